Background: an optimization exercise with open tools, aiming at small area. Do not read the settings as production practice.
Function was checked by simulation only, so behaviour that the tests miss may differ from the original.
The runs stand in the order in which they began. Some may have run side by side, so a run need not build on the results above it, and the first need not be the original design.
Not every run is shown, and edits may drop behaviour that the tests do not exercise.
No activity file was given, so power comes from the tool's default toggle rates.

$ cat flow/run.sh
#!/bin/bash
# synth_recipe.tcl (not shown) runs the flow's synth.tcl, then flattens the netlist and writes it again
# the make line also repeats each setting of config.mk as NAME=value (left out here)
make -C /OpenROAD-flow-scripts/flow DESIGN_CONFIG=/design/flow/config.mk WORK_HOME=/design/flow/orfs CLKGATE_MAP_FILE= SYNTH_SCRIPT=/design/flow/synth_recipe.tcl finish
$ cat flow/config.mk
export PLATFORM = sky130hd
export DESIGN_NAME = l2_mcu_proto_mon
export DESIGN_NICKNAME = l2_mcu_proto_mon
export VERILOG_FILES = /design/flow/design.v
export SDC_FILE = /design/flow/constraint.sdc
export NUM_CORES = 4
export LEC_CHECK = 0
export CAP_MARGIN = 20
export CORE_MARGIN = 2
export CORE_UTILIZATION = 40
export SLEW_MARGIN = 20
$ cat flow/constraint.sdc
create_clock -name core_clock -period 5.0 [get_ports {cmp_clk}]
set_input_delay 1.0000 -clock core_clock [delete_from_list [all_inputs] [get_ports {cmp_clk}]]
set_output_delay 1.0000 -clock core_clock [all_outputs]
set_load 0.01 [all_outputs]
$ cat flow/design.v
`timescale 1ns/10ps
package mcu_if_pkg;
    localparam int MCU_ADDR_W = 33;
    localparam int REQ_ID_W   = 3;
    localparam int RD_DATA_W  = 128;
    localparam int RD_ECC_W   = 28;
    localparam int WR_DATA_W  = 64;
    localparam int RD_CHUNKS  = 4;
    localparam int WR_BEATS   = 8;
    localparam int RD_CHUNK_W = $clog2(RD_CHUNKS);
    typedef struct packed {
        logic [MCU_ADDR_W-1:0] addr;
        logic [REQ_ID_W-1:0]   id;
    } rd_req_t;
    typedef struct packed {
        logic [MCU_ADDR_W-1:0] addr;
    } wr_req_t;
    typedef struct packed {
        logic [RD_DATA_W-1:0] data;
        logic [RD_ECC_W-1:0]  ecc;
    } rd_data_t;
endpackage
`timescale 1ns/10ps
package mon_pkg;
    localparam int MCU_ADDR_W = 33;
    localparam int REQ_ID_W   = 3;
    localparam int RD_DATA_W  = 128;
    localparam int RD_ECC_W   = 28;
    typedef enum logic {
        EVT_RD = 1'b0,
        EVT_WR = 1'b1
    } evt_kind_t;
    typedef struct packed {
        logic [MCU_ADDR_W-1:0] addr;
        logic [REQ_ID_W-1:0]   id;
        logic [RD_DATA_W-1:0]  data_sig;
        logic [RD_ECC_W-1:0]   ecc_sig;
    } mon_cmpl_t;
    typedef struct packed {
        evt_kind_t kind;
        mon_cmpl_t cmpl;
    } mon_evt_t;
    localparam int ERR_W = 4;
    localparam int ERR_ACK_NO_REQ      = 0;
    localparam int ERR_RD_CHUNK_ORDER  = 1;
    localparam int ERR_WR_DATA_MISSING = 2;
    localparam int ERR_QUEUE_OVERFLOW  = 3;
endpackage
`timescale 1ns/10ps
module req_queue #(
    parameter int WIDTH = 1,
    parameter int DEPTH = 4
) (
    input  logic   cmp_clk,
    input  logic   flush_reset_complete,
    input  logic   push,
    input  logic [WIDTH-1:0] push_data,
    input  logic   pop,
    output logic [WIDTH-1:0] head,
    output logic   empty,
    output logic   full
);
    localparam int PTR_W = (DEPTH > 1) ? $clog2(DEPTH) : 1;
    localparam int CNT_W = $clog2(DEPTH + 1);
    logic [WIDTH-1:0] mem [DEPTH];
    logic [PTR_W-1:0] wr_ptr;
    logic [PTR_W-1:0] rd_ptr;
    logic [CNT_W-1:0] count;
    logic             do_push;
    logic             do_pop;
    assign empty   = (count == '0);
    assign full    = (count == CNT_W'(DEPTH));
    assign do_push = push && !full;  
    assign do_pop  = pop && !empty;
    assign head    = mem[rd_ptr];
    always_ff @(posedge cmp_clk)
    begin
        if (do_push)
        begin
            mem[wr_ptr] <= push_data;
        end
    end
    always_ff @(posedge cmp_clk)
    begin
        if (!flush_reset_complete)
        begin
            wr_ptr <= '0;
            rd_ptr <= '0;
            count  <= '0;
        end
        else
        begin
            if (do_push)
            begin
                wr_ptr <= (wr_ptr == PTR_W'(DEPTH - 1)) ? '0 : wr_ptr + 1'b1;
            end
            if (do_pop)
            begin
                rd_ptr <= (rd_ptr == PTR_W'(DEPTH - 1)) ? '0 : rd_ptr + 1'b1;
            end
            count <= count + CNT_W'(do_push) - CNT_W'(do_pop);
        end
    end
endmodule
`timescale 1ns/10ps
module mcu_rd_tracker #(
    parameter int QUEUE_DEPTH   = 4,
    parameter int RD_DATA_DELAY = 3
) (
    input  logic                              cmp_clk,
    input  logic                              flush_reset_complete,
    input  logic                              rd_req,
    input  mcu_if_pkg::rd_req_t               rd_req_info,
    input  logic                              rd_ack,
    input  logic                              rd_data_vld,
    input  logic [mcu_if_pkg::RD_CHUNK_W-1:0] rd_chunk_id,
    input  mcu_if_pkg::rd_data_t              rd_data,
    output logic                              cmpl_valid,
    output mon_pkg::mon_cmpl_t                cmpl,
    output logic                              err_ack_no_req,
    output logic                              err_chunk_order,
    output logic                              err_overflow
);
    localparam int CNT_W = $clog2(QUEUE_DEPTH + 1);
    mcu_if_pkg::rd_req_t                  head;
    logic                     q_full;
    logic                     q_pop;
    logic                     push_ok;
    logic                     ack_ok;
    logic [CNT_W-1:0]         unacked_cnt;
    logic [CNT_W-1:0]         acked_cnt;
    logic [RD_DATA_DELAY-1:0] vld_dly;
    logic [mcu_if_pkg::RD_CHUNK_W-1:0]    id_dly [RD_DATA_DELAY];
    logic                     tap_vld;
    logic [mcu_if_pkg::RD_CHUNK_W-1:0]    tap_id;
    logic [mcu_if_pkg::RD_CHUNK_W-1:0]    exp_chunk;
    logic                     chunk_ok;
    logic                     chunk_bad;
    logic                     chunk_last;
    logic [mcu_if_pkg::RD_DATA_W-1:0]     data_acc;
    logic [mcu_if_pkg::RD_ECC_W-1:0]      ecc_acc;
    req_queue #(
        .WIDTH   (mcu_if_pkg::MCU_ADDR_W + mcu_if_pkg::REQ_ID_W),
        .DEPTH   (QUEUE_DEPTH)
    ) u_rd_queue (
        .cmp_clk              (cmp_clk),
        .flush_reset_complete (flush_reset_complete),
        .push                 (rd_req),
        .push_data            (rd_req_info),
        .pop                  (q_pop),
        .head                 (head),
        .empty                (),
        .full                 (q_full)
    );
    assign tap_vld    = vld_dly[RD_DATA_DELAY-1];
    assign tap_id     = id_dly[RD_DATA_DELAY-1];
    assign push_ok    = rd_req && !q_full;
    assign ack_ok     = rd_ack && (unacked_cnt != '0);
    assign chunk_ok   = tap_vld && (acked_cnt != '0) && (tap_id == exp_chunk);
    assign chunk_bad  = tap_vld && (acked_cnt != '0) && (tap_id != exp_chunk);
    assign chunk_last = chunk_ok && (exp_chunk == mcu_if_pkg::RD_CHUNK_W'(mcu_if_pkg::RD_CHUNKS - 1));
    assign q_pop      = chunk_last || chunk_bad;  
    assign err_ack_no_req  = (rd_ack && (unacked_cnt == '0)) || (tap_vld && (acked_cnt == '0));
    assign err_chunk_order = chunk_bad;
    assign err_overflow    = rd_req && q_full;
    always_ff @(posedge cmp_clk)
    begin
        id_dly[0] <= rd_chunk_id;
        for (int i = 1; i < RD_DATA_DELAY; i++)
        begin
            id_dly[i] <= id_dly[i-1];
        end
    end
    always_ff @(posedge cmp_clk)
    begin
        if (!flush_reset_complete)
        begin
            vld_dly     <= '0;
            unacked_cnt <= '0;
            acked_cnt   <= '0;
            exp_chunk   <= '0;
            cmpl_valid  <= 1'b0;
        end
        else
        begin
            vld_dly     <= RD_DATA_DELAY'({vld_dly, rd_data_vld});
            unacked_cnt <= unacked_cnt + CNT_W'(push_ok) - CNT_W'(ack_ok);
            acked_cnt   <= acked_cnt + CNT_W'(ack_ok) - CNT_W'(q_pop);
            cmpl_valid  <= chunk_last;
            if (q_pop)
            begin
                exp_chunk <= '0;
            end
            else if (chunk_ok)
            begin
                exp_chunk <= exp_chunk + 1'b1;
            end
        end
    end
    always_ff @(posedge cmp_clk)
    begin
        if (chunk_ok)
        begin
            data_acc <= (exp_chunk == '0) ? rd_data.data : data_acc ^ rd_data.data;
            ecc_acc  <= (exp_chunk == '0) ? rd_data.ecc : ecc_acc ^ rd_data.ecc;
        end
        if (chunk_last)
        begin
            cmpl.addr     <= head.addr;  
            cmpl.id       <= head.id;
            cmpl.data_sig <= data_acc ^ rd_data.data;
            cmpl.ecc_sig  <= ecc_acc ^ rd_data.ecc;
        end
    end
endmodule
`timescale 1ns/10ps
module mcu_wr_tracker #(
    parameter int QUEUE_DEPTH   = 4,
    parameter int WR_DATA_DELAY = 5
) (
    input  logic                             cmp_clk,
    input  logic                             flush_reset_complete,
    input  logic                             wr_req,
    input  mcu_if_pkg::wr_req_t              wr_req_info,
    input  logic                             wr_ack,
    input  logic                             wr_data_vld,
    input  logic [mcu_if_pkg::WR_DATA_W-1:0] wr_data,
    output logic                             cmpl_valid,
    output mon_pkg::mon_cmpl_t               cmpl,
    output logic                             err_ack_no_req,
    output logic                             err_data_missing,
    output logic                             err_overflow
);
    localparam int WAIT_W = $clog2(WR_DATA_DELAY + 1);
    localparam int BEAT_W = $clog2(mcu_if_pkg::WR_BEATS);
    mcu_if_pkg::wr_req_t               head;
    logic                  q_empty;
    logic                  q_full;
    logic                  ack_ok;
    logic                  waiting;
    logic                  streaming;
    logic [WAIT_W-1:0]     wait_cnt;
    logic [BEAT_W-1:0]     beat_cnt;
    logic                  check_pt;
    logic                  beat_last;
    logic [mcu_if_pkg::WR_DATA_W-1:0]  data_acc;
    logic [mcu_if_pkg::MCU_ADDR_W-1:0] act_addr;
    req_queue #(
        .WIDTH   (mcu_if_pkg::MCU_ADDR_W),
        .DEPTH   (QUEUE_DEPTH)
    ) u_wr_queue (
        .cmp_clk              (cmp_clk),
        .flush_reset_complete (flush_reset_complete),
        .push                 (wr_req),
        .push_data            (wr_req_info),
        .pop                  (ack_ok),
        .head                 (head),
        .empty                (q_empty),
        .full                 (q_full)
    );
    assign ack_ok    = wr_ack && !q_empty && !waiting && !streaming;
    assign check_pt  = waiting && (wait_cnt == '0);  
    assign beat_last = streaming && (beat_cnt == BEAT_W'(mcu_if_pkg::WR_BEATS - 1));
    assign err_ack_no_req   = wr_ack && q_empty;
    assign err_data_missing = check_pt && !wr_data_vld;
    assign err_overflow     = wr_req && q_full;
    always_ff @(posedge cmp_clk)
    begin
        if (!flush_reset_complete)
        begin
            waiting    <= 1'b0;
            streaming  <= 1'b0;
            wait_cnt   <= '0;
            beat_cnt   <= '0;
            cmpl_valid <= 1'b0;
        end
        else
        begin
            cmpl_valid <= beat_last;
            if (ack_ok)
            begin
                waiting  <= 1'b1;
                wait_cnt <= WAIT_W'(WR_DATA_DELAY - 1);
            end
            else if (check_pt)
            begin
                waiting   <= 1'b0;
                streaming <= wr_data_vld;  
                beat_cnt  <= BEAT_W'(1);
            end
            else if (waiting)
            begin
                wait_cnt <= wait_cnt - 1'b1;
            end
            if (beat_last)
            begin
                streaming <= 1'b0;
            end
            else if (streaming)
            begin
                beat_cnt <= beat_cnt + 1'b1;
            end
        end
    end
    always_ff @(posedge cmp_clk)
    begin
        if (ack_ok)
        begin
            act_addr <= head.addr;
        end
        if (check_pt)
        begin
            data_acc <= wr_data;
        end
        else if (streaming)
        begin
            data_acc <= data_acc ^ wr_data;
        end
        if (beat_last)
        begin
            cmpl.addr     <= act_addr;
            cmpl.id       <= '0;
            cmpl.data_sig <= mcu_if_pkg::RD_DATA_W'(data_acc ^ wr_data);
            cmpl.ecc_sig  <= '0;
        end
    end
endmodule
`timescale 1ns/10ps
module mon_event_merge (
    input  logic                      cmp_clk,
    input  logic                      flush_reset_complete,
    input  logic                      rd_cmpl_valid,
    input  mon_pkg::mon_cmpl_t        rd_cmpl,
    input  logic                      wr_cmpl_valid,
    input  mon_pkg::mon_cmpl_t        wr_cmpl,
    input  logic [2:0]                rd_err,
    input  logic [2:0]                wr_err,
    output logic                      evt_valid,
    output mon_pkg::mon_evt_t         evt,
    output logic [15:0]               rd_count,
    output logic [15:0]               wr_count,
    output logic [mon_pkg::ERR_W-1:0] err
);
    mon_pkg::mon_cmpl_t        hold_cmpl;
    logic             hold_valid;
    logic             wr_emit;
    logic [mon_pkg::ERR_W-1:0] err_in;
    assign wr_emit = !rd_cmpl_valid && (hold_valid || wr_cmpl_valid);
    always_comb
    begin
        err_in                      = '0;
        err_in[mon_pkg::ERR_ACK_NO_REQ]      = rd_err[0] | wr_err[0];
        err_in[mon_pkg::ERR_RD_CHUNK_ORDER]  = rd_err[1];
        err_in[mon_pkg::ERR_WR_DATA_MISSING] = wr_err[1];
        err_in[mon_pkg::ERR_QUEUE_OVERFLOW]  = rd_err[2] | wr_err[2];
    end
    always_ff @(posedge cmp_clk)
    begin
        if (!flush_reset_complete)
        begin
            evt_valid  <= 1'b0;
            hold_valid <= 1'b0;
            rd_count   <= '0;
            wr_count   <= '0;
            err        <= '0;
        end
        else
        begin
            evt_valid  <= rd_cmpl_valid || wr_emit;
            hold_valid <= rd_cmpl_valid && (wr_cmpl_valid || hold_valid);
            rd_count   <= rd_count + 16'(rd_cmpl_valid);
            wr_count   <= wr_count + 16'(wr_emit);
            err        <= err | err_in;
        end
    end
    always_ff @(posedge cmp_clk)
    begin
        if (wr_cmpl_valid)
        begin
            hold_cmpl <= wr_cmpl;
        end
        if (rd_cmpl_valid)
        begin
            evt.kind <= mon_pkg::EVT_RD;
            evt.cmpl <= rd_cmpl;
        end
        else if (wr_emit)
        begin
            evt.kind <= mon_pkg::EVT_WR;
            evt.cmpl <= hold_valid ? hold_cmpl : wr_cmpl;
        end
    end
endmodule
`timescale 1ns/10ps
module l2_mcu_proto_mon #(
    parameter int QUEUE_DEPTH   = 4,
    parameter int RD_DATA_DELAY = 3,
    parameter int WR_DATA_DELAY = 5
) (
    input  logic                              cmp_clk,
    input  logic                              flush_reset_complete,
    input  logic                              rd_req,
    input  logic [35:0]                       rd_req_info,
    input  logic                              rd_ack,
    input  logic                              rd_data_vld,
    input  logic [mcu_if_pkg::RD_CHUNK_W-1:0] rd_chunk_id,
    input  logic [155:0]                      rd_data,
    input  logic                              wr_req,
    input  logic [32:0]                       wr_req_info,
    input  logic                              wr_ack,
    input  logic                              wr_data_vld,
    input  logic [mcu_if_pkg::WR_DATA_W-1:0]  wr_data,
    output logic                              evt_valid,
    output logic [192:0]                      evt,
    output logic [15:0]                       rd_count,
    output logic [15:0]                       wr_count,
    output logic [3:0]                        err
);
    mon_pkg::mon_cmpl_t  rd_cmpl;
    mon_pkg::mon_cmpl_t  wr_cmpl;
    logic       rd_cmpl_valid;
    logic       wr_cmpl_valid;
    logic [2:0] rd_err;  
    logic [2:0] wr_err;  
    mcu_if_pkg::rd_req_t  rd_req_s;
    mcu_if_pkg::rd_data_t rd_data_s;
    mcu_if_pkg::wr_req_t  wr_req_s;
    mon_pkg::mon_evt_t             evt_s;
    assign rd_req_s  = rd_req_info;
    assign rd_data_s = rd_data;
    assign wr_req_s  = wr_req_info;
    assign evt       = evt_s;
    mcu_rd_tracker #(
        .QUEUE_DEPTH   (QUEUE_DEPTH),
        .RD_DATA_DELAY (RD_DATA_DELAY)
    ) u_mcu_rd_tracker (
        .cmp_clk              (cmp_clk),
        .flush_reset_complete (flush_reset_complete),
        .rd_req               (rd_req),
        .rd_req_info          (rd_req_s),
        .rd_ack               (rd_ack),
        .rd_data_vld          (rd_data_vld),
        .rd_chunk_id          (rd_chunk_id),
        .rd_data              (rd_data_s),
        .cmpl_valid           (rd_cmpl_valid),
        .cmpl                 (rd_cmpl),
        .err_ack_no_req       (rd_err[0]),
        .err_chunk_order      (rd_err[1]),
        .err_overflow         (rd_err[2])
    );
    mcu_wr_tracker #(
        .QUEUE_DEPTH   (QUEUE_DEPTH),
        .WR_DATA_DELAY (WR_DATA_DELAY)
    ) u_mcu_wr_tracker (
        .cmp_clk              (cmp_clk),
        .flush_reset_complete (flush_reset_complete),
        .wr_req               (wr_req),
        .wr_req_info          (wr_req_s),
        .wr_ack               (wr_ack),
        .wr_data_vld          (wr_data_vld),
        .wr_data              (wr_data),
        .cmpl_valid           (wr_cmpl_valid),
        .cmpl                 (wr_cmpl),
        .err_ack_no_req       (wr_err[0]),
        .err_data_missing     (wr_err[1]),
        .err_overflow         (wr_err[2])
    );
    mon_event_merge u_mon_event_merge (
        .cmp_clk              (cmp_clk),
        .flush_reset_complete (flush_reset_complete),
        .rd_cmpl_valid        (rd_cmpl_valid),
        .rd_cmpl              (rd_cmpl),
        .wr_cmpl_valid        (wr_cmpl_valid),
        .wr_cmpl              (wr_cmpl),
        .rd_err               (rd_err),
        .wr_err               (wr_err),
        .evt_valid            (evt_valid),
        .evt                  (evt_s),
        .rd_count             (rd_count),
        .wr_count             (wr_count),
        .err                  (err)
    );
endmodule
==> out/metrics.yaml, run 1 <==
status:
  outcome: "no timing/DRC/antenna violations"
clocking:
  cts_resized: 0
  clock_path_buffers: 3
  cts_setup_buffers: 0
  cts_buffers: 130
  clk_latency_ps: 730
  htreeDepth: 4
  cts_hold_buf: 0
  cts_tree: "done"
  clock-sinks: 1187
  cts_root_buf: "clkbuf_16"
  clk_pin_slew_ps: 60
synth:
  synth_top_area_share_pct: 71.93
  yosysTopAreaCell: "edfxtp_1"
  synthCells: 2686
  ys_types: 44
  syn_area_per_cell_um2: 17.21
  syn-num-nets: 3017
  synthArstFlopShare_pct: 0
  synth-seq-cells: 1187
  synth_edf_count: 1107
  ys_dominant_reg_cell: "edfxtp_1"
  yosysWarnings: 6
  synth_area_um2: 46220
  ys_seq_area_share_pct: 75.39
  synth_common_cells: "edfxtp_1 (1107), xnor2_1 (237), xor2_1 (235)"
  synth_most_common_cell: "edfxtp_1"
  synthTopCellsByArea: "edfxtp_1 (72%), xnor2_1 (4.5%), xor2_1 (4.5%)"
detailed_routing:
  wl_per_cell_um: 21.39
  via_per_inst: 4.850
  wl_mm: 104.9
  firstDrtPassIters: 4
  drc_errors: 0
  drt_iter0_markers: 1552
  vias: 23770
  ant_nets: 0
sta:
  maxSlewViolCount: 0
  hold_viol: 0
  tightest_slew_ps: 1138
  rsz0062_at_grt: "no"
  finalCritPeriodShare_pct: 57.88
  period_needed_ps: 2894
  holdWs_ps: 328.8
  final-setup-viol-count: 0
  slew_headroom_pct: 24.13
  fmax_mhz: 345.5
  worst_clock_skew_ps: 21.13
placed_design:
  dp_hpwl_mm: 67.75
  io_buffers: 528
  dp.cells: 4656
  gp_congestion: 0.7927
worst_setup_path:
  cp-end-kind: "flop"
  crit_chain: "clkdlybuf4s50_1 > a21boi_1 > inv_1 > ha_1 > inv_1 > ha_1 > fa_1 > xnor2_1 > xnor2_1 > nor2_1"
  slowest_stage: "a21boi_1"
  crit_fanout: 7
  startpoint_type: "input pin"
  max_stage_delay_ps: 550
  rr_worst_depth: 4
  critPathKind: "in -> reg"
  timing.rr.start: "u_mcu_rd_tracker.exp_chunk[1]"
  arrival_ps: 3490
  reg2reg_to: "u_mcu_rd_tracker.cmpl[63]"
  required_ps: 5600
  reg2reg_slack_ps: 2130
global_routing:
  grt_pass1_vias: 24960
  track_usage_pct: 17.59
  gr-total-overflow: 0
  antenna_found_initial: 16
  grt_pass1_wl_mm: 155.6
  grt_max_degree: 145
die:
  num_rows: 124
  num_io_pins: 529
  core-area_um2: 114500
  initial_utilization_pct: 40.36
  die_w_um: 343.9
  die-area_um2: 118300
  die_h_um: 343.9
finish:
  finish.utilization_pct: 50.27
  drive_gt1_share_pct: 9.121
  stdcell_count: 4902
  layout.nets: 3607
  area_growth_pct: 24.56
power_and_ir_drop:
  peakVddDrop_uv: 332.7
  pwr_density_cell_nw_per_um2: 402.2
  p_leak_nw: 18.80
min_path:
  whs_path_depth: 0
  hp-start: "u_mcu_rd_tracker.id_dly[0][1]"
  hold_class: "reg -> reg"
  worstHoldEndpoint: "u_mcu_rd_tracker.id_dly[1][1]"
flow_run:
  cap_violations: 0
-- logic make-up after synthesis --
family                   Yosys count  synth area share (%)
buffers and inverters            118                 1.042
flip-flops                      1187                 75.39
XOR/XNOR                         472                 8.945
multiplexers                     177                 5.702
AO/OA/AOI/OAI                    122                 1.410
adder cells (fa/ha/maj)           32                0.9313
AND/OR/NAND/NOR                  578                 6.576
-- flip-flops by register name, summed over array words and instances, names as in the netlist, 28 cells and up --
register	count
u_mon_event_merge.hold_cmpl	97
u_mcu_wr_tracker.cmpl	97
u_mcu_rd_tracker.cmpl	192
u_mcu_rd_tracker.data_acc	128
u_mcu_wr_tracker.data_acc	64
u_mcu_rd_tracker.ecc_acc	28
u_mcu_wr_tracker.u_wr_queue.mem	132
u_mcu_wr_tracker.act_addr	33
u_mcu_rd_tracker.u_rd_queue.mem	144
u_mon_event_merge.evt	193
-- worst max-delay path by stage --
stage	endpoint	slack (ps)	cells after the start	from
2_1_floorplan	u_mcu_rd_tracker.cmpl[0]	-2440	3	u_mcu_rd_tracker.exp_chunk[1]
5_1_grt	u_mcu_rd_tracker.unacked_cnt[2]	1870	10	rd_req
3_3_place_gp	u_mcu_wr_tracker.u_wr_queue.count[2]	1380	11	wr_req
6_report	u_mcu_rd_tracker.unacked_cnt[2]	2110	10	rd_req
3_5_place_dp	u_mcu_wr_tracker.u_wr_queue.count[2]	1340	11	wr_req
4_1_cts	u_mcu_rd_tracker.cmpl[53]	2090	4	u_mcu_rd_tracker.exp_chunk[1]
-- worst max-delay path, delay by kind of cell --
kind	cells	cell delay (ps)
adder cells (fa/ha/maj)	3	890
buffers and inverters	3	670
AO/OA/AOI/OAI	1	550
XOR/XNOR	2	330
AND/OR/NAND/NOR	1	60
-- stage by stage --
step	setup slack [ps]	TNS (ps)	power, W	cell area, um^2
6_report	2106	0	0.02315	57560
5_1_grt	1875	0	0.02401	57540
4_1_cts	2094	0	0.02344	57530
3_5_place_dp	1341	0	0.01403	53350
3_3_place_gp	1385	0	0.01391	53320
2_1_floorplan	-2439	-468350	0.01323	46250
-- layout make-up --
type                       count  area, um^2
fill                        9399       56940
sequential                  1187       34860
multi-input combinational   1381       10970
timing repair buffer         550        5533
clock buffer                 158        3431
tap                         1512        1892
clock inverter                75       748.2
inverter                      26       97.59
antenna                       13       32.53
-- routing by layer --
metal  up-vias  global-route usage (%)  part of all wire [%]
met1     12000                   22.47                    41
met2       613                   30.13                    50
met3       157                   4.056                   6.4
li1      10990                       -                     -
met5         -                       0                 0.066
met4        12                   4.792                   1.8
-- cells in the final DEF (no fill, tap or decap), types with 5 or more instances in the layout --
cell,count
and2_2,7
buf_4,16
nor2_1,57
xnor2_1,237
diode_2,13
clkbuf_16,132
nand2b_1,160
dfxtp_1,71
nand3_1,12
clkdlybuf4s50_1,528
inv_1,26
dfxtp_2,5
buf_12,5
edfxtp_1,1107
clkinvlp_4,5
nand2_1,182
a21oi_1,8
xor2_1,233
o21ai_0,100
clkinv_8,5
nor3_1,12
bufinv_16,12
clkbuf_1,23
mux2i_1,108
and2_1,110
inv_6,5
clkinv_1,27
nor4_1,5
mux4_2,69
clkinv_2,19
ha_1,27
-- power by group --
| group | switching (W) | internal (W) | leakage, nW |
|---|---|---|---|
| clock network | 0.00385 | 0.00552 | 2.03 |
| registers | 0.000245 | 0.0116 | 10.9 |
| logic | 0.00100 | 0.000927 | 5.84 |
==> run 2: changes to the inputs <==
==> flow/design.v (replaced) <==
`timescale 1ns/10ps
package mcu_if_pkg;
    localparam int MCU_ADDR_W = 33;
    localparam int REQ_ID_W   = 3;
    localparam int RD_DATA_W  = 128;
    localparam int RD_ECC_W   = 28;
    localparam int WR_DATA_W  = 64;
    localparam int RD_CHUNKS  = 4;
    localparam int WR_BEATS   = 8;
    localparam int RD_CHUNK_W = $clog2(RD_CHUNKS);
    typedef struct packed {
        logic [MCU_ADDR_W-1:0] addr;
        logic [REQ_ID_W-1:0]   id;
    } rd_req_t;
    typedef struct packed {
        logic [MCU_ADDR_W-1:0] addr;
    } wr_req_t;
    typedef struct packed {
        logic [RD_DATA_W-1:0] data;
        logic [RD_ECC_W-1:0]  ecc;
    } rd_data_t;
endpackage
`timescale 1ns/10ps
package mon_pkg;
    localparam int MCU_ADDR_W = 33;
    localparam int REQ_ID_W   = 3;
    localparam int RD_DATA_W  = 128;
    localparam int RD_ECC_W   = 28;
    typedef enum logic {
        EVT_RD = 1'b0,
        EVT_WR = 1'b1
    } evt_kind_t;
    typedef struct packed {
        logic [MCU_ADDR_W-1:0] addr;
        logic [REQ_ID_W-1:0]   id;
        logic [RD_DATA_W-1:0]  data_sig;
        logic [RD_ECC_W-1:0]   ecc_sig;
    } mon_cmpl_t;
    typedef struct packed {
        evt_kind_t kind;
        mon_cmpl_t cmpl;
    } mon_evt_t;
    localparam int ERR_W = 4;
    localparam int ERR_ACK_NO_REQ      = 0;
    localparam int ERR_RD_CHUNK_ORDER  = 1;
    localparam int ERR_WR_DATA_MISSING = 2;
    localparam int ERR_QUEUE_OVERFLOW  = 3;
endpackage
`timescale 1ns/10ps
`timescale 1ns/10ps
`timescale 1ns/10ps
`timescale 1ns/10ps
`timescale 1ns/10ps
module l2_mcu_proto_mon #(
    parameter int QUEUE_DEPTH   = 4,
    parameter int RD_DATA_DELAY = 3,
    parameter int WR_DATA_DELAY = 5
) (
    input  logic                              cmp_clk,
    input  logic                              flush_reset_complete,
    input  logic                              rd_req,
    input  logic [35:0]                       rd_req_info,
    input  logic                              rd_ack,
    input  logic                              rd_data_vld,
    input  logic [mcu_if_pkg::RD_CHUNK_W-1:0] rd_chunk_id,
    input  logic [155:0]                      rd_data,
    input  logic                              wr_req,
    input  logic [32:0]                       wr_req_info,
    input  logic                              wr_ack,
    input  logic                              wr_data_vld,
    input  logic [mcu_if_pkg::WR_DATA_W-1:0]  wr_data,
    output logic                              evt_valid,
    output logic [192:0]                      evt,
    output logic [15:0]                       rd_count,
    output logic [15:0]                       wr_count,
    output logic [3:0]                        err
);
    logic rst;
    assign rst = !flush_reset_complete;
    logic [35:0]  rq [4];
    logic [2:0]   rq_cnt;       
    logic [2:0]   rq_acked;     
    logic [2:0]   vld_dly;
    logic [1:0]   id_d0, id_d1, id_d2;
    logic [1:0]   exp_chunk;
    logic         rd_done;      
    logic [155:0] racc;         
    logic r_full, r_unacked, r_acked, r_push, r_ack, r_chunk, r_match;
    logic r_ok, r_bad, r_last, r_pop, r_first;
    assign r_full    = rq_cnt[2];
    assign r_unacked = (rq_cnt != rq_acked);
    assign r_acked   = (rq_acked != 3'd0);
    assign r_push    = rd_req && !r_full;
    assign r_ack     = rd_ack && r_unacked;
    assign r_chunk   = vld_dly[2] && r_acked;
    assign r_match   = (id_d2 == exp_chunk);
    assign r_ok      = r_chunk && r_match;
    assign r_bad     = r_chunk && !r_match;
    assign r_last    = r_ok && (exp_chunk == 2'd3);
    assign r_pop     = r_last || r_bad;
    assign r_first   = r_ok && (exp_chunk == 2'd0);
    always_ff @(posedge cmp_clk)
    begin
        id_d0 <= rd_chunk_id;
        id_d1 <= id_d0;
        id_d2 <= id_d1;
        if (r_push)
        begin
            rq[0] <= rd_req_info;
            rq[1] <= rq[0];
            rq[2] <= rq[1];
            rq[3] <= rq[2];
        end
        racc <= (racc & ~{156{r_first}}) ^ (rd_data & {156{r_ok}});
    end
    always_ff @(posedge cmp_clk)
    begin
        if (rst)
        begin
            vld_dly   <= '0;
            rq_cnt    <= '0;
            rq_acked  <= '0;
            exp_chunk <= '0;
            rd_done   <= 1'b0;
        end
        else
        begin
            vld_dly   <= {vld_dly[1:0], rd_data_vld};
            rq_cnt    <= rq_cnt + 3'(r_push) - 3'(r_pop);
            rq_acked  <= rq_acked + 3'(r_ack) - 3'(r_pop);
            exp_chunk <= r_bad ? 2'd0 : exp_chunk + 2'(r_ok);
            rd_done   <= r_last;
        end
    end
    logic [32:0] wq [4];
    logic [2:0]  wq_cnt;
    logic        w_acked;       
    logic [32:0] act_addr;
    logic [3:0]  w_st;          
    logic        wr_done;       
    logic [63:0] wacc;
    logic w_full, w_empty, w_push, w_ack, w_busy, w_check, w_stream, w_last;
    assign w_full   = wq_cnt[2];
    assign w_empty  = (wq_cnt == 3'd0);
    assign w_push   = wr_req && !w_full;
    assign w_busy   = (w_st != 4'd0);
    assign w_ack    = wr_ack && !w_empty && !w_busy;
    assign w_check  = (w_st == 4'd5);
    assign w_stream = (w_st >= 4'd6);
    assign w_last   = (w_st == 4'd12);
    always_ff @(posedge cmp_clk)
    begin
        if (w_push)
        begin
            wq[0] <= wr_req_info;
            wq[1] <= wq[0];
            wq[2] <= wq[1];
            wq[3] <= wq[2];
        end
        if (w_acked)
        begin
            act_addr <= wq[wq_cnt[1:0]];
        end
        wacc <= (wacc & ~{64{w_check}}) ^ (wr_data & {64{w_check || w_stream}});
    end
    always_ff @(posedge cmp_clk)
    begin
        if (rst)
        begin
            wq_cnt  <= '0;
            w_acked <= 1'b0;
            w_st    <= '0;
            wr_done <= 1'b0;
        end
        else
        begin
            wq_cnt  <= wq_cnt + 3'(w_push) - 3'(w_ack);
            w_acked <= w_ack;
            wr_done <= w_last;
            if (w_ack)
                w_st <= 4'd1;
            else if (w_check)
                w_st <= wr_data_vld ? 4'd6 : 4'd0;
            else if (w_last)
                w_st <= 4'd0;
            else if (w_busy)
                w_st <= w_st + 4'd1;
        end
    end
    logic hold_valid, wr_emit;
    logic [3:0] err_in;
    assign wr_emit   = !rd_done && (hold_valid || wr_done);
    assign err_in[0] = (rd_ack && !r_unacked) || (vld_dly[2] && !r_acked) || (wr_ack && w_empty);
    assign err_in[1] = r_bad;
    assign err_in[2] = w_check && !wr_data_vld;
    assign err_in[3] = (rd_req && r_full) || (wr_req && w_full);
    always_ff @(posedge cmp_clk)
    begin
        if (rst)
        begin
            evt_valid  <= 1'b0;
            hold_valid <= 1'b0;
            rd_count   <= '0;
            wr_count   <= '0;
            err        <= '0;
        end
        else
        begin
            evt_valid  <= rd_done || wr_emit;
            hold_valid <= rd_done && (wr_done || hold_valid);
            rd_count   <= rd_count + 16'(rd_done);
            wr_count   <= wr_count + 16'(wr_emit);
            err        <= err | err_in;
        end
    end
    always_ff @(posedge cmp_clk)
    begin
        if (wr_emit)
            evt <= {1'b1, act_addr, 3'b0, 64'b0, wacc, 28'b0};
        else
            evt <= {1'b0, rq[rq_cnt[1:0]], racc};
    end
endmodule
==> out/metrics.yaml, run 2 <==
global_routing:
  grt_pass1_vias: 19940
  grt_pass1_wl_mm: 118.0
  grt_max_degree: 219
  gr-total-overflow: 0
  track_usage_pct: 20.69
  antenna_found_initial: 21
power_and_ir_drop:
  p_leak_nw: 13.68
  peakVddDrop_uv: 278.7
  pwr_density_cell_nw_per_um2: 526.5
worst_setup_path:
  critPathKind: "reg -> reg"
  reg2reg_slack_ps: 1900
  timing.rr.start: "wr_done"
  reg2reg_to: "wr_count[12]"
  cp-end-kind: "flop"
  startpoint_type: "flop"
  required_ps: 5510
  arrival_ps: 3610
  crit_fanout: 62
  rr_worst_depth: 9
sta:
  rsz0062_at_grt: "no"
  worst_clock_skew_ps: 17.95
  maxSlewViolCount: 0
  slew_headroom_pct: 28.11
  tightest_slew_ps: 1078
  period_needed_ps: 3100
  setup-tns-final_ps: 0
  fmax_mhz: 322.5
  final-setup-viol-count: 0
  finalCritPeriodShare_pct: 62.01
  hold_viol: 0
synth:
  syn_area_per_cell_um2: 11.73
  synth_area_um2: 28400
  ys_dominant_reg_cell: "dfxtp_1"
  synthTopCellsByArea: "dfxtp_1 (34%), edfxtp_1 (33%), nand2_1 (5.8%)"
  synth_common_cells: "dfxtp_1 (478), nand2_1 (438), a21oi_1 (313)"
  synth-seq-cells: 787
  synth_edf_count: 309
  synth_most_common_cell: "dfxtp_1"
  yosysWarnings: 3
  synthCells: 2422
  ys_types: 46
  ys_seq_area_share_pct: 66.36
  yosysTopAreaCell: "dfxtp_1"
  synth_top_area_share_pct: 33.69
  syn-num-nets: 2737
  synthArstFlopShare_pct: 0
die:
  die_w_um: 270.5
  num_io_pins: 529
  die_h_um: 270.5
  initial_utilization_pct: 40.49
  core-area_um2: 70150
  num_rows: 97
  die-area_um2: 73150
finish:
  regMostFlops: "evt"
  finish.utilization_pct: 53.11
  layout.nets: 3229
  reg_top3: "evt x193, racc x156, rq x144"
  final_common_cell: "clkdlybuf4s50_1"
  stdcell_count: 3939
  layout_common_cells: "clkdlybuf4s50_1 (528), dfxtp_1 (473), nand2_1 (437)"
  fill_cells: 6034
  largest_reg_flops: 193
  drive_gt1_share_pct: 7.409
  area_growth_pct: 31.17
min_path:
  hp-start: "id_d1[0]"
  hold_class: "reg -> reg"
  worstHoldEndpoint: "id_d2[0]"
  whs_path_depth: 0
placed_design:
  dp.cells: 3767
  io_buffers: 528
  dp_hpwl_mm: 51.61
  gp_congestion: 0.8349
clocking:
  cts_setup_buffers: 0
  cts_tree: "done"
  clk_pin_slew_ps: 60
  clock_path_buffers: 3
  cts_buffers: 85
  cts_resized: 0
  cts_hold_buf: 0
  clock-sinks: 787
  cts_root_buf: "clkbuf_16"
  clk_latency_ps: 630
  htreeDepth: 3
detailed_routing:
  firstDrtPassIters: 5
  wl_mm: 77.50
  vias: 20090
  wl_per_cell_um: 19.67
  drt_iter0_markers: 1521
  via_per_inst: 5.101
  drc_errors: 0
  ant_nets: 0
flow_run:
  cap_violations: 0
status:
  outcome: "no timing/DRC/antenna violations"
[run 2: cell types whose count changed after synthesis, sizes merged, moves of 24 or more]
cell | previous run | this run
a21oi | 8 | 313
nor2 | 57 | 10
mux2i | 108 | 2
edfxtp | 1107 | 309
buf | 38 | 62
nand2b | 161 | 5
xnor2 | 237 | 22
nand2 | 183 | 438
o21ai | 100 | 161
dfxtp | 80 | 478
xor2 | 235 | 80
nand3 | 14 | 169
[run 2: cell families after synthesis]
group	after synthesis	share of synthesized area [%]
and+or+nand+nor	803	13.04
buffers and inverters	151	2.242
adders and majority gates	16	0.7842
xor gates and xnor gates	102	3.145
AOI/OAI and AO/OA	491	8.841
DFF	787	66.36
muxes	72	5.581
[run 2: final cells by class]
class	count	area (um^2)	area share [%]
tap	940	1176	3.157
multi-input combinational	1484	8935	23.98
inverter	12	50.05	0.1343
clock inverter	25	277.8	0.7456
sequential	787	18860	50.62
antenna	16	40.04	0.1075
clock buffer	131	2462	6.609
timing repair buffer	544	5455	14.64
[run 2: power breakdown]
part	internal, W	switching (W)
registers	0.00856	0.000961
clock network	0.00357	0.00256
logic	0.00216	0.00180
total	0.0143	0.00532
[run 2: critical path, stage by stage, from the launching register on]
cell and delay (ps):
dfxtp_1 330, nor2_1 60, or2_4 420, inv_4 700, ha_1 380, ha_1 270, nand2_1 150, nor4_1 320
xor2_1 120, and2_1 170
[run 2: layer usage]
metal  vias to the layer above  GRT usage, %  routed length [um]
met5                         -             0                  59
met4                        10         8.055                2385
met3                       147         5.609                5358
met2                       610         33.81               36900
met1                      9809         26.14               32800
li1                       9517             -                   -
[run 2: worst max-delay path by stage]
| stage | start | slack (ps) | end |
|---|---|---|---|
| finish | wr_done | 1900 | wr_count[12] |
| global route | hold_valid | 1630 | wr_count[14] |
| CTS | hold_valid | 1850 | wr_count[14] |
| detailed placement | rd_req | 1510 | rq_cnt[2] |
| global placement | rd_req | 1530 | rq_cnt[2] |
| floorplan | rd_req | 510 | rq_cnt[2] |
[run 2: metrics by stage]
stage	hold WS, ps	worst slack [ps]	power, W	instance area, um^2
2_1_floorplan	309.6	505.6	0.01144	28410
3_3_place_gp	310.6	1534	0.01347	34470
3_5_place_dp	312.1	1505	0.01363	34480
4_1_cts	309.4	1848	0.01983	37220
5_1_grt	331.9	1635	0.02058	37250
6_report	321.3	1900	0.01962	37260
==> run 3: changes to the inputs <==
==> flow/flow/run.sh (new file) <==
#!/bin/bash
# standard layout with the smallest port buffers and a lighter clock tree
export BUFFER_PORTS_ARGS="-buffer_cell sky130_fd_sc_hd__buf_1"
export CTS_ARGS="-sink_clustering_enable -repair_clock_nets -dont_use_dummy_load -buf_list {sky130_fd_sc_hd__clkbuf_4}"
bash standard.sh > standard.log 2>&1
==> flow/standard.sh (new file) <==
#!/bin/bash
# synth_recipe.tcl (not shown) runs the flow's synth.tcl, then flattens the netlist and writes it again
# the make line also repeats each setting of config.mk as NAME=value (left out here)
make -C /OpenROAD-flow-scripts/flow DESIGN_CONFIG=/design/flow/config.mk WORK_HOME=/design/flow/orfs CLKGATE_MAP_FILE= SYNTH_SCRIPT=/design/flow/synth_recipe.tcl "${@:-finish}"
removed: flow/run.sh
==> out/metrics.yaml, run 3 <==
global_routing:
  grt_pass1_vias: 20600
  grt_pass1_wl_mm: 113.7
  gr-total-overflow: 0
  antenna_found_initial: 10
  grt_max_degree: 249
  track_usage_pct: 19.73
finish:
  finish.utilization_pct: 46.64
  regMostFlops: "evt"
  layout.nets: 3343
  final_cell_area_um2: 32720
  largest_reg_flops: 193
  area_growth_pct: 15.21
  layout_common_cells: "buf_1 (528), dfxtp_1 (473), nand2_1 (437)"
  fill_cells: 6573
  drive_gt1_share_pct: 9.881
  reg_top3: "evt x193, racc x156, rq x144"
  stdcell_count: 3976
  final_common_cell: "buf_1"
sta:
  worst_clock_skew_ps: 112.9
  maxSlewViolCount: 0
  finalCritPeriodShare_pct: 56.82
  tightest_slew_ps: 1060
  setup-tns-final_ps: 0
  slew_headroom_pct: 29.36
  rsz0062_at_grt: "no"
  final-setup-viol-count: 0
  hold_viol: 0
  fmax_mhz: 352.0
  period_needed_ps: 2841
power_and_ir_drop:
  pwr_density_cell_nw_per_um2: 507.8
  p_leak_nw: 11.93
  pwr-share-comb_pct: 18.6
  pwr-share-seq_pct: 57.3
  swShare_pct: 29.63
  switchingPower_w: 0.004923
  internal-power_w: 0.01169
  peakVddDrop_uv: 427.0
  power_frac_clock_pct: 24.1
status:
  outcome: "no timing/DRC/antenna violations"
worst_setup_path:
  arrival_ps: 3640
  crit_chain: "inv_1 > ha_1 > nor3b_1 > nand3b_1 > inv_1 > ha_1 > inv_1 > ha_1 > inv_1 > fa_1 > xnor2_1 > xnor2_1 > and2_1"
  path_buf_inv: 4
  max_stage_delay_ps: 400
  crit_fanout: 6
  path_delay_family: "adder cells"
  required_ps: 5800
  slowest_stage: "nor3b_1"
  cpMostUsedCell: "inv_1"
  startpoint_type: "flop"
  critPathKind: "reg -> reg"
  cp-end-kind: "flop"
synth:
  synthTopCellsByArea: "dfxtp_1 (34%), edfxtp_1 (33%), nand2_1 (5.8%)"
  synth_area_um2: 28400
  synth_most_common_cell: "dfxtp_1"
  ys_dominant_reg_cell: "dfxtp_1"
  synth-seq-cells: 787
  synth_edf_count: 309
  ys_seq_area_share_pct: 66.36
  syn_area_per_cell_um2: 11.73
  yosysWarnings: 3
  synthArstFlopShare_pct: 0
  synth_top_area_share_pct: 33.69
  syn-num-nets: 2737
  ys_types: 46
  synth_common_cells: "dfxtp_1 (478), nand2_1 (438), a21oi_1 (313)"
  yosysTopAreaCell: "dfxtp_1"
  synthCells: 2422
clocking:
  clock-sinks: 787
  htreeDepth: 4
  cts_resized: 0
  cts_root_buf: "clkbuf_4"
  cts_setup_buffers: 0
  cts_tree: "done"
  clock_path_buffers: 3
  clk_latency_ps: 1030
  cts_buffers: 198
  clk_pin_slew_ps: 60
  cts_hold_buf: 0
die:
  num_io_pins: 529
  num_rows: 97
  core-area_um2: 70150
  die_w_um: 270.5
  initial_utilization_pct: 40.49
  die-area_um2: 73150
  die_h_um: 270.5
placed_design:
  dp.cells: 3767
  gp_congestion: 0.8466
  io_buffers: 528
  dp_hpwl_mm: 47.98
  placed_cell_area_um2: 31180
detailed_routing:
  wl_per_cell_um: 18.39
  drc_errors: 0
  vias: 20570
  wl_mm: 73.11
  firstDrtPassIters: 5
  drt_iter0_markers: 1606
  via_per_inst: 5.172
  ant_nets: 0
min_path:
  hold_class: "in -> reg"
flow_run:
  cap_violations: 0
run 3: cell types whose count changed in the layout (fill, tap and decap cells not counted), moves of 3 or more:
cell / before / now
clkbuf_1: 32 / 0
clkdlybuf4s50_1: 528 / 0
diode_2: 16 / 10
clkbuf_8: 12 / 0
inv_6: 3 / 0
clkinv_1: 3 / 0
bufinv_16: 3 / 0
clkbuf_16: 87 / 0
clkinv_2: 11 / 0
clkbuf_4: 0 / 198
buf_1: 0 / 528
run 3: logic make-up after synthesis:
| group | synth area share, % |
|---|---|
| AOI/OAI and AO/OA | 8.841 |
| xor gates and xnor gates | 3.145 |
| adders and majority gates | 0.7842 |
| buffers and inverters | 2.242 |
| DFF | 66.36 |
| muxes | 5.581 |
| and+or+nand+nor | 13.04 |
run 3: final cells by class:
type	count	area, um^2	share of cell area, %
multi-input combinational	1484	8935	27.31
clock buffer	198	1486	4.543
tap	940	1176	3.594
timing repair buffer	545	2192	6.699
inverter	12	50.05	0.1530
antenna	10	25.02	0.07648
sequential	787	18860	57.63
run 3: metal layers:
| layer | vias to the layer above | part of all wire, % | GRT usage (%) |
|---|---|---|---|
| met3 | 153 | 7.9 | 6.346 |
| li1 | 9714 | - | - |
| met5 | - | 0.037 | 0 |
| met4 | 4 | 3.2 | 8.142 |
| met2 | 829 | 47 | 31.88 |
| met1 | 9865 | 42 | 24.42 |
run 3: path summary, 6_finish.rpt:
path	startpoint	endpoint	depth (start not counted)	slack, ps
min	rd_chunk_id[1]	id_d0[1]	1	170
min reg2reg	id_d1[1]	id_d2[1]	0	310
max reg2reg	w_st[0]	wq_cnt[2]	13	2160
max	w_st[0]	wq_cnt[2]	13	2160
run 3: power by group through the flow:
stage | Clock [W] | Combinational [W] | Sequential, W
after detailed placement | 0 | 0.00314 | 0.00963
after global routing | 0.00451 | 0.00348 | 0.00970
after floorplan | 0 | 0.00186 | 0.00958
after CTS | 0.00421 | 0.00316 | 0.00952
after global placement | 0 | 0.00301 | 0.00958
final | 0.00400 | 0.00310 | 0.00952
run 3: stage by stage:
step / power (W) / setup WS [ps] / hold WS (ps)
2_1_floorplan: 0.01144 / 505.6 / 309.6
3_3_place_gp: 0.01259 / 1894 / 315.3
3_5_place_dp: 0.01277 / 1890 / 314.4
4_1_cts: 0.01688 / 2092 / 17.94
5_1_grt: 0.01770 / 1947 / 41.82
6_report: 0.01662 / 2159 / 172.3
==> run 4: changes to the inputs <==
==> flow/flow/run.sh (replaced) <==
#!/bin/bash
# standard layout with the smallest port buffers and a lighter clock tree
export BUFFER_PORTS_ARGS="-buffer_cell sky130_fd_sc_hd__buf_1"
export CTS_ARGS="-sink_clustering_enable -repair_clock_nets -dont_use_dummy_load -buf_list {sky130_fd_sc_hd__clkbuf_2 sky130_fd_sc_hd__clkbuf_4 sky130_fd_sc_hd__clkbuf_8}"
bash standard.sh > standard.log 2>&1
==> out/metrics.yaml, run 4 <==
clocking:
  cts_setup_buffers: 0
  clk_latency_ps: 760
  cts_hold_buf: 0
  htreeDepth: 4
  cts_root_buf: "clkbuf_8"
  cts_resized: 0
  cts_buffers: 134
  clock_path_buffers: 3
  cts_tree: "done"
  clock-sinks: 787
  clk_pin_slew_ps: 60
die:
  die-area_um2: 73150
  num_io_pins: 529
  initial_utilization_pct: 40.49
  core-area_um2: 70150
  num_rows: 97
  die_h_um: 270.5
  die_w_um: 270.5
sta:
  fmax_mhz: 350.7
  rsz0062_at_grt: "no"
  hold_viol: 0
  maxSlewViolCount: 0
  slew_headroom_pct: 24.13
  finalCritPeriodShare_pct: 57.02
  tightest_slew_ps: 1138
  final-setup-viol-count: 0
  worst_clock_skew_ps: 69.00
  setup-tns-final_ps: 0
  period_needed_ps: 2851
synth:
  synth_common_cells: "dfxtp_1 (478), nand2_1 (438), a21oi_1 (313)"
  syn-num-nets: 2737
  synthTopCellsByArea: "dfxtp_1 (34%), edfxtp_1 (33%), nand2_1 (5.8%)"
  yosysTopAreaCell: "dfxtp_1"
  ys_seq_area_share_pct: 66.36
  synth-seq-cells: 787
  yosysWarnings: 3
  synth_edf_count: 309
  syn_area_per_cell_um2: 11.73
  synth_top_area_share_pct: 33.69
  ys_types: 46
  ys_dominant_reg_cell: "dfxtp_1"
  synth_area_um2: 28400
  synthArstFlopShare_pct: 0
  synth_most_common_cell: "dfxtp_1"
  synthCells: 2422
global_routing:
  track_usage_pct: 19.60
  grt_pass1_vias: 20070
  grt_max_degree: 249
  grt_pass1_wl_mm: 113.1
  antenna_found_initial: 7
  gr-total-overflow: 0
worst_setup_path:
  critPathKind: "reg -> reg"
  arrival_ps: 3430
  reg2reg_slack_ps: 2150
  startpoint_type: "flop"
  required_ps: 5580
  cp-end-kind: "flop"
  crit_fanout: 6
detailed_routing:
  drt_iter0_markers: 1479
  firstDrtPassIters: 5
  ant_nets: 0
  wl_mm: 72.75
  wl_per_cell_um: 18.62
  via_per_inst: 5.155
  drc_errors: 0
  vias: 20150
flow_run:
  cap_violations: 0
placed_design:
  io_buffers: 528
  dp_hpwl_mm: 47.98
  gp_congestion: 0.8466
finish:
  final_common_cell: "buf_1"
  drive_gt1_share_pct: 7.934
  reg_top3: "evt x193, racc x156, rq x144"
  largest_reg_flops: 193
  regMostFlops: "evt"
  finish.utilization_pct: 47.14
  layout.nets: 3279
  layout_common_cells: "buf_1 (528), dfxtp_1 (473), nand2_1 (437)"
  fill_cells: 6469
  area_growth_pct: 16.43
power_and_ir_drop:
  p_leak_nw: 11.98
  pwr_density_cell_nw_per_um2: 520.3
  peakVddDrop_uv: 375.8
min_path:
  hold_class: "reg -> reg"
status:
  outcome: "no timing/DRC/antenna violations"
-- run 4: layout make-up --
class | instances | area, um^2 | share of cell area [%]
diodes | 6 | 15.01 | 0.04540
clock buffers | 134 | 1844 | 5.577
inverters | 12 | 50.05 | 0.1513
multi-input cells | 1484 | 8935 | 27.02
flip-flops and latches | 787 | 18860 | 57.02
well taps | 940 | 1176 | 3.557
repair buffers | 545 | 2192 | 6.629
-- run 4: path summary, 6_finish.rpt --
path	from	end	cells after the start
worst max-delay path	w_st[0]	wq_cnt[2]	13
worst min-delay path	id_d1[1]	id_d2[1]	0
worst min register to register	id_d1[1]	id_d2[1]	0
worst max register to register	w_st[0]	wq_cnt[2]	13
-- run 4: layer usage --
layer | vias to the layer above | wire, um | share of wire, % | track usage, %
met2 | 690 | 34530 | 47 | 31.93
met1 | 9784 | 30930 | 43 | 24.73
met5 | - | 27 | 0.037 | 0
met4 | 4 | 2209 | 3.0 | 7.967
met3 | 148 | 5047 | 6.9 | 5.316
li1 | 9519 | - | - | -
-- run 4: critical path, cell delays in order, from the launching register on --
cell and delay, ps:
dfxtp_1 360, inv_1 110, ha_1 240, nor3b_1 400, nand3b_1 200, inv_1 110
ha_1 220, inv_1 60, ha_1 130, inv_1 50, fa_1 400, xnor2_1 150
xnor2_1 120, and2_1 170
-- run 4: cell families (layout without fill, tap and decap cells) --
logic type,after synthesis,in the layout,synth area share [%]
simple gates,803,803,13.04
flops,787,787,66.36
compound gates,491,491,8.841
buf+inv,151,691,2.242
xor+xnor,102,102,3.145
mux,72,72,5.581
fa+ha+maj,16,16,0.7842
other cells,0,6,0
-- run 4: through the flow --
step | setup WS (ps) | instance area (um^2) | hold slack (ps) | power [W] | std cells
5_1_grt | 1913 | 33070 | 315.9 | 0.01823 | 3907
2_1_floorplan | 505.6 | 28410 | 309.6 | 0.01144 | 2422
3_3_place_gp | 1894 | 31160 | 315.3 | 0.01259 | 3766
3_5_place_dp | 1890 | 31180 | 314.4 | 0.01277 | 3767
4_1_cts | 2131 | 33030 | 296.8 | 0.01744 | 3901
6_report | 2149 | 33070 | 295.1 | 0.01721 | 3908
-- run 4: where the power goes --
part / leakage, nW / internal [W] / switching [W]
combinational: 4.11 / 0.00135 / 0.00175
sequential: 6.90 / 0.00857 / 0.000955
clock: 0.963 / 0.00235 / 0.00223
total: 12.0 / 0.0123 / 0.00493
==> run 5: changes to the inputs <==
--- a/flow/design.v
+++ b/flow/design.v
@@ -47,6 +47,47 @@
     localparam int ERR_QUEUE_OVERFLOW  = 3;
 endpackage
 `timescale 1ns/10ps
+module mon_nor2 (
+    input  logic a,
+    input  logic b,
+    output logic y
+);
+    assign y = ~(a | b);
+endmodule
+module mon_nand2 (
+    input  logic a,
+    input  logic b,
+    output logic y
+);
+    assign y = ~(a & b);
+endmodule
+module mon_xor2 (
+    input  logic a,
+    input  logic b,
+    output logic y
+);
+    assign y = a ^ b;
+endmodule
+module mon_mux2i (
+    input  logic a0,
+    input  logic a1,
+    input  logic s,
+    output logic y
+);
+    assign y = ~(s ? a1 : a0);
+endmodule
+module mon_acc_n (
+    input  logic acc_n,
+    input  logic d,
+    input  logic ld,
+    input  logic en,
+    output logic acc_n_nxt
+);
+    logic kept, gated_n;
+    mon_nor2  u_keep (.a(acc_n), .b(ld), .y(kept));
+    mon_nand2 u_gate (.a(d), .b(en), .y(gated_n));
+    mon_xor2  u_sum  (.a(kept), .b(gated_n), .y(acc_n_nxt));
+endmodule
 `timescale 1ns/10ps
 `timescale 1ns/10ps
 `timescale 1ns/10ps
@@ -84,7 +125,8 @@
     logic [1:0]   id_d0, id_d1, id_d2;
     logic [1:0]   exp_chunk;
     logic         rd_done;      
-    logic [155:0] racc;         
+    logic [155:0] racc_n;       
+    logic [155:0] racc_n_nxt;
     logic r_full, r_unacked, r_acked, r_push, r_ack, r_chunk, r_match;
     logic r_ok, r_bad, r_last, r_pop, r_first;
     assign r_full    = rq_cnt[2];
@@ -99,6 +141,10 @@
     assign r_last    = r_ok && (exp_chunk == 2'd3);
     assign r_pop     = r_last || r_bad;
     assign r_first   = r_ok && (exp_chunk == 2'd0);
+    for (genvar i = 0; i < 156; i++)
+    begin : g_racc
+        mon_acc_n u_acc (.acc_n(racc_n[i]), .d(rd_data[i]), .ld(r_first), .en(r_ok), .acc_n_nxt(racc_n_nxt[i]));
+    end
     always_ff @(posedge cmp_clk)
     begin
         id_d0 <= rd_chunk_id;
@@ -111,7 +157,7 @@
             rq[2] <= rq[1];
             rq[3] <= rq[2];
         end
-        racc <= (racc & ~{156{r_first}}) ^ (rd_data & {156{r_ok}});
+        racc_n <= racc_n_nxt;
     end
     always_ff @(posedge cmp_clk)
     begin
@@ -138,7 +184,8 @@
     logic [32:0] act_addr;
     logic [3:0]  w_st;          
     logic        wr_done;       
-    logic [63:0] wacc;
+    logic [63:0] wacc_n;        
+    logic [63:0] wacc_n_nxt;
     logic w_full, w_empty, w_push, w_ack, w_busy, w_check, w_stream, w_last;
     assign w_full   = wq_cnt[2];
     assign w_empty  = (wq_cnt == 3'd0);
@@ -148,6 +195,12 @@
     assign w_check  = (w_st == 4'd5);
     assign w_stream = (w_st >= 4'd6);
     assign w_last   = (w_st == 4'd12);
+    logic w_en;
+    assign w_en = w_check || w_stream;
+    for (genvar i = 0; i < 64; i++)
+    begin : g_wacc
+        mon_acc_n u_acc (.acc_n(wacc_n[i]), .d(wr_data[i]), .ld(w_check), .en(w_en), .acc_n_nxt(wacc_n_nxt[i]));
+    end
     always_ff @(posedge cmp_clk)
     begin
         if (w_push)
@@ -161,7 +214,7 @@
         begin
             act_addr <= wq[wq_cnt[1:0]];
         end
-        wacc <= (wacc & ~{64{w_check}}) ^ (wr_data & {64{w_check || w_stream}});
+        wacc_n <= wacc_n_nxt;
     end
     always_ff @(posedge cmp_clk)
     begin
@@ -213,11 +266,22 @@
             err        <= err | err_in;
         end
     end
-    always_ff @(posedge cmp_clk)
-    begin
-        if (wr_emit)
-            evt <= {1'b1, act_addr, 3'b0, 64'b0, wacc, 28'b0};
-        else
-            evt <= {1'b0, rq[rq_cnt[1:0]], racc};
-    end
-endmodule
+    logic [192:0] evt_nxt;
+    assign evt_nxt[192]     = wr_emit;
+    assign evt_nxt[191:156] = wr_emit ? {act_addr, 3'b0} : rq[rq_cnt[1:0]];
+    for (genvar i = 0; i < 156; i++)
+    begin : g_evt
+        if (i >= 28 && i < 92)
+        begin : g_mux
+            mon_mux2i u_sel (.a0(racc_n[i]), .a1(wacc_n[i-28]), .s(wr_emit), .y(evt_nxt[i]));
+        end
+        else
+        begin : g_zero
+            mon_nor2 u_sel (.a(racc_n[i]), .b(wr_emit), .y(evt_nxt[i]));
+        end
+    end
+    always_ff @(posedge cmp_clk)
+    begin
+        evt <= evt_nxt;
+    end
+endmodule
==> flow/flow/run.sh (replaced) <==
#!/bin/bash
# The standard layout, with the smallest port buffers and a lighter clock tree
export BUFFER_PORTS_ARGS="-buffer_cell sky130_fd_sc_hd__buf_1"
export CTS_ARGS="-sink_clustering_enable -repair_clock_nets -dont_use_dummy_load -buf_list sky130_fd_sc_hd__clkbuf_4 -sink_clustering_size 10 -sink_clustering_max_diameter 60"
bash standard.sh > standard.log 2>&1
--- a/flow/config.mk
+++ b/flow/config.mk
@@ -9,3 +9,4 @@
 export CORE_MARGIN = 2
 export CORE_UTILIZATION = 40
 export SLEW_MARGIN = 20
+export SYNTH_HIERARCHICAL = 1
==> out/metrics.yaml, run 5 <==
finish:
  reg_top3: "evt x193, racc_n x156, rq x144"
  finish.utilization_pct: 46.18
  fill_cells: 6188
  drive_gt1_share_pct: 7.686
  largest_reg_flops: 193
  stdcell_count: 3525
  layout_common_cells: "buf_1 (527), dfxtp_1 (468), nand2_1 (333)"
  final_cell_area_um2: 31010
  regMostFlops: "evt"
  layout.nets: 2958
  area_growth_pct: 14.46
  final_common_cell: "buf_1"
die:
  num_rows: 95
  die-area_um2: 69830
  die_w_um: 264.3
  num_io_pins: 529
  core-area_um2: 67160
  initial_utilization_pct: 40.34
  die_h_um: 264.3
synth:
  synth-seq-cells: 787
  synth_common_cells: "dfxtp_1 (478), nand2_1 (333), nor2_1 (325)"
  syn_area_per_cell_um2: 13.29
  yosysTopAreaCell: "dfxtp_1"
  yosysWarnings: 9
  syn-num-nets: 2353
  ys_types: 49
  synth_most_common_cell: "dfxtp_1"
  synth_area_um2: 27090
  ys_dominant_reg_cell: "dfxtp_1"
  synthTopCellsByArea: "dfxtp_1 (35%), edfxtp_1 (34%), xor2_1 (7.6%)"
  synthCells: 2038
  synth_edf_count: 309
  synthArstFlopShare_pct: 0
  synth_top_area_share_pct: 35.32
  ys_seq_area_share_pct: 69.57
status:
  outcome: "no timing/DRC/antenna violations"
sta:
  maxSlewViolCount: 0
  tightest_slew_ps: 1009
  finalWorstSetupSlack_ps: 2080
  worst_clock_skew_ps: 97.30
  final-setup-viol-count: 0
  hold_viol: 0
  fmax_mhz: 342.5
  finalCritPeriodShare_pct: 58.40
  slew_headroom_pct: 32.72
  period_needed_ps: 2920
  rsz0062_at_grt: "no"
clocking:
  cts_buffers: 91
  cts_resized: 0
  clk_latency_ps: 840
  clk_pin_slew_ps: 110
  clock-sinks: 787
  cts_tree: "done"
  cts_hold_buf: 0
  htreeDepth: 3
  cts_setup_buffers: 0
  clock_path_buffers: 3
  cts_root_buf: "clkbuf_4"
power_and_ir_drop:
  power_w: 0.01579
  p_leak_nw: 11.17
  peakVddDrop_uv: 241.3
  pwr_density_cell_nw_per_um2: 509.0
placed_design:
  dp_hpwl_mm: 42.29
  placed_cell_area_um2: 30270
  io_buffers: 528
  dp.cells: 3422
  gp_congestion: 0.9060
  place_ws_ps: 1905
flow_run:
  cap_violations: 0
detailed_routing:
  wl_per_cell_um: 18.57
  firstDrtPassIters: 5
  ant_nets: 0
  wl_mm: 65.47
  via_per_inst: 4.795
  vias: 16900
  drc_errors: 0
  drt_iter0_markers: 1068
worst_setup_path:
  critPathKind: "reg -> reg"
  required_ps: 5700
  reg2reg_slack_ps: 2080
  arrival_ps: 3620
  crit_fanout: 77
  startpoint_type: "flop"
  cp-end-kind: "flop"
min_path:
  hold_class: "in -> reg"
global_routing:
  grt_max_degree: 145
  track_usage_pct: 18.48
  grt_pass1_vias: 17330
  antenna_found_initial: 12
  gr-total-overflow: 0
  grt_pass1_wl_mm: 100.9
run 5: cell count changes in the layout (fill, tap and decap cells not counted), sizes merged, moves of 42 or more:
cell / delta
a21oi: -307
and2: -97
clkbuf: -42
mux2i: +64
nand2: -104
nand3: -154
nor2: +315
o21ai: -155
xor2: +155
run 5: cells by family (layout without fill, tap and decap cells):
family                   count (synthesis)  after routing  synth area share, %
AO/OA/AOI/OAI                           30             30               0.7574
AND/OR/NAND/NOR                        765            765                11.59
buffers and inverters                   47            650               0.7342
adder cells (fa/ha/maj)                 16             16               0.8220
other                                    0             11                    0
XOR/XNOR                               256            256                8.276
flip-flops                             787            787                69.57
multiplexers                           137            137                8.257
run 5: worst max-delay path: stages, from the launching register on:
cell and delay [ps]:
dfxtp_1 350, nor2_1 50, or2_2 260, buf_4 310
inv_8 500, ha_1 340, ha_1 240, nand2_1 140
nor4_1 350, xor2_1 100, and2_1 170
run 5: report_power, final:
part | total, W | switching (W) | internal (W)
Combinational | 0.00332 | 0.00191 | 0.00141
Clock | 0.00280 | 0.00196 | 0.000836
Sequential | 0.00966 | 0.000875 | 0.00879
Total | 0.0158 | 0.00475 | 0.0110
run 5: final cells by class:
cell class	instances	area [um^2]	share of cell area (%)
inverter	15	66.31	0.2138
sequential	787	18870	60.84
timing repair buffer	544	2173	7.008
clock buffer	91	683.2	2.203
antenna	11	27.53	0.08876
tap	873	1092	3.522
multi-input combinational	1204	8103	26.13
run 5: metrics by stage:
step | TNS, ps | hold slack, ps
6_report | 0 | 287.4
5_1_grt | 0 | 154.2
4_1_cts | 0 | 135.6
3_5_place_dp | 0 | 315.0
3_3_place_gp | 0 | 319.4
2_1_floorplan | -540570 | 309.5
run 5: final timing paths:
| kind | from | to | depth (start not counted) |
|---|---|---|---|
| worst max-delay path | wr_done | wr_count[14] | 10 |
| worst min-delay path | rd_chunk_id[0] | id_d0[0] | 1 |
| worst max register to register | wr_done | wr_count[14] | 10 |
| worst min register to register | id_d1[1] | id_d2[1] | 0 |
run 5: per-module statistics from Yosys, one instance, submodules excluded, excerpt:
module	times used	area [um^2]	flops+latches
mon_xor2	220	8.758	0
mon_nor2	312	3.754	0
mon_mux2i	64	10.01	0
mon_nand2	220	3.754	0
l2_mcu_proto_mon	1	22530	787
run 5: metal layers:
layer | track usage (%) | vias to the layer above | routed length, um
met2 | 30.32 | 458 | 32050
met1 | 23.83 | 8264 | 27800
met4 | 6.189 | 12 | 1507
met5 | 0 | - | 81
li1 | - | 8061 | -
met3 | 4.810 | 109 | 4021
==> run 6: changes to the inputs <==
==> flow/flow/run.sh (replaced) <==
#!/bin/bash
# The standard layout, with the smallest port buffers and a lighter clock tree
export BUFFER_PORTS_ARGS="-buffer_cell sky130_fd_sc_hd__buf_1"
export CTS_ARGS="-sink_clustering_enable -repair_clock_nets -dont_use_dummy_load -buf_list sky130_fd_sc_hd__clkbuf_8 -sink_clustering_size 16 -sink_clustering_max_diameter 70"
bash standard.sh > standard.log 2>&1
==> out/metrics.yaml, run 6 <==
synth:
  synth_top_area_share_pct: 35.32
  ys_dominant_reg_cell: "dfxtp_1"
  synth_most_common_cell: "dfxtp_1"
  synth_common_cells: "dfxtp_1 (478), nand2_1 (333), nor2_1 (325)"
  syn_area_per_cell_um2: 13.29
  synthArstFlopShare_pct: 0
  synthTopCellsByArea: "dfxtp_1 (35%), edfxtp_1 (34%), xor2_1 (7.6%)"
  synth_edf_count: 309
  synth_area_um2: 27090
  synthCells: 2038
  yosysTopAreaCell: "dfxtp_1"
  ys_seq_area_share_pct: 69.57
  synth-seq-cells: 787
  syn-num-nets: 2353
  ys_types: 49
  yosysWarnings: 9
finish:
  seq_area_um2: 18870
  final_common_cell: "buf_1"
  layout.nets: 2924
  regMostFlops: "evt"
  layout_common_cells: "buf_1 (527), dfxtp_1 (468), nand2_1 (333)"
  area_growth_pct: 14.86
  stdcell_count: 3494
  fill_cells: 6160
  multi_input_area_um2: 8103
  largest_reg_flops: 193
  reg_top3: "evt x193, racc_n x156, rq x144"
  drive_gt1_share_pct: 6.483
worst_setup_path:
  worstSetupStartpoint: "wr_done"
  arrival_ps: 3470
  crit_fanout: 77
  reg2reg_to: "wr_count[14]"
  startpoint_type: "flop"
  critPathKind: "reg -> reg"
  timing.rr.start: "wr_done"
  cp-end-kind: "flop"
  required_ps: 5530
  rr_worst_depth: 10
  reg2reg_slack_ps: 2060
min_path:
  whs_path_depth: 0
  hold_class: "reg -> reg"
  worstHoldEndpoint: "id_d2[1]"
  hp-start: "id_d1[1]"
status:
  outcome: "no timing/DRC/antenna violations"
sta:
  fmax_mhz: 340.0
  period_needed_ps: 2941
  tightest_slew_ps: 1017
  finalCritPeriodShare_pct: 58.83
  setup-tns-final_ps: 0
  worst_clock_skew_ps: 71.07
  slew_headroom_pct: 32.17
  rsz0062_at_grt: "no"
  holdWs_ps: 334.7
  hold_viol: 0
  maxSlewViolCount: 0
  final-setup-viol-count: 0
detailed_routing:
  ant_nets: 0
  drc_errors: 0
  wl_per_cell_um: 18.51
  vias: 16660
  firstDrtPassIters: 5
  wl_mm: 64.67
  drt_iter0_markers: 1085
  via_per_inst: 4.768
clocking:
  cts_buffers: 57
  cts_hold_buf: 0
  clk_pin_slew_ps: 100
  clock_path_buffers: 3
  clock-sinks: 787
  clk_latency_ps: 650
  cts_tree: "done"
  htreeDepth: 2
  cts_root_buf: "clkbuf_8"
  cts_resized: 0
  cts_setup_buffers: 0
global_routing:
  grt_pass1_vias: 17030
  track_usage_pct: 18.16
  grt_pass1_wl_mm: 99.51
  gr-total-overflow: 0
  antenna_found_initial: 17
  grt_max_degree: 145
die:
  num_rows: 95
  die_h_um: 264.3
  initial_utilization_pct: 40.34
  core-area_um2: 67160
  die_w_um: 264.3
  num_io_pins: 529
  die-area_um2: 69830
power_and_ir_drop:
  internal-power_w: 0.01122
  pwr-share-seq_pct: 60.7
  swShare_pct: 29.46
  switchingPower_w: 0.004686
  p_leak_nw: 11.16
  pwr_density_cell_nw_per_um2: 511.0
  power_frac_clock_pct: 18.4
  peakVddDrop_uv: 288.3
  pwr-share-comb_pct: 20.9
flow_run:
  cap_violations: 0
placed_design:
  io_buffers: 528
  gp_congestion: 0.9060
  dp.cells: 3422
  dp_hpwl_mm: 42.29
## run 6: cell counts after synthesis
No cell type changed its count.
## run 6: how the worst max path moves through the flow
stage                               to  slack (ps)  cells after the start
after global routing      wr_count[14]        1780                     10
after detailed placement     wq_cnt[2]        1900                     11
final                     wr_count[14]        2060                     10
after floorplan            racc_n[100]       -3490                      5
after global placement       wq_cnt[2]        1910                     11
after CTS                 wr_count[14]        1970                     10
## run 6: metal layers
layer	vias to the layer above	routed length, um	part of all wire, %	global-route usage [%]
li1	7965	-	-	-
met4	12	1851	2.9	7.018
met5	-	79	0.12	0
met2	466	31450	49	29.79
met3	123	3711	5.7	3.598
met1	8093	27580	43	23.79
## run 6: area by class of cell
cell class                 count  share of cell area (%)
inverter                      15                  0.2131
antenna                       14                  0.1126
multi-input combinational   1204                   26.04
clock buffer                  57                   2.521
timing repair buffer         544                   6.984
sequential                   787                   60.62
tap                          873                   3.510
## run 6: per-stage QoR
step / power [W] / utilization (%) / setup slack [ps] / area (um^2)
floorplan: 0.01182 / - / -3487 / 27140
global placement: 0.01302 / 45.07 / 1909 / 30270
detailed placement: 0.01317 / 45.08 / 1905 / 30270
CTS: 0.01614 / 46.25 / 1966 / 31060
global route: 0.01685 / 46.32 / 1785 / 31110
finish: 0.01590 / 46.34 / 2059 / 31120
## run 6: power groups by stage
stage / Clock [W] / Sequential [W] / Combinational, W
after global placement: 0 / 0.00973 / 0.00329
final: 0.00292 / 0.00966 / 0.00332
after global routing: 0.00328 / 0.00987 / 0.00370
after CTS: 0.00308 / 0.00967 / 0.00339
after detailed placement: 0 / 0.00979 / 0.00338
after floorplan: 0 / 0.00986 / 0.00196
## run 6: cells by family after synthesis
| family | share of synthesized area (%) |
|---|---|
| flops | 69.57 |
| simple gates | 11.59 |
| xor+xnor | 8.276 |
| mux | 8.257 |
| buf+inv | 0.7342 |
| compound gates | 0.7574 |
| fa+ha+maj | 0.8220 |
## run 6: modules after synthesis (local to each module, per instance), excerpt
module            flip-flops and latches  cells inside
mon_xor2                               0             1
mon_mux2i                              0             1
mon_nand2                              0             1
l2_mcu_proto_mon                     787          1222
mon_nor2                               0             1
## run 6: worst max-delay path, cell delays in order, from the launching register on
cell,delay (ps)
dfxtp_1,350
nor2_1,50
or2_2,260
buf_4,310
inv_8,500
ha_1,340
ha_1,240
nand2_1,140
nor4_1,350
xor2_1,100
and2_1,170
==> run 7: changes to the inputs <==
--- a/flow/config.mk
+++ b/flow/config.mk
@@ -7,6 +7,6 @@
 export LEC_CHECK = 0
 export CAP_MARGIN = 20
 export CORE_MARGIN = 2
-export CORE_UTILIZATION = 40
+export CORE_UTILIZATION = 65
 export SLEW_MARGIN = 20
 export SYNTH_HIERARCHICAL = 1
==> out/metrics.yaml, run 7 <==
synth:
  ys_dominant_reg_cell: "dfxtp_1"
  ys_types: 49
  synth_most_common_cell: "dfxtp_1"
  synthArstFlopShare_pct: 0
  yosysWarnings: 9
  synth_top_area_share_pct: 35.32
  syn_area_per_cell_um2: 13.29
  synth_edf_count: 309
  synth_area_um2: 27090
  syn-num-nets: 2353
  synthCells: 2038
  ys_seq_area_share_pct: 69.57
  synth-seq-cells: 787
  yosysTopAreaCell: "dfxtp_1"
  synth_common_cells: "dfxtp_1 (478), nand2_1 (333), nor2_1 (325)"
  synthTopCellsByArea: "dfxtp_1 (35%), edfxtp_1 (34%), xor2_1 (7.6%)"
finish:
  layout.nets: 2921
  regMostFlops: "evt"
  finish.utilization_pct: 74.62
  drive_gt1_share_pct: 6.375
  final_common_cell: "buf_1"
  fill_cells: 2829
  stdcell_count: 3153
  reg_top3: "evt x193, racc_n x156, rq x144"
  seq_area_um2: 18860
  multi_input_area_um2: 8103
  area_growth_pct: 12.97
  layout_common_cells: "buf_1 (527), dfxtp_1 (468), nand2_1 (333)"
  largest_reg_flops: 193
sta:
  rsz0062_at_grt: "no"
  period_needed_ps: 3302
  holdWs_ps: 331.7
  slew_headroom_pct: 28.76
  maxSlewViolCount: 0
  worst_clock_skew_ps: 45.78
  final-setup-viol-count: 0
  finalCritPeriodShare_pct: 66.04
  hold_viol: 0
  fmax_mhz: 302.9
  finalWorstSetupSlack_ps: 1698
  tightest_slew_ps: 1069
worst_setup_path:
  slowest_stage: "inv_8"
  timing.rr.start: "hold_valid"
  arrival_ps: 3850
  critPathKind: "reg -> reg"
  startpoint_type: "flop"
  cpMostUsedCell: "ha_1"
  max_stage_delay_ps: 580
  rr_worst_depth: 10
  reg2reg_to: "wr_count[14]"
  crit_fanout: 101
  cp-end-kind: "flop"
  reg2reg_slack_ps: 1700
  worstSetupStartpoint: "hold_valid"
  crit_chain: "nor2_1 > or2_2 > buf_4 > inv_8 > ha_1 > ha_1 > nand2_1 > nor4_1 > xor2_1 > and2_1"
  required_ps: 5540
min_path:
  hp-start: "id_d1[1]"
  whs_path_depth: 0
  hold_class: "reg -> reg"
  worstHoldEndpoint: "id_d2[1]"
status:
  outcome: "no timing/DRC/antenna violations"
clocking:
  clk_pin_slew_ps: 100
  clk_latency_ps: 650
  clock-sinks: 787
  clock_path_buffers: 3
  cts_resized: 0
  cts_hold_buf: 0
  cts_setup_buffers: 0
  htreeDepth: 2
  cts_tree: "done"
  cts_root_buf: "clkbuf_8"
  cts_buffers: 55
die:
  die-area_um2: 43330
  core-area_um2: 41020
  die_w_um: 208.2
  num_io_pins: 529
  die_h_um: 208.2
  num_rows: 74
  initial_utilization_pct: 66.05
placed_design:
  dp.cells: 3081
  dp_hpwl_mm: 42.23
  io_buffers: 528
  gp_congestion: 0.8648
  place_ws_ps: 1783
power_and_ir_drop:
  power_w: 0.01584
  p_leak_nw: 11.12
  pwr_density_cell_nw_per_um2: 517.6
  peakVddDrop_uv: 315.5
global_routing:
  grt_max_degree: 123
  track_usage_pct: 28.47
  grt_pass1_wl_mm: 95.06
  gr-total-overflow: 0
  antenna_found_initial: 23
  grt_pass1_vias: 16740
flow_run:
  cap_violations: 0
detailed_routing:
  drc_errors: 0
  wl_mm: 62.56
  firstDrtPassIters: 5
  wl_per_cell_um: 19.84
  drt_iter0_markers: 1423
  ant_nets: 0
  vias: 17020
  via_per_inst: 5.399
run 7: cell counts after synthesis:
Identical to the previous run, type by type.
run 7: logic make-up after synthesis:
logic type	share of synthesized area [%]
flops	69.57
simple gates	11.59
xor+xnor	8.276
mux	8.257
buf+inv	0.7342
compound gates	0.7574
fa+ha+maj	0.8220
run 7: critical path, delay by kind of cell, from the launching register on:
family,cells,cell delay (ps)
and+or+nand+nor,5,960
adders and majority gates,2,620
buffers and inverters,2,870
xor gates and xnor gates,1,100
DFF,1,350
run 7: Yosys stat by module, one instance, submodules excluded, excerpt:
| module | copies in the design | cells inside | flops+latches |
|---|---|---|---|
| mon_xor2 | 220 | 1 | 0 |
| mon_mux2i | 64 | 1 | 0 |
| mon_nand2 | 220 | 1 | 0 |
| l2_mcu_proto_mon | 1 | 1222 | 787 |
| mon_nor2 | 312 | 1 | 0 |
run 7: worst max path at each step:
stage | to | slack, ps | cells after the start
3_3_place_gp | wr_count[14] | 1890 | 10
2_1_floorplan | racc_n[100] | -3490 | 5
3_5_place_dp | wr_count[14] | 1780 | 10
5_1_grt | wr_count[14] | 1550 | 10
6_report | wr_count[14] | 1700 | 10
4_1_cts | wr_count[14] | 1750 | 10
run 7: stage by stage:
step / TNS [ps] / area (um^2)
floorplan: -540570 / 27140
finish: 0 / 30610
detailed placement: 0 / 29810
global placement: 0 / 29810
global route: 0 / 30600
CTS: 0 / 30570
run 7: cell type report:
type / count / area share, %
multi-input combinational: 1204 / 26.47
sequential: 787 / 61.63
inverter: 15 / 0.2248
tap: 532 / 2.175
antenna: 17 / 0.1390
clock buffer: 55 / 2.473
timing repair buffer: 543 / 6.888
run 7: routing by layer:
layer  global-route usage (%)  wire [um]  vias to the layer above
li1                         -          -                     7966
met1                    36.63      24850                     8280
met2                    45.85      30160                      633
met3                    8.589       5322                      131
met4                    11.04       2131                       14
met5                        0         94                        -
run 7: where the power goes:
group	switching [W]	internal [W]	total, W
Clock	0.00184	0.000984	0.00283
Sequential	0.000897	0.00879	0.00969
Combinational	0.00192	0.00140	0.00332
Total	0.00466	0.0112	0.0158
==> run 8: changes to the inputs <==
--- a/flow/config.mk
+++ b/flow/config.mk
@@ -5,8 +5,8 @@
 export SDC_FILE = /design/flow/constraint.sdc
 export NUM_CORES = 4
 export LEC_CHECK = 0
-export CAP_MARGIN = 20
+export CAP_MARGIN = 5
 export CORE_MARGIN = 2
-export CORE_UTILIZATION = 65
-export SLEW_MARGIN = 20
+export CORE_UTILIZATION = 40
+export SLEW_MARGIN = 5
 export SYNTH_HIERARCHICAL = 1
==> out/metrics.yaml, run 8 <==
global_routing:
  grt_pass1_vias: 17090
  grt_pass1_wl_mm: 100.1
  top_usage_layer: "met2"
  use_met1_pct: 23.72
  track_usage_pct: 18.25
  use_met3_pct: 3.962
  grt_max_degree: 145
  gr-total-overflow: 0
  use_met2_pct: 30.84
  antenna_found_initial: 11
power_and_ir_drop:
  pwr_density_cell_nw_per_um2: 512.7
  peakVddDrop_uv: 295.9
  p_leak_nw: 11.15
finish:
  layout_common_cells: "buf_1 (527), dfxtp_1 (468), nand2_1 (333)"
  largest_reg_flops: 193
  area_growth_pct: 14.66
  drive_gt1_share_pct: 6.447
  finish.utilization_pct: 46.26
  reg_top3: "evt x193, racc_n x156, rq x144"
  final_common_cell: "buf_1"
  final_cell_area_um2: 31060
  regMostFlops: "evt"
  stdcell_count: 3483
  layout.nets: 2923
synth:
  synthCells: 2038
  synth_most_common_cell: "dfxtp_1"
  synth_edf_count: 309
  syn_area_per_cell_um2: 13.29
  yosysWarnings: 9
  synthTopCellsByArea: "dfxtp_1 (35%), edfxtp_1 (34%), xor2_1 (7.6%)"
  synthArstFlopShare_pct: 0
  ys_dominant_reg_cell: "dfxtp_1"
  synth-seq-cells: 787
  synth_top_area_share_pct: 35.32
  synth_area_um2: 27090
  yosysTopAreaCell: "dfxtp_1"
  ys_types: 49
  ys_seq_area_share_pct: 69.57
  syn-num-nets: 2353
  synth_common_cells: "dfxtp_1 (478), nand2_1 (333), nor2_1 (325)"
flow_run:
  cap_violations: 0
placed_design:
  dp.cells: 3422
  io_buffers: 528
  place_ws_ps: 1906
  gp_congestion: 0.9060
  placed_cell_area_um2: 30270
  dp_hpwl_mm: 42.36
sta:
  hold_viol: 0
  maxSlewViolCount: 0
  worst_clock_skew_ps: 85.06
  rsz0062_at_grt: "no"
  tightest_slew_ps: 1150
  finalWorstSetupSlack_ps: 2020
  finalCritPeriodShare_pct: 59.61
  final-setup-viol-count: 0
  fmax_mhz: 335.5
  slew_headroom_pct: 23.32
  period_needed_ps: 2980
die:
  num_rows: 95
  die_w_um: 264.3
  num_io_pins: 529
  die_h_um: 264.3
  core-area_um2: 67160
  initial_utilization_pct: 40.34
  die-area_um2: 69830
detailed_routing:
  ant_nets: 0
  vias: 16740
  via_per_inst: 4.806
  wl_per_cell_um: 18.63
  wl_mm: 64.90
  drt_iter0_markers: 949
  firstDrtPassIters: 5
  drc_errors: 0
worst_setup_path:
  critPathKind: "reg -> reg"
  worstSetupStartpoint: "exp_chunk[1]"
  cpMostUsedCell: "buf_4"
  endpoint: "racc_n[24]"
  arrival_ps: 3510
  rr_worst_depth: 6
  crit_cells: 6
  crit_fanout: 101
  path_delay_family: "buffers and inverters"
  path_buf_inv: 2
  crit_chain: "xor2_2 > nor3_4 > buf_4 > buf_4 > nand2_1 > xor2_1"
  slowest_stage: "buf_4"
  max_stage_delay_ps: 880
  reg2reg_slack_ps: 2020
  startpoint_type: "flop"
  required_ps: 5530
  reg2reg_to: "racc_n[24]"
  cp-end-kind: "flop"
  timing.rr.start: "exp_chunk[1]"
clocking:
  cts_buffers: 57
  clock-sinks: 787
  cts_tree: "done"
  cts_hold_buf: 0
  cts_root_buf: "clkbuf_8"
  htreeDepth: 2
  cts_setup_buffers: 0
  cts_resized: 0
  clk_pin_slew_ps: 100
  clock_path_buffers: 3
  clk_latency_ps: 670
min_path:
  hold_class: "reg -> reg"
status:
  outcome: "no timing/DRC/antenna violations"
[run 8: cell counts after synthesis]
Identical to the previous run, type by type.
[run 8: cell type report]
type | instances | area [um^2]
fill | 6146 | 36090
sequential | 787 | 18860
multi-input combinational | 1204 | 8103
timing repair buffer | 543 | 2146
tap | 873 | 1092
clock buffer | 57 | 784.5
inverter | 15 | 66.31
antenna | 4 | 10.01
[run 8: modules after synthesis (local to each module, per instance), a selection]
module / cells inside / times used
mon_nand2: 1 / 220
l2_mcu_proto_mon: 1222 / 1
mon_nor2: 1 / 312
mon_xor2: 1 / 220
mon_mux2i: 1 / 64
[run 8: layer usage]
layer | vias up | part of all wire, %
met4 | 14 | 2.4
met2 | 461 | 49
met1 | 8194 | 42
li1 | 7954 | -
met5 | - | 0.14
met3 | 115 | 5.9
[run 8: worst min path at each step]
| stage | start | endpoint | slack (ps) | depth (start not counted) |
|---|---|---|---|---|
| 2_1_floorplan | id_d1[1] | id_d2[1] | 310 | 0 |
| 3_3_place_gp | id_d0[1] | id_d1[1] | 320 | 0 |
| 3_5_place_dp | id_d1[0] | id_d2[0] | 310 | 0 |
| 4_1_cts | id_d1[0] | id_d2[0] | 330 | 0 |
| 5_1_grt | id_d1[0] | id_d2[0] | 340 | 0 |
| 6_report | id_d1[0] | id_d2[0] | 330 | 0 |
[run 8: kinds of logic after synthesis]
kind of cell	count (synthesis)	share of synthesized area (%)
compound gates	30	0.7574
xor+xnor	256	8.276
fa+ha+maj	16	0.8220
buf+inv	47	0.7342
flops	787	69.57
mux	137	8.257
simple gates	765	11.59
[run 8: through the flow]
stage	TNS [ps]	total power [W]	hold slack [ps]
after detailed placement	0	0.01317	315.0
after global routing	0	0.01688	335.5
after floorplan	-540570	0.01182	309.5
after global placement	0	0.01302	319.4
final	0	0.01593	328.7
after CTS	0	0.01614	328.4
[run 8: where the power goes]
group | switching (W) | internal (W) | total, W | leakage (nW)
Clock | 0.00193 | 0.00102 | 0.00295 | 0.410
Combinational | 0.00191 | 0.00141 | 0.00332 | 3.83
Sequential | 0.000873 | 0.00879 | 0.00966 | 6.91
==> run 9: changes to the inputs <==
--- a/flow/design.v
+++ b/flow/design.v
@@ -88,6 +88,104 @@
     mon_nand2 u_gate (.a(d), .b(en), .y(gated_n));
     mon_xor2  u_sum  (.a(kept), .b(gated_n), .y(acc_n_nxt));
 endmodule
+module mon_xnor2 (
+    input  logic a,
+    input  logic b,
+    output logic y
+);
+    assign y = ~(a ^ b);
+endmodule
+module mon_and2 (
+    input  logic a,
+    input  logic b,
+    output logic y
+);
+    assign y = a & b;
+endmodule
+module mon_cnt_nxt #(
+    parameter int W = 16
+) (
+    input  logic [W-1:0] q,
+    input  logic         inc,
+    input  logic         rst,
+    output logic [W-1:0] nxt
+);
+    logic [W:0]   carry;
+    logic [W-1:0] same;
+    assign carry[0] = inc;
+    for (genvar i = 0; i < W; i++)
+    begin : g_bit
+        mon_xnor2 u_sum   (.a(q[i]), .b(carry[i]), .y(same[i]));
+        mon_nor2  u_clr   (.a(same[i]), .b(rst), .y(nxt[i]));
+        if (i < W - 1)
+        begin : g_carry
+            mon_and2 u_carry (.a(carry[i]), .b(q[i]), .y(carry[i+1]));
+        end
+        else
+        begin : g_top
+            assign carry[i+1] = 1'b0;
+        end
+    end
+endmodule
+module mon_nand3 (
+    input  logic a,
+    input  logic b,
+    input  logic c,
+    output logic y
+);
+    assign y = ~(a & b & c);
+endmodule
+module mon_o22ai (
+    input  logic a1,
+    input  logic a2,
+    input  logic b1,
+    input  logic b2,
+    output logic y
+);
+    assign y = ~((a1 | a2) & (b1 | b2));
+endmodule
+module mon_a222oi (
+    input  logic a1,
+    input  logic a2,
+    input  logic b1,
+    input  logic b2,
+    input  logic c1,
+    input  logic c2,
+    output logic y
+);
+    assign y = ~((a1 & a2) | (b1 & b2) | (c1 & c2));
+endmodule
+module mon_mux4_ohn (
+    input  logic [3:0] a,
+    input  logic [3:0] sn,
+    output logic       y
+);
+    logic lo, hi;
+    mon_o22ai u_lo (.a1(a[0]), .a2(sn[0]), .b1(a[1]), .b2(sn[1]), .y(lo));
+    mon_o22ai u_hi (.a1(a[2]), .a2(sn[2]), .b1(a[3]), .b2(sn[3]), .y(hi));
+    mon_nor2  u_or (.a(lo), .b(hi), .y(y));
+endmodule
+module mon_mux5_oh (
+    input  logic [4:0] a,
+    input  logic [4:0] s,
+    output logic       y
+);
+    logic t012_n, t3_n, t4_n;
+    mon_a222oi u_t012 (.a1(a[0]), .a2(s[0]), .b1(a[1]), .b2(s[1]), .c1(a[2]), .c2(s[2]), .y(t012_n));
+    mon_nand2  u_t3   (.a(a[3]), .b(s[3]), .y(t3_n));
+    mon_nand2  u_t4   (.a(a[4]), .b(s[4]), .y(t4_n));
+    mon_nand3  u_or   (.a(t012_n), .b(t3_n), .c(t4_n), .y(y));
+endmodule
+module mon_mux4_oh (
+    input  logic [3:0] a,
+    input  logic [3:0] s,
+    output logic       y
+);
+    logic t012_n, t3_n;
+    mon_a222oi u_t012 (.a1(a[0]), .a2(s[0]), .b1(a[1]), .b2(s[1]), .c1(a[2]), .c2(s[2]), .y(t012_n));
+    mon_nand2  u_t3   (.a(a[3]), .b(s[3]), .y(t3_n));
+    mon_nand2  u_or   (.a(t012_n), .b(t3_n), .y(y));
+endmodule
 `timescale 1ns/10ps
 `timescale 1ns/10ps
 `timescale 1ns/10ps
@@ -197,6 +295,16 @@
     assign w_last   = (w_st == 4'd12);
     logic w_en;
     assign w_en = w_check || w_stream;
+    logic [3:0]  w_sel_n;
+    logic [32:0] act_nxt;
+    for (genvar k = 0; k < 4; k++)
+    begin : g_wsel
+        assign w_sel_n[k] = (wq_cnt[1:0] != 2'(k));
+    end
+    for (genvar i = 0; i < 33; i++)
+    begin : g_act
+        mon_mux4_ohn u_mux (.a({wq[3][i], wq[2][i], wq[1][i], wq[0][i]}), .sn(w_sel_n), .y(act_nxt[i]));
+    end
     for (genvar i = 0; i < 64; i++)
     begin : g_wacc
         mon_acc_n u_acc (.acc_n(wacc_n[i]), .d(wr_data[i]), .ld(w_check), .en(w_en), .acc_n_nxt(wacc_n_nxt[i]));
@@ -212,7 +320,7 @@
         end
         if (w_acked)
         begin
-            act_addr <= wq[wq_cnt[1:0]];
+            act_addr <= act_nxt;
         end
         wacc_n <= wacc_n_nxt;
     end
@@ -247,33 +355,52 @@
     assign err_in[1] = r_bad;
     assign err_in[2] = w_check && !wr_data_vld;
     assign err_in[3] = (rd_req && r_full) || (wr_req && w_full);
+    logic [15:0] rd_count_nxt, wr_count_nxt;
+    mon_cnt_nxt #(.W(16)) u_rd_count (.q(rd_count), .inc(rd_done), .rst(rst), .nxt(rd_count_nxt));
+    mon_cnt_nxt #(.W(16)) u_wr_count (.q(wr_count), .inc(wr_emit), .rst(rst), .nxt(wr_count_nxt));
+    always_ff @(posedge cmp_clk)
+    begin
+        rd_count <= rd_count_nxt;
+        wr_count <= wr_count_nxt;
+    end
     always_ff @(posedge cmp_clk)
     begin
         if (rst)
         begin
             evt_valid  <= 1'b0;
             hold_valid <= 1'b0;
-            rd_count   <= '0;
-            wr_count   <= '0;
             err        <= '0;
         end
         else
         begin
             evt_valid  <= rd_done || wr_emit;
             hold_valid <= rd_done && (wr_done || hold_valid);
-            rd_count   <= rd_count + 16'(rd_done);
-            wr_count   <= wr_count + 16'(wr_emit);
             err        <= err | err_in;
         end
     end
     logic [192:0] evt_nxt;
-    assign evt_nxt[192]     = wr_emit;
-    assign evt_nxt[191:156] = wr_emit ? {act_addr, 3'b0} : rq[rq_cnt[1:0]];
+    logic [3:0]   r_sel;        
+    logic         wr_emit_n;
+    assign wr_emit_n = !wr_emit;
+    for (genvar k = 0; k < 4; k++)
+    begin : g_rsel
+        assign r_sel[k] = wr_emit_n && (rq_cnt[1:0] == 2'(k));
+    end
+    assign evt_nxt[192] = wr_emit;
+    for (genvar i = 0; i < 3; i++)
+    begin : g_id
+        mon_mux4_oh u_mux (.a({rq[3][i], rq[2][i], rq[1][i], rq[0][i]}), .s(r_sel), .y(evt_nxt[156+i]));
+    end
+    for (genvar i = 0; i < 33; i++)
+    begin : g_addr
+        mon_mux5_oh u_mux (.a({act_addr[i], rq[3][3+i], rq[2][3+i], rq[1][3+i], rq[0][3+i]}),
+                           .s({wr_emit, r_sel}), .y(evt_nxt[159+i]));
+    end
     for (genvar i = 0; i < 156; i++)
     begin : g_evt
         if (i >= 28 && i < 92)
         begin : g_mux
-            mon_mux2i u_sel (.a0(racc_n[i]), .a1(wacc_n[i-28]), .s(wr_emit), .y(evt_nxt[i]));
+            mon_o22ai u_sel (.a1(racc_n[i]), .a2(wr_emit), .b1(wacc_n[i-28]), .b2(wr_emit_n), .y(evt_nxt[i]));
         end
         else
         begin : g_zero
--- a/flow/config.mk
+++ b/flow/config.mk
@@ -5,8 +5,8 @@
 export SDC_FILE = /design/flow/constraint.sdc
 export NUM_CORES = 4
 export LEC_CHECK = 0
-export CAP_MARGIN = 5
+export CAP_MARGIN = 20
 export CORE_MARGIN = 2
 export CORE_UTILIZATION = 40
-export SLEW_MARGIN = 5
+export SLEW_MARGIN = 20
 export SYNTH_HIERARCHICAL = 1
==> out/metrics.yaml, run 9 <==
synth:
  ys_dominant_reg_cell: "dfxtp_1"
  synth_edf_count: 309
  yosysTopAreaCell: "dfxtp_1"
  synthArstFlopShare_pct: 0
  synthTopCellsByArea: "dfxtp_1 (37%), edfxtp_1 (36%), xor2_1 (7.6%)"
  ys_types: 43
  syn-num-nets: 2378
  synth_top_area_share_pct: 36.77
  yosysWarnings: 9
  synth_area_um2: 26030
  syn_area_per_cell_um2: 12.59
  synth_common_cells: "dfxtp_1 (478), nor2_1 (389), edfxtp_1 (309)"
  synth-seq-cells: 787
  synth_most_common_cell: "dfxtp_1"
  synthCells: 2067
  ys_seq_area_share_pct: 72.42
global_routing:
  grt_max_degree: 107
  grt_pass1_wl_mm: 98.38
  grt_pass1_vias: 17020
  track_usage_pct: 18.70
  antenna_found_initial: 22
  gr-total-overflow: 0
finish:
  drive_gt1_share_pct: 4.608
  layout.nets: 2982
  stdcell_count: 3538
  area_growth_pct: 16.09
  final_cell_area_um2: 30220
  final_common_cell: "buf_1"
  layout_common_cells: "buf_1 (528), dfxtp_1 (471), nor2_1 (387)"
  largest_reg_flops: 193
  finish.utilization_pct: 46.96
  reg_top3: "evt x193, racc_n x156, rq x144"
  regMostFlops: "evt"
worst_setup_path:
  required_ps: 5530
  arrival_ps: 3870
  cp-end-kind: "flop"
  startpoint_type: "flop"
  slowest_stage: "dfxtp_1"
  cpMostUsedCell: "and2_1"
  max_stage_delay_ps: 370
  path_delay_family: "simple AND/OR/NAND/NOR gates"
  path_buf_inv: 0
  critPathKind: "reg -> reg"
  crit_fanout: 5
  crit_chain: "and2_1 > and2_1 > and2_1 > and2_1 > and2_1 > and2_1 > and2_1 > and2_1 > and2_1 > and2_1 > and2_1 > and2_1 > and2_1 > and2_1 > and2_1 > xnor2_1 > nor2_1"
die:
  die-area_um2: 67130
  initial_utilization_pct: 40.45
  num_rows: 93
  die_w_um: 259.1
  core-area_um2: 64350
  die_h_um: 259.1
  num_io_pins: 529
detailed_routing:
  vias: 17310
  via_per_inst: 4.893
  drc_errors: 0
  wl_mm: 65.69
  firstDrtPassIters: 7
  wl_per_cell_um: 18.57
  drt_iter0_markers: 1204
  ant_nets: 0
power_and_ir_drop:
  pwr-share-comb_pct: 20.8
  power_frac_clock_pct: 18.3
  p_leak_nw: 10.73
  internal-power_w: 0.01113
  switchingPower_w: 0.004900
  peakVddDrop_uv: 305.7
  swShare_pct: 30.56
  pwr-share-seq_pct: 60.9
  pwr_density_cell_nw_per_um2: 530.6
placed_design:
  io_buffers: 528
  dp_hpwl_mm: 43.46
  gp_congestion: 0.8685
  dp.cells: 3467
  placed_cell_area_um2: 29400
sta:
  period_needed_ps: 3344
  worst_clock_skew_ps: 83.55
  tightest_slew_ps: 1057
  final-setup-viol-count: 0
  finalCritPeriodShare_pct: 66.88
  rsz0062_at_grt: "no"
  maxSlewViolCount: 0
  fmax_mhz: 299.1
  hold_viol: 0
  slew_headroom_pct: 29.44
clocking:
  clock_path_buffers: 3
  clk_latency_ps: 690
  cts_resized: 0
  cts_hold_buf: 0
  cts_setup_buffers: 0
  htreeDepth: 2
  cts_tree: "done"
  cts_root_buf: "clkbuf_8"
  clk_pin_slew_ps: 100
  cts_buffers: 57
  clock-sinks: 787
flow_run:
  cap_violations: 0
min_path:
  hold_class: "reg -> reg"
status:
  outcome: "no timing/DRC/antenna violations"
[run 9: final timing paths]
path	depth (start not counted)	to	slack (ps)	from
worst min-delay path	0	id_d2[0]	320	id_d1[0]
worst max register to register	17	rd_count[15]	1660	rd_done
worst min register to register	0	id_d2[0]	320	id_d1[0]
worst max-delay path	17	rd_count[15]	1660	rd_done
[run 9: final cells by class]
class,count,area (um^2)
clock buffers,57,784.5
well taps,855,1070
fillers,5962,34130
flip-flops and latches,787,18860
repair buffers,549,2172
inverters,14,66.31
diodes,14,35.03
multi-input cells,1262,7231
[run 9: layer usage]
layer	global-route usage (%)	vias up	share of wire (%)
li1	-	8262	-
met1	23.85	8373	42
met2	30.70	519	49
met3	4.608	134	6.3
met4	7.177	24	3.0
met5	0	-	0.25
[run 9: power by group through the flow]
stage | clock network (W) | logic (W) | registers [W]
after floorplan | 0 | 0.00182 | 0.0100
after global placement | 0 | 0.00328 | 0.00983
after detailed placement | 0 | 0.00337 | 0.00990
after CTS | 0.00306 | 0.00338 | 0.00977
after global routing | 0.00327 | 0.00370 | 0.00998
final | 0.00294 | 0.00334 | 0.00976
[run 9: worst register-to-register path: cells and delay by family, from the launching register on]
kind                      cells  cell delay [ps]
xor gates and xnor gates      1              150
and+or+nand+nor              16             2680
DFF                           1              370
[run 9: logic make-up after synthesis]
| family | Yosys count | synth area share, % |
|---|---|---|
| buffers and inverters | 18 | 0.2788 |
| DFF | 787 | 72.42 |
| adders and majority gates | 12 | 0.6634 |
| AOI/OAI and AO/OA | 191 | 5.331 |
| xor gates and xnor gates | 266 | 8.951 |
| and+or+nand+nor | 792 | 12.32 |
| muxes | 1 | 0.03846 |
[run 9: modules after synthesis (local to each module, per instance), a selection]
module            flip-flops and latches  cells  copies in the design
mon_xnor2                              0      1                    32
mon_nand3                              0      1                    33
l2_mcu_proto_mon                     787    917                     1
mon_and2                               0      1                    30
mon_nand2                              0      1                   292
mon_o22ai                              0      1                   130
mon_nor2                               0      1                   377
[run 9: per-stage QoR]
stage / TNS, ps / worst slack (ps) / hold slack [ps] / total power (W)
2_1_floorplan: -585560 / -3482 / 309.5 / 0.01182
3_3_place_gp: 0 / 1674 / 313.7 / 0.01310
6_report: 0 / 1656 / 321.6 / 0.01603
4_1_cts: 0 / 1650 / 323.1 / 0.01622
5_1_grt: 0 / 1468 / 339.6 / 0.01695
3_5_place_dp: 0 / 1707 / 312.7 / 0.01327
==> run 10: changes to the inputs <==
==> flow/flow/run.sh (replaced) <==
#!/bin/bash
# The standard layout, with the smallest port buffers and a lighter clock tree
export BUFFER_PORTS_ARGS="-buffer_cell sky130_fd_sc_hd__buf_1"
export CTS_ARGS="-sink_clustering_enable -repair_clock_nets -dont_use_dummy_load -buf_list sky130_fd_sc_hd__clkbuf_8 -sink_clustering_size 20 -sink_clustering_max_diameter 60"
bash standard.sh > standard.log 2>&1
==> out/metrics.yaml, run 10 <==
status:
  outcome: "no timing/DRC/antenna violations"
finish:
  fill_cells: 5996
  area_growth_pct: 15.88
  drive_gt1_share_pct: 4.465
  seq_area_um2: 18860
  layout.nets: 2978
  multi_input_area_um2: 7231
  final_common_cell: "buf_1"
  largest_reg_flops: 193
  regMostFlops: "evt"
  reg_top3: "evt x193, racc_n x156, rq x144"
  layout_common_cells: "buf_1 (528), dfxtp_1 (471), nor2_1 (387)"
detailed_routing:
  wl_mm: 65.39
  wl_per_cell_um: 18.50
  vias: 17270
  drc_errors: 0
  drt_iter0_markers: 1276
  ant_nets: 0
  firstDrtPassIters: 8
  via_per_inst: 4.886
synth:
  ys_types: 43
  syn-num-nets: 2378
  ys_seq_area_share_pct: 72.42
  synth_edf_count: 309
  yosysWarnings: 9
  synth_common_cells: "dfxtp_1 (478), nor2_1 (389), edfxtp_1 (309)"
  synth_area_um2: 26030
  ys_dominant_reg_cell: "dfxtp_1"
  synthTopCellsByArea: "dfxtp_1 (37%), edfxtp_1 (36%), xor2_1 (7.6%)"
  synth_most_common_cell: "dfxtp_1"
  syn_area_per_cell_um2: 12.59
  synth_top_area_share_pct: 36.77
  synthArstFlopShare_pct: 0
  yosysTopAreaCell: "dfxtp_1"
  synthCells: 2067
  synth-seq-cells: 787
clocking:
  clk_latency_ps: 680
  clock-sinks: 787
  cts_resized: 0
  cts_root_buf: "clkbuf_8"
  clk_pin_slew_ps: 100
  cts_tree: "done"
  cts_setup_buffers: 0
  cts_hold_buf: 0
  cts_buffers: 53
  clock_path_buffers: 3
  htreeDepth: 2
placed_design:
  io_buffers: 528
  gp_congestion: 0.8685
  dp_hpwl_mm: 43.46
die:
  num_io_pins: 529
  num_rows: 93
  die_w_um: 259.1
  die-area_um2: 67130
  die_h_um: 259.1
  initial_utilization_pct: 40.45
  core-area_um2: 64350
worst_setup_path:
  cp-end-kind: "flop"
  critPathKind: "reg -> reg"
  cpMostUsedCell: "and2_1"
  crit_fanout: 5
  required_ps: 5510
  max_stage_delay_ps: 370
  path_buf_inv: 0
  arrival_ps: 3890
  crit_chain: "and2_1 > and2_1 > and2_1 > and2_1 > and2_1 > and2_1 > and2_1 > and2_1 > and2_1 > and2_1 > and2_1 > and2_1 > and2_1 > and2_1 > and2_1 > xnor2_1 > nor2_1"
  slowest_stage: "dfxtp_1"
  startpoint_type: "flop"
  path_delay_family: "simple AND/OR/NAND/NOR gates"
power_and_ir_drop:
  p_leak_nw: 10.70
  peakVddDrop_uv: 320.7
  pwr_density_cell_nw_per_um2: 527.9
  power_w: 0.01592
sta:
  rsz0062_at_grt: "no"
  period_needed_ps: 3377
  fmax_mhz: 296.2
  worst_clock_skew_ps: 94.39
  finalCritPeriodShare_pct: 67.53
  tightest_slew_ps: 1060
  maxSlewViolCount: 0
  holdWs_ps: 331.3
  hold_viol: 0
  slew_headroom_pct: 29.24
  final-setup-viol-count: 0
  setup-tns-final_ps: 0
min_path:
  hold_class: "reg -> reg"
global_routing:
  grt_pass1_vias: 16970
  antenna_found_initial: 21
  grt_pass1_wl_mm: 98.11
  track_usage_pct: 18.70
  grt_max_degree: 107
  gr-total-overflow: 0
flow_run:
  cap_violations: 0
-- run 10: final cells by class --
type | count | area share (%)
sequential | 787 | 62.52
multi-input combinational | 1262 | 23.97
timing repair buffer | 549 | 7.202
tap | 855 | 3.547
clock buffer | 53 | 2.419
inverter | 14 | 0.2199
antenna | 14 | 0.1162
-- run 10: Yosys stat by module, one instance, submodules excluded, excerpt --
module	flip-flops and latches	cell area, um^2	copies in the design	cells
mon_o22ai	0	6.256	130	1
mon_and2	0	6.256	30	1
mon_nand3	0	5.005	33	1
mon_nand2	0	3.754	292	1
mon_xor2	0	8.758	220	1
mon_xnor2	0	8.758	32	1
mon_nor2	0	3.754	377	1
mon_a222oi	0	10.01	36	1
l2_mcu_proto_mon	787	19780	1	917
-- run 10: worst paths after layout --
check,startpoint,to,slack [ps],depth (start not counted)
worst max-delay path,rd_done,rd_count[15],1620,17
worst min-delay path,id_d1[0],id_d2[0],330,0
worst max register to register,rd_done,rd_count[15],1620,17
worst min register to register,id_d1[0],id_d2[0],330,0
-- run 10: worst reg2reg max path: stages (launching register included) --
cell,delay [ps]
dfxtp_1,370
and2_1,190
and2_1,170
and2_1,180
and2_1,180
and2_1,180
and2_1,180
and2_1,180
and2_1,170
and2_1,180
and2_1,170
and2_1,170
and2_1,170
and2_1,170
and2_1,180
and2_1,170
xnor2_1,150
nor2_1,50
-- run 10: metal layers --
layer	share of wire (%)	up-vias	global-route usage (%)
met1	41	8344	24.01
met4	3.5	22	8.510
met2	48	525	30.12
met5	0.23	-	0
li1	-	8244	-
met3	6.4	133	4.325
-- run 10: logic make-up after synthesis --
logic type | synth area share (%)
compound gates | 5.331
buf+inv | 0.2788
flops | 72.42
xor+xnor | 8.951
fa+ha+maj | 0.6634
simple gates | 12.32
mux | 0.03846
-- run 10: through the flow --
| stage | cell area, um^2 | util (%) | setup slack (ps) | instances |
|---|---|---|---|---|
| global route | 30150 | 46.85 | 1443 | 3529 |
| global placement | 29370 | 45.64 | 1674 | 3466 |
| floorplan | 26120 | - | -3482 | 2067 |
| detailed placement | 29400 | 45.68 | 1707 | 3467 |
| finish | 30160 | 46.87 | 1623 | 3534 |
| CTS | 30130 | 46.82 | 1618 | 3520 |
-- run 10: report_power, final --
group	internal (W)	total (W)	switching (W)
Sequential	0.00885	0.00975	0.000907
Combinational	0.00126	0.00334	0.00207
Clock	0.000951	0.00283	0.00188
==> run 11: changes to the inputs <==
==> flow/flow/run.sh (replaced) <==
#!/bin/bash
# The standard layout, with the smallest port buffers and a lighter clock tree
export BUFFER_PORTS_ARGS="-buffer_cell sky130_fd_sc_hd__buf_1"
export CTS_ARGS="-sink_clustering_enable -repair_clock_nets -dont_use_dummy_load -buf_list sky130_fd_sc_hd__clkbuf_8 -sink_clustering_size 16 -sink_clustering_max_diameter 70"
bash standard.sh > standard.log 2>&1
--- a/flow/config.mk
+++ b/flow/config.mk
@@ -7,6 +7,6 @@
 export LEC_CHECK = 0
 export CAP_MARGIN = 20
 export CORE_MARGIN = 2
-export CORE_UTILIZATION = 40
+export CORE_UTILIZATION = 60
 export SLEW_MARGIN = 20
 export SYNTH_HIERARCHICAL = 1
==> out/metrics.yaml, run 11 <==
worst_setup_path:
  cp-end-kind: "flop"
  slowest_stage: "dfxtp_1"
  crit_chain: "o21bai_4 > clkinvlp_4 > and2_1 > and2_4 > and2_4 > and2_4 > and2_4 > and2_4 > and2_4 > and2_4 > and2_4 > and2_4 > and2_4 > and2_4 > and2_4 > and2_4 > and2_4 > xnor2_1 > nor2_1"
  reg2reg_slack_ps: 1630
  required_ps: 5540
  arrival_ps: 3910
  startpoint_type: "flop"
  max_stage_delay_ps: 430
  crit_fanout: 5
  critPathKind: "reg -> reg"
  cpMostUsedCell: "and2_4"
finish:
  largest_reg_flops: 193
  reg_top3: "evt x193, racc_n x156, rq x144"
  drive_gt1_share_pct: 4.535
  final_cell_area_um2: 29920
  area_growth_pct: 14.95
  layout_common_cells: "buf_1 (528), dfxtp_1 (471), nor2_1 (387)"
  regMostFlops: "evt"
  layout.nets: 2981
  final_common_cell: "buf_1"
synth:
  synthArstFlopShare_pct: 0
  synthCells: 2067
  synth_common_cells: "dfxtp_1 (478), nor2_1 (389), edfxtp_1 (309)"
  synth_edf_count: 309
  yosysWarnings: 9
  yosysTopAreaCell: "dfxtp_1"
  synth_most_common_cell: "dfxtp_1"
  syn_area_per_cell_um2: 12.59
  synth_top_area_share_pct: 36.77
  ys_seq_area_share_pct: 72.42
  synth_area_um2: 26030
  syn-num-nets: 2378
  synth-seq-cells: 787
  ys_types: 43
  ys_dominant_reg_cell: "dfxtp_1"
  synthTopCellsByArea: "dfxtp_1 (37%), edfxtp_1 (36%), xor2_1 (7.6%)"
detailed_routing:
  vias: 17260
  drt_iter0_markers: 1374
  firstDrtPassIters: 8
  ant_nets: 0
  via_per_inst: 5.271
  drc_errors: 0
  wl_mm: 62.53
  wl_per_cell_um: 19.09
sta:
  worst_clock_skew_ps: 68.99
  rsz0062_at_grt: "no"
  final-setup-viol-count: 0
  maxSlewViolCount: 0
  finalCritPeriodShare_pct: 67.41
  tightest_slew_ps: 1114
  fmax_mhz: 296.7
  setup-tns-final_ps: 0
  slew_headroom_pct: 25.72
  hold_viol: 0
  period_needed_ps: 3371
clocking:
  htreeDepth: 2
  clk_latency_ps: 680
  cts_tree: "done"
  cts_resized: 0
  cts_setup_buffers: 0
  clock-sinks: 787
  clk_pin_slew_ps: 100
  cts_hold_buf: 0
  cts_root_buf: "clkbuf_8"
  clock_path_buffers: 3
  cts_buffers: 55
die:
  die_w_um: 212.3
  core-area_um2: 42980
  die-area_um2: 45060
  num_rows: 76
  initial_utilization_pct: 60.56
  num_io_pins: 529
  die_h_um: 212.3
placed_design:
  placed_cell_area_um2: 29050
  dp_hpwl_mm: 40.42
  io_buffers: 528
  gp_congestion: 0.8532
global_routing:
  gr-total-overflow: 0
  track_usage_pct: 27.16
  grt_pass1_vias: 16840
  grt_pass1_wl_mm: 94.07
  antenna_found_initial: 27
  grt_max_degree: 194
min_path:
  hold_class: "reg -> reg"
power_and_ir_drop:
  p_leak_nw: 10.73
  pwr_density_cell_nw_per_um2: 533.5
  peakVddDrop_uv: 286.2
flow_run:
  cap_violations: 0
status:
  outcome: "no timing/DRC/antenna violations"
## run 11: cell counts after synthesis
Identical to the previous run, type by type.
## run 11: layout make-up
type | count | area (um^2)
flip-flops and latches | 787 | 18860
fillers | 3370 | 13060
multi-input cells | 1262 | 7228
repair buffers | 550 | 2225
clock buffers | 55 | 757.0
well taps | 585 | 732.0
inverters | 14 | 63.81
diodes | 22 | 55.05
## run 11: final timing paths
check,from,to,depth (start not counted)
setup / recovery,rd_done,wr_count[15],19
setup reg to reg,rd_done,wr_count[15],19
hold / removal,id_d0[0],id_d1[0],0
hold reg to reg,id_d0[0],id_d1[0],0
## run 11: where the power goes
group | switching (W) | leakage (nW) | internal, W
sequential | 0.000893 | 6.90 | 0.00885
clock | 0.00187 | 0.396 | 0.000984
combinational | 0.00209 | 3.43 | 0.00128
total | 0.00485 | 10.7 | 0.0111
## run 11: metrics by stage
stage	std cells	total power, W	utilization [%]	setup WS, ps	hold slack, ps
after floorplan	2067	0.01182	-	-3482	309.5
after global placement	3196	0.01305	67.59	1730	311.6
after detailed placement	3196	0.01322	67.59	1644	312.1
after CTS	3251	0.01605	69.35	1625	334.8
after global routing	3265	0.01685	69.55	1414	347.2
final	3275	0.01596	69.61	1630	330.9
## run 11: logic make-up after synthesis
group           after synthesis  synth area share [%]
compound gates              191                 5.331
fa+ha+maj                    12                0.6634
simple gates                792                 12.32
mux                           1               0.03846
xor+xnor                    266                 8.951
flops                       787                 72.42
buf+inv                      18                0.2788
## run 11: critical path, delay by kind of cell (launching register included)
| kind | cells | cell delay [ps] |
|---|---|---|
| buf+inv | 1 | 130 |
| xor+xnor | 1 | 150 |
| simple gates | 16 | 2340 |
| compound gates | 1 | 180 |
| flops | 1 | 430 |
## run 11: layer usage
metal	vias to the layer above	GRT usage, %	share of wire [%]
met3	130	8.390	8.8
met1	8257	35.36	40
li1	8269	-	-
met2	593	42.97	47
met4	14	10.34	3.8
met5	-	0	0.15
## run 11: Yosys stat by module, one instance, submodules excluded, excerpt
module,copies in the design,area (um^2)
l2_mcu_proto_mon,1,19780
mon_a222oi,36,10.01
mon_and2,30,6.256
mon_nand2,292,3.754
mon_nand3,33,5.005
mon_nor2,377,3.754
mon_o22ai,130,6.256
mon_xnor2,32,8.758
mon_xor2,220,8.758
==> run 12: changes to the inputs <==
--- a/flow/design.v
+++ b/flow/design.v
@@ -216,6 +216,15 @@
 );
     logic rst;
     assign rst = !flush_reset_complete;
+    function automatic [2:0] cnt_step(input [2:0] c, input up, input dn);
+        begin
+            cnt_step = c;
+            if (up && !dn)
+                cnt_step = c + 3'd1;
+            else if (dn && !up)
+                cnt_step = c - 3'd1;
+        end
+    endfunction
     logic [35:0]  rq [4];
     logic [2:0]   rq_cnt;       
     logic [2:0]   rq_acked;     
@@ -270,8 +279,8 @@
         else
         begin
             vld_dly   <= {vld_dly[1:0], rd_data_vld};
-            rq_cnt    <= rq_cnt + 3'(r_push) - 3'(r_pop);
-            rq_acked  <= rq_acked + 3'(r_ack) - 3'(r_pop);
+            rq_cnt    <= cnt_step(rq_cnt, r_push, r_pop);
+            rq_acked  <= cnt_step(rq_acked, r_ack, r_pop);
             exp_chunk <= r_bad ? 2'd0 : exp_chunk + 2'(r_ok);
             rd_done   <= r_last;
         end
@@ -290,9 +299,9 @@
     assign w_push   = wr_req && !w_full;
     assign w_busy   = (w_st != 4'd0);
     assign w_ack    = wr_ack && !w_empty && !w_busy;
-    assign w_check  = (w_st == 4'd5);
-    assign w_stream = (w_st >= 4'd6);
-    assign w_last   = (w_st == 4'd12);
+    assign w_check  = (w_st == 4'd8);
+    assign w_stream = w_busy && !w_st[3];
+    assign w_last   = (w_st == 4'd1);
     logic w_en;
     assign w_en = w_check || w_stream;
     logic [3:0]  w_sel_n;
@@ -335,17 +344,15 @@
         end
         else
         begin
-            wq_cnt  <= wq_cnt + 3'(w_push) - 3'(w_ack);
+            wq_cnt  <= cnt_step(wq_cnt, w_push, w_ack);
             w_acked <= w_ack;
             wr_done <= w_last;
             if (w_ack)
-                w_st <= 4'd1;
-            else if (w_check)
-                w_st <= wr_data_vld ? 4'd6 : 4'd0;
-            else if (w_last)
+                w_st <= 4'd12;
+            else if (w_check && !wr_data_vld)
                 w_st <= 4'd0;
             else if (w_busy)
-                w_st <= w_st + 4'd1;
+                w_st <= w_st - 4'd1;
         end
     end
     logic hold_valid, wr_emit;
--- a/flow/config.mk
+++ b/flow/config.mk
@@ -7,6 +7,6 @@
 export LEC_CHECK = 0
 export CAP_MARGIN = 20
 export CORE_MARGIN = 2
-export CORE_UTILIZATION = 60
+export CORE_UTILIZATION = 40
 export SLEW_MARGIN = 20
 export SYNTH_HIERARCHICAL = 1
==> out/metrics.yaml, run 12 <==
detailed_routing:
  ant_nets: 0
  wl_per_cell_um: 18.68
  drt_iter0_markers: 1167
  via_per_inst: 4.925
  drc_errors: 0
  firstDrtPassIters: 9
  vias: 17380
  wl_mm: 65.93
synth:
  synth_area_um2: 25940
  synth_common_cells: "dfxtp_1 (478), nor2_1 (390), edfxtp_1 (309)"
  ys_seq_area_share_pct: 72.66
  yosysWarnings: 9
  synthTopCellsByArea: "dfxtp_1 (37%), edfxtp_1 (36%), xor2_1 (7.6%)"
  synthArstFlopShare_pct: 0
  syn_area_per_cell_um2: 12.61
  ys_types: 43
  ys_dominant_reg_cell: "dfxtp_1"
  yosysTopAreaCell: "dfxtp_1"
  synth-seq-cells: 787
  syn-num-nets: 2365
  synth_most_common_cell: "dfxtp_1"
  synth_top_area_share_pct: 36.89
  synth_edf_count: 309
  synthCells: 2057
clocking:
  cts_root_buf: "clkbuf_8"
  cts_buffers: 58
  clock_path_buffers: 3
  clk_pin_slew_ps: 100
  cts_setup_buffers: 0
  clock-sinks: 787
  clk_latency_ps: 690
  htreeDepth: 2
  cts_tree: "done"
  cts_hold_buf: 0
  cts_resized: 0
finish:
  layout_common_cells: "buf_1 (528), dfxtp_1 (476), nor2_1 (389)"
  area_growth_pct: 16.12
  final_common_cell: "buf_1"
  reg_top3: "evt x193, racc_n x156, rq x144"
  multi_input_area_um2: 7131
  largest_reg_flops: 193
  seq_area_um2: 18850
  regMostFlops: "evt"
  layout.nets: 2966
  fill_cells: 5981
  drive_gt1_share_pct: 4.217
global_routing:
  gr-total-overflow: 0
  track_usage_pct: 18.87
  grt_pass1_vias: 17180
  antenna_found_initial: 19
  grt_pass1_wl_mm: 98.58
  grt_max_degree: 194
min_path:
  worstHoldEndpoint: "id_d1[1]"
  hold_class: "reg -> reg"
  hp-start: "id_d0[1]"
  whs_path_depth: 0
power_and_ir_drop:
  pwr_density_cell_nw_per_um2: 585.9
  peakVddDrop_uv: 335.2
  p_leak_nw: 10.85
worst_setup_path:
  rr_worst_depth: 19
  startpoint_type: "flop"
  cp-end-kind: "flop"
  reg2reg_to: "wr_count[15]"
  critPathKind: "reg -> reg"
  arrival_ps: 3880
  required_ps: 5490
  timing.rr.start: "rd_done"
  reg2reg_slack_ps: 1620
  crit_fanout: 5
sta:
  finalWorstSetupSlack_ps: 1619
  maxSlewViolCount: 0
  worst_clock_skew_ps: 110.3
  rsz0062_at_grt: "no"
  hold_viol: 0
  period_needed_ps: 3381
  slew_headroom_pct: 14.33
  fmax_mhz: 295.7
  final-setup-viol-count: 0
  finalCritPeriodShare_pct: 67.63
  tightest_slew_ps: 1285
  setup-tns-final_ps: 0
die:
  die-area_um2: 66900
  die_w_um: 258.7
  initial_utilization_pct: 40.38
  core-area_um2: 64230
  num_rows: 93
  die_h_um: 258.7
  num_io_pins: 529
placed_design:
  io_buffers: 528
  place_ws_ps: 1634
  gp_congestion: 0.8172
  dp_hpwl_mm: 42.99
flow_run:
  cap_violations: 0
status:
  outcome: "no timing/DRC/antenna violations"
run 12: cell count changes after synthesis, moves of 3 or more:
cell     change
nor3_1       -3
inv_1        -3
ha_1         -3
or3_1        +3
xnor2_1      -4
and2_1       -9
run 12: cells by family after synthesis:
logic type               count (synthesis)  share of synthesized area, %
multiplexers                             3                        0.1158
adder cells (fa/ha/maj)                  9                        0.5209
buffers and inverters                   15                        0.2315
AO/OA/AOI/OAI                          191                         5.209
AND/OR/NAND/NOR                        787                         12.26
XOR/XNOR                               265                         9.005
flip-flops                             787                         72.66
run 12: worst max-delay path, cell delays in order, from the launching register on:
cell        delay (ps)
dfxtp_1            430
o21bai_4           170
clkinvlp_4         130
and2_1             170
and2_4             140
and2_4             150
and2_4             150
and2_4             150
and2_4             150
and2_4             150
and2_4             150
and2_4             160
and2_4             150
and2_4             150
and2_4             150
and2_4             150
and2_4             150
and2_1             150
xnor2_1            160
nor2_1              60
run 12: how the worst max path moves through the flow:
stage          startpoint      endpoint  slack, ps  depth (start not counted)
6_report          rd_done  wr_count[15]       1620                         19
5_1_grt           rd_done  rd_count[15]       1390                         17
4_1_cts           rd_done  wr_count[15]       1590                         19
3_5_place_dp      rd_done  wr_count[15]       1630                         19
3_3_place_gp      rd_done  wr_count[15]       1660                         19
2_1_floorplan     wr_done  wr_count[15]      -1270                         19
run 12: area by class of cell:
class	instances	share of cell area [%]
antenna	18	0.1495
clock buffer	58	2.650
timing repair buffer	545	7.236
tap	855	3.552
multi-input combinational	1255	23.67
inverter	11	0.1578
sequential	787	62.58
run 12: routing by layer:
layer  global-route usage, %  share of wire [%]
met1                   24.08                 42
met4                   8.799                4.1
met3                   4.499                6.7
met2                   30.41                 47
met5                       0               0.11
run 12: per-stage QoR:
stage               power, W  cell area (um^2)  util, %  hold slack (ps)  cells
finish               0.01765             30120    46.89            334.3   3529
global route         0.01874             30110    46.88            339.3   3524
CTS                  0.01784             30050    46.78            321.5   3510
detailed placement   0.01488             29250    45.54            312.1   3452
global placement     0.01468             29250    45.54            311.0   3452
floorplan            0.01295             26020        -            309.6   2057
run 12: report_power, final:
group	leakage, nW	internal [W]	switching (W)	total (W)
combinational	3.52	0.00172	0.00312	0.00484
sequential	6.91	0.00892	0.000952	0.00988
clock	0.417	0.00103	0.00190	0.00293
run 12: Yosys stat by module, one instance, submodules excluded, excerpt:
| module | flip-flops and latches | cell area (um^2) | copies in the design | cells inside |
|---|---|---|---|---|
| mon_nand2 | 0 | 3.754 | 292 | 1 |
| mon_xnor2 | 0 | 8.758 | 32 | 1 |
| mon_nand3 | 0 | 5.005 | 33 | 1 |
| mon_nor2 | 0 | 3.754 | 377 | 1 |
| l2_mcu_proto_mon | 787 | 19700 | 1 | 907 |
| mon_and2 | 0 | 6.256 | 30 | 1 |
| mon_xor2 | 0 | 8.758 | 220 | 1 |
| mon_a222oi | 0 | 10.01 | 36 | 1 |
| mon_o22ai | 0 | 6.256 | 130 | 1 |

separate check: timing with driven ports:
How much do the figures lean on ideal ports? The routed layouts below were timed once more, with nothing changed but the port constraints. Step 1, drivers: a clkbuf_16 drives cmp_clk and a buf_2 each remaining input, both assumed. Step 2 times the ports against the registers' clock, not the clock port: input delays grow and output delays shrink by t, the midpoint of the rising clock arrivals with the driver on. a / b / c = ideal / step 1 / step 2; a / b = the first two.
| run | t, ns | setup WS [ns] | worst register clock-pin slew, ns |
|---|---|---|---|
| run 1 | 0.786 | 2.106 / 2.113 / 1.328 | 0.06 / 0.06 |
| run 2 | 0.679 | 1.900 / 1.900 / 1.661 | 0.06 / 0.06 |
| run 3 | 1.001 | 2.159 / 2.159 / 2.000 | 0.07 / 0.07 |
| run 4 | 0.768 | 2.149 / 2.149 / 1.956 | 0.06 / 0.06 |
| run 5 | 0.842 | 2.080 / 2.080 / 1.933 | 0.12 / 0.12 |
| run 6 | 0.681 | 2.059 / 2.059 / 1.914 | 0.10 / 0.10 |
| run 7 | 0.699 | 1.698 / 1.698 / 1.698 | 0.10 / 0.10 |
| run 8 | 0.691 | 2.020 / 2.020 / 1.951 | 0.11 / 0.11 |
| run 9 | 0.703 | 1.656 / 1.656 / 1.656 | 0.11 / 0.11 |
| run 10 | 0.692 | 1.623 / 1.623 / 1.623 | 0.12 / 0.12 |
| run 11 | 0.699 | 1.630 / 1.630 / 1.630 | 0.11 / 0.11 |
| run 12 | 0.689 | 1.619 / 1.619 / 1.619 | 0.10 / 0.10 |
After both steps setup and hold are still met in every run listed. The setup slack of run 1, which loses most, moves by +0.007 ns with the drivers and by -0.778 ns with both steps.
